Context: an optimization exercise on an open-source flow, tuned for small area. The choices shown serve that exercise and are no tape-out recipe. RTL that was checked went through simulation tests only; none was proved equivalent to the original. Order is by start time. A run may have started before the one above it ended, and the first run may already hold edits. Some runs may be left out. An edit can pass the tests and still lose a function that they never use. Only the layout flow was run in run 4; the RTL was not checked for function there. Power and IR drop assume default switching activity. No driver is modelled on the clock port, so clocking that relies on it looks cheaper here than on a real chip.

[flow/config.mk]
export PLATFORM = sky130hd
export DESIGN_NAME = wb_trace_drain
export DESIGN_NICKNAME = wb_trace_drain
export VERILOG_FILES = /design/flow/design.v
export SDC_FILE = /design/flow/constraint.sdc
export NUM_CORES = 4
export LEC_CHECK = 0
export CAP_MARGIN = 20
export CORE_MARGIN = 2
export CORE_UTILIZATION = 40
export SLEW_MARGIN = 20
[flow/run.sh]
#!/bin/bash
# synth_recipe.tcl (not shown) runs the flow's synth.tcl, then flattens the netlist and writes it again
# the make line also repeats each setting of config.mk as NAME=value (left out here)
make -C /OpenROAD-flow-scripts/flow DESIGN_CONFIG=/design/flow/config.mk WORK_HOME=/design/flow/orfs CLKGATE_MAP_FILE= SYNTH_SCRIPT=/design/flow/synth_recipe.tcl finish
[flow/design.v]
module wb_trace_drain #(
    parameter int          DEPTH       = 16,
    parameter int          MAX_COMMITS = 1200,
    parameter logic [31:0] BUBBLE_IR   = 32'hffffffff
) (
    input  logic              clk_in,
    input  logic              reset,
    input  logic [31:0]       wb_pc,
    input  logic [31:0]       wb_ir,
    input  logic              wb_rf_w,
    input  logic [4:0]        wb_rd,
    input  logic [31:0]       wb_wdata,
    input  logic              rd_ready,
    output logic [31:0]       rd_data,
    output logic              rd_valid,
    output logic              rd_last,
    output logic [15:0]       commit_count,
    output logic              overflow,
    output logic              done,
    output logic [0:0]        dbg_state
);
    localparam int          AW      = $clog2(DEPTH);
    localparam logic [AW:0] PTR_ONE = (AW+1)'(1);
    localparam logic [15:0] MAX_C   = 16'(MAX_COMMITS);
    localparam logic [2:0]  LAST_IDX = 3'd3;
    localparam int          EW       = 102;
    localparam logic [0:0] S_IDLE = 1'b0;
    localparam logic [0:0] S_SEND = 1'b1;
    typedef struct packed {
        logic [31:0] pc;
        logic [31:0] ir;
        logic        rf_w;
        logic [4:0]  rd;
        logic [31:0] wdata;
    } entry_t;
    logic [EW-1:0] mem_q [0:DEPTH-1];
    entry_t      entry_new;
    logic [AW:0] wr_ptr_q, wr_ptr_d;
    logic [AW:0] rd_ptr_q, rd_ptr_d;
    logic [AW:0] rd_ptr_inc;
    logic [0:0]  state_q, state_d;
    logic [2:0]  idx_q, idx_d;
    logic [31:0] rd_data_q, rd_data_d;
    logic        rd_valid_q, rd_valid_d;
    logic        rd_last_q, rd_last_d;
    logic [15:0] count_q, count_d;
    logic        overflow_q, overflow_d;
    logic        done_q, done_d;
    logic empty, full, more, qual, push, pop;
    assign empty      = (wr_ptr_q == rd_ptr_q);
    assign full       = (wr_ptr_q[AW] != rd_ptr_q[AW]) &&
                        (wr_ptr_q[AW-1:0] == rd_ptr_q[AW-1:0]);
    assign rd_ptr_inc = rd_ptr_q + PTR_ONE;
    assign more       = (rd_ptr_inc != wr_ptr_q);
    function automatic logic [31:0] word_sel(input logic [EW-1:0] ev, input logic [2:0] i);
        logic [31:0] w;
        entry_t      e;
        e = ev;
        case (i)
            3'd0:    w = e.pc;
            3'd1:    w = e.ir;
            3'd2:    w = {26'b0, e.rf_w, e.rd};
            3'd3:    w = e.rf_w ? e.wdata : 32'd0;
            default: w = 32'd0;
        endcase
        word_sel = w;
    endfunction
    always_comb begin
        state_d    = state_q;
        idx_d      = idx_q;
        rd_ptr_d   = rd_ptr_q;
        rd_data_d  = rd_data_q;
        rd_valid_d = rd_valid_q;
        rd_last_d  = rd_last_q;
        pop        = 1'b0;
        case (state_q)
            S_IDLE: begin
                if (!empty) begin
                    state_d    = S_SEND;
                    idx_d      = 3'd0;
                    rd_valid_d = 1'b1;
                    rd_data_d  = word_sel(mem_q[rd_ptr_q[AW-1:0]], 3'd0);
                    rd_last_d  = 1'b0;
                end
            end
            S_SEND: begin
                if (rd_valid_q && rd_ready) begin
                    if (idx_q == LAST_IDX) begin
                        pop      = 1'b1;
                        rd_ptr_d = rd_ptr_inc;
                        idx_d    = 3'd0;
                        if (more) begin
                            rd_valid_d = 1'b1;
                            rd_data_d  = word_sel(mem_q[rd_ptr_inc[AW-1:0]], 3'd0);
                            rd_last_d  = 1'b0;
                        end else begin
                            state_d    = S_IDLE;
                            rd_valid_d = 1'b0;
                            rd_data_d  = 32'd0;
                            rd_last_d  = 1'b0;
                        end
                    end else begin
                        idx_d     = idx_q + 3'd1;
                        rd_data_d = word_sel(mem_q[rd_ptr_q[AW-1:0]], idx_q + 3'd1);
                        rd_last_d = ((idx_q + 3'd1) == LAST_IDX);
                    end
                end
            end
            default: begin
                state_d    = S_IDLE;
                rd_valid_d = 1'b0;
                rd_data_d  = 32'd0;
                rd_last_d  = 1'b0;
            end
        endcase
    end
    always_comb begin
        entry_new       = '0;
        entry_new.pc    = wb_pc;
        entry_new.ir    = wb_ir;
        entry_new.rf_w  = wb_rf_w;
        entry_new.rd    = wb_rd;
        entry_new.wdata = wb_wdata;
        qual       = (wb_ir != BUBBLE_IR) && (count_q < MAX_C);
        push       = qual && (!full || pop);
        wr_ptr_d   = push ? (wr_ptr_q + PTR_ONE) : wr_ptr_q;
        count_d    = qual ? (count_q + 16'd1) : count_q;
        overflow_d = overflow_q | (qual && full && !pop);
        done_d     = done_q | ((count_q == MAX_C) && empty && (state_q == S_IDLE));
    end
    always_ff @(posedge clk_in) begin
        if (push) begin
            mem_q[wr_ptr_q[AW-1:0]] <= entry_new;
        end
    end
    always_ff @(posedge clk_in) begin
        if (!reset) begin
            wr_ptr_q   <= '0;
            rd_ptr_q   <= '0;
            state_q    <= S_IDLE;
            idx_q      <= 3'd0;
            rd_data_q  <= 32'd0;
            rd_valid_q <= 1'b0;
            rd_last_q  <= 1'b0;
            count_q    <= 16'd0;
            overflow_q <= 1'b0;
            done_q     <= 1'b0;
        end else begin
            wr_ptr_q   <= wr_ptr_d;
            rd_ptr_q   <= rd_ptr_d;
            state_q    <= state_d;
            idx_q      <= idx_d;
            rd_data_q  <= rd_data_d;
            rd_valid_q <= rd_valid_d;
            rd_last_q  <= rd_last_d;
            count_q    <= count_d;
            overflow_q <= overflow_d;
            done_q     <= done_d;
        end
    end
    assign rd_data       = rd_data_q;
    assign rd_valid      = rd_valid_q;
    assign rd_last       = rd_last_q;
    assign commit_count  = count_q;
    assign overflow      = overflow_q;
    assign done          = done_q;
    assign dbg_state     = state_q;
endmodule
[flow/constraint.sdc]
create_clock -name core_clock -period 5.0 [get_ports {clk_in}]
set_input_delay 1.0000 -clock core_clock [delete_from_list [all_inputs] [get_ports {clk_in}]]
set_output_delay 1.0000 -clock core_clock [all_outputs]
set_load 0.01 [all_outputs]
==> qor.txt, run 1 <==
outcome: no timing/DRC/antenna violations
via/cell ratio: 5.86
Max-Cap Viols: 0
CP endpoint kind: flop
number of global-route vias before repair: 35826
initial core utilization: 40.1%
Syn-to-layout area delta: 15.2%
worst hold-check path type: flop to flop
share of cells above drive strength 1: 26.2%
RePlAce Congestion: 0.782
Yosys reg bits: 1702
Worst Max-Slew Pin Slew: 1.03 ns
cts repair resizes: 0
largest cells by area after synthesis: edfxtp_1 70%, mux4_2 18%, dfxtp_1 2.0%, mux2i_1 1.9%, a211oi_1 1.8%
cell area after layout: 0.0802 sq mm
maximum vdd drop: 0.313 mV
Post-Route WL: 180 mm
WP data arrival: 4.26 ns
layout net count: 3652
post-synth cell types: 62
Skew-Pair Late Insertion Delay: 0.81 ns
Root Driver: clkbuf_16
startpoint types: primary input
buffer count from post-CTS setup fixing: 0
Post-DRT Antenna Nets: 0
largest net degree at the start of global routing: 129
Initial DRC Count: 3973
Pwr Density: 368 mW/mm^2
crit share post-route: 75.7%
non-filler instance count after layout: 5990
CTS tree: done
First-pass DRT Iterations: 5
setup tns final: 0 ns
top-area cell type share of the netlist area: 70.4%
cts bufs inserted: 169
Avg Inst Size Synth: 21.3 sq um
placed insts: 5687
Min Hold Slack: 0.498 ns
Ports: 158
Post-synth EDFFs: 1632
RSZ-0062 raised after global routing: no
Core ar.: 0.173 sq mm
Ys Warns: 1
Post-Syn Area: 0.0696 sq mm
Gate Count Post-Synth: 3274
Clock Skew: 0.0237 ns
final setup fails: 0
Area after DPL: 0.0750 sq mm
Power Total: 29.5 mW
Die Span Y: 421 microns
row count: 153
Final Max Slew Viols: 0
vias: 35118
achievable clock frequency: 264 MHz
critical path type: primary input to flop
CTS H-tree lvls: 4
Min Clock Period, post-route: 3.79 ns
Synth area leader: edfxtp_1
CTS Buffer Depth: 3
Die W: 421 microns
gr usage total: 20.2%
Seq/Total Area, Yosys: 72.4%
Buffers on Ports: 157
CP max FO: 56
asr flop ratio synth: 0%
initial antenna violation count: 15
CP required: 5.48 ns
die area: 0.177 sq mm
clock transition at the registers of the reported paths: 0.06 ns
final hold violation count: 0
hold buffers post-CTS: 0
first-pass GRT wire length: 261 mm
Leak Pwr: 24.4 nW
DPL Wire Length: 101 mm
drt wl/cell: 30.1 microns
GRT Residual Overflow: 0
drt drc: 0
Synth Flop Type: edfxtp_1
Slew headroom: 31.0%
Num Clock Sinks: 1702
## synthesized netlist by cell type (all sizes together) (14+ instances only)
master	count
edfxtp	1632
mux4	554
a211oi	163
mux2i	135
buf	115
and2	105
clkbuf	99
a21oi	86
dfxtp	70
o21ai	38
nand3	27
nor3	25
nand2	24
nor2	19
inv	18
ha	14
## metal layers
metal  global-route usage (%)  wire length, microns  up-vias
met5                        0                    15        -
met4                     5.39                  3840        4
met3                     3.66                 11900      244
met2                     32.4                 87600     1270
met1                     28.7                 77000    19074
li1                         -                     -    14526
## power by group
part	total [mW]	switching, mW	internal (mW)
clock network	12.0	5.26	6.75
logic	1.37	0.848	0.527
registers	16.2	0.147	16.0
total	29.5	6.26	23.3
## per-stage QoR
step                      util, %  setup WS, ns
after CTS                    46.2          1.22
after global placement       43.3         0.375
after detailed placement     43.3         0.365
final                        46.2          1.21
after global routing         46.2          1.01
after floorplan                 -         -1.23
## path summary, 6_finish.rpt
path                                              endpoint  slack, ns                startpoint  cells after the start
worst max register to register  rd_data_q[27]$_SDFFE_PN0P_       1.35                      flop                      7
worst min-delay path              count_q[12]$_SDFFE_PN0P_       0.50  count_q[12]$_SDFFE_PN0P_                      1
worst min register to register    count_q[12]$_SDFFE_PN0P_       0.50  count_q[12]$_SDFFE_PN0P_                      1
worst max-delay path                mem_q[7][20]$_DFFE_PP_       1.21                 wb_ir[29]                     10
## flip-flops by register name, summed over array words and instances, names as in the netlist, named ones only
register,cells
count_q,16
done_q,1
idx_q,3
mem_q,1632
overflow_q,1
rd_data_q,32
rd_last_q,1
rd_ptr_q,5
rd_valid_q,1
state_q,1
wr_ptr_q,5
## cell families (layout without fill, tap and decap cells)
logic type / after synthesis / after routing / share of synthesized area [%]
multiplexers: 693 / 693 / 19.9
buffers and inverters: 233 / 621 / 1.61
adder cells (fa/ha/maj): 14 / 14 / 0.252
XOR/XNOR: 24 / 24 / 0.313
AO/OA/AOI/OAI: 347 / 347 / 3.34
AND/OR/NAND/NOR: 261 / 261 / 2.17
other: 0 / 3 / 0
flip-flops: 1702 / 1702 / 72.4
## critical path, cell delays in order
cell and delay (ns):
clkdlybuf4s50_1 0.93, nand4_1 0.31, nor4_1 0.66, buf_4 0.25, nand2_1 0.11, and3_1 0.21
nand3_1 0.21, buf_4 0.19, nor2_4 0.05, buf_12 0.23
## area by class of cell
cell class | count | area [sq um]
antenna | 3 | 7.51
clock buffer | 215 | 4540
clock inverter | 85 | 614
fill | 14460 | 93200
inverter | 19 | 78.8
multi-input combinational | 1339 | 18300
sequential | 1702 | 50400
tap | 2325 | 2910
timing repair buffer | 302 | 3270
## placed cells by master, fill, tap and decap left out, drive strengths merged, types with 6 or more instances in the layout
| cell type | netlist | final |
|---|---|---|
| clkinv | 1 | 75 |
| mux2i | 135 | 135 |
| a22oi | 7 | 7 |
| clkdlybuf4s50 | 0 | 156 |
| a21oi | 86 | 86 |
| nand3 | 27 | 27 |
| nor2b | 9 | 9 |
| inv | 18 | 22 |
| xnor2 | 13 | 13 |
| buf | 115 | 146 |
| nor4 | 11 | 11 |
| bufinv | 0 | 7 |
| nand2b | 6 | 6 |
| and2 | 105 | 105 |
| nor3 | 25 | 25 |
| ha | 14 | 14 |
| and3 | 8 | 8 |
| nand4 | 13 | 13 |
| o21a | 6 | 6 |
| xor2 | 11 | 11 |
| nor2 | 19 | 19 |
| o22ai | 7 | 7 |
| edfxtp | 1632 | 1632 |
| a211oi | 163 | 163 |
| nand2 | 24 | 24 |
| mux4 | 554 | 554 |
| clkbuf | 99 | 215 |
| o211ai | 6 | 6 |
| o21ai | 38 | 38 |
| dfxtp | 70 | 70 |
==> run 2, diff against run 1 <==
==> flow/design.v (replaced) <==
module wb_trace_drain_row #(
    parameter int W = 102
) (
    input  logic [W-1:0] q,
    input  logic [W-1:0] d,
    input  logic         hold,
    input  logic         we,
    output logic [W-1:0] nx
);
    assign nx = (q & {W{hold}}) | (d & {W{we}});
endmodule
module wb_trace_drain_rdterm (
    input  logic [31:0] pc,
    input  logic [31:0] ir,
    input  logic [5:0]  rr,
    input  logic [31:0] wd,
    input  logic [3:0]  s,
    output logic [31:0] yn,
    output logic [5:0]  rn
);
    assign yn = ~((pc & {32{s[0]}}) | (ir & {32{s[1]}}) | (wd & {32{s[3]}}));
    assign rn = ~(rr & {6{s[2]}});
endmodule
module wb_trace_drain_rdmerge #(
    parameter int N = 16
) (
    input  logic [N*32-1:0] yn,
    input  logic [N*6-1:0]  rn,
    output logic [31:0]     data
);
    always_comb begin
        data = '0;
        for (int k = 0; k < N; k++) begin
            data       = data | ~yn[k*32 +: 32];
            data[5:0]  = data[5:0] | ~rn[k*6 +: 6];
        end
    end
endmodule
module wb_trace_drain #(
    parameter int          DEPTH       = 16,
    parameter int          MAX_COMMITS = 1200,
    parameter logic [31:0] BUBBLE_IR   = 32'hffffffff
) (
    input  logic              clk_in,
    input  logic              reset,
    input  logic [31:0]       wb_pc,
    input  logic [31:0]       wb_ir,
    input  logic              wb_rf_w,
    input  logic [4:0]        wb_rd,
    input  logic [31:0]       wb_wdata,
    input  logic              rd_ready,
    output logic [31:0]       rd_data,
    output logic              rd_valid,
    output logic              rd_last,
    output logic [15:0]       commit_count,
    output logic              overflow,
    output logic              done,
    output logic [0:0]        dbg_state
);
    localparam int            AW    = $clog2(DEPTH);
    localparam int            CW    = $clog2(MAX_COMMITS + 1);
    localparam logic [CW-1:0] MAX_C = CW'(MAX_COMMITS);
    localparam int            EW    = 102;
    logic [EW-1:0] mem_q [DEPTH];
    logic [EW-1:0] mem_d [DEPTH];
    logic [AW:0]   wr_ptr_q, rd_ptr_q;
    logic [1:0]    idx_q;
    logic          valid_q;
    logic [CW-1:0] count_q;
    logic          overflow_q, done_q;
    logic empty, full, more, qual, push, pop, xfer;
    logic [AW:0] wr_ptr_inc, rd_ptr_inc;
    logic [AW-1:0] nxt_ptr;
    logic [1:0]    nxt_idx;
    logic [31:0]   rd_word, rd_data_q;
    assign empty      = (wr_ptr_q == rd_ptr_q);
    assign full       = (wr_ptr_q[AW] != rd_ptr_q[AW]) &&
                        (wr_ptr_q[AW-1:0] == rd_ptr_q[AW-1:0]);
    assign rd_ptr_inc = rd_ptr_q + 1'b1;
    assign wr_ptr_inc = wr_ptr_q + 1'b1;
    assign more       = (rd_ptr_inc != wr_ptr_q);
    assign xfer = valid_q && rd_ready;
    assign pop  = xfer && (idx_q == 2'd3);
    assign qual = (wb_ir != BUBBLE_IR) && (count_q < MAX_C);
    assign push = qual && (!full || pop);
    assign nxt_ptr = pop ? rd_ptr_inc[AW-1:0] : rd_ptr_q[AW-1:0];
    assign nxt_idx = idx_q + {1'b0, xfer};
    logic [EW-1:0] entry_new;
    assign entry_new = {(wb_rf_w ? wb_wdata : 32'd0), wb_rf_w, wb_rd, wb_ir, wb_pc};
    logic [DEPTH-1:0] we;
    logic [DEPTH-1:0] s0, s1, s2, s3;
    logic [DEPTH*32-1:0] yn;
    logic [DEPTH*6-1:0]  rn;
    for (genvar k = 0; k < DEPTH; k++) begin : g_slot
        assign we[k] = push && (wr_ptr_q[AW-1:0] == AW'(k));
        wb_trace_drain_row #(.W(EW)) u_row (
            .q(mem_q[k]), .d(entry_new), .hold(!we[k]), .we(we[k]), .nx(mem_d[k])
        );
        always_ff @(posedge clk_in) mem_q[k] <= mem_d[k];
        logic rsel;
        assign rsel  = (nxt_ptr == AW'(k));
        assign s0[k] = rsel && (nxt_idx == 2'd0);
        assign s1[k] = rsel && (nxt_idx == 2'd1);
        assign s2[k] = rsel && (nxt_idx == 2'd2);
        assign s3[k] = rsel && (nxt_idx == 2'd3);
        wb_trace_drain_rdterm u_rd (
            .pc(mem_q[k][31:0]), .ir(mem_q[k][63:32]), .rr(mem_q[k][69:64]), .wd(mem_q[k][101:70]),
            .s({s3[k], s2[k], s1[k], s0[k]}), .yn(yn[k*32 +: 32]), .rn(rn[k*6 +: 6])
        );
    end
    wb_trace_drain_rdmerge #(.N(DEPTH)) u_merge (.yn(yn), .rn(rn), .data(rd_word));
    always_ff @(posedge clk_in) rd_data_q <= rd_word;
    always_ff @(posedge clk_in) begin
        if (!reset) begin
            wr_ptr_q   <= '0;
            rd_ptr_q   <= '0;
            idx_q      <= 2'd0;
            valid_q    <= 1'b0;
            count_q    <= '0;
            overflow_q <= 1'b0;
            done_q     <= 1'b0;
        end else begin
            if (push) wr_ptr_q <= wr_ptr_inc;
            if (pop)  rd_ptr_q <= rd_ptr_inc;
            if (xfer) idx_q    <= idx_q + 2'd1;
            if (!valid_q)  valid_q <= !empty;
            else if (pop)  valid_q <= more;
            if (qual) count_q <= count_q + 1'b1;
            if (qual && full && !pop) overflow_q <= 1'b1;
            if ((count_q == MAX_C) && empty && !valid_q) done_q <= 1'b1;
        end
    end
    assign rd_data      = rd_data_q;
    assign rd_valid     = valid_q;
    assign rd_last      = (idx_q == 2'd3);
    assign commit_count = 16'(count_q);
    assign overflow     = overflow_q;
    assign done         = done_q;
    assign dbg_state    = valid_q;
endmodule
--- a/flow/config.mk
+++ b/flow/config.mk
@@ -9,3 +9,4 @@
 export CORE_MARGIN = 2
 export CORE_UTILIZATION = 40
 export SLEW_MARGIN = 20
+export SYNTH_HIERARCHICAL = 1
==> run 2 against run 1 <==
Fmax decreased by 16%. Sequential share of layout area decreased by 15 points. Register-to-register slack got worse by 0.86 ns. Non-clock buffer count increased by 158. Setup slack got worse by 0.72 ns. Still clean on timing, DRC and antenna. Sequential power increased by 5%. Synthesized area decreased by 13%. Die area decreased by 13%. Critical path type is now flop to flop. Clock skew increased by 0.0084 ns. Clock power increased by 11%. Wire length increased by 27%.
==> qor.txt, run 2 <==
outcome: no timing/DRC/antenna violations
Post-synth EDFFs: 0 (-100%)
Post-Syn Area: 0.0605 sq mm (-13%)
Ys Warns: 11 (+10)
WP data arrival: 5.18 ns (+0.92 ns)
Avg Inst Size Synth: 12.2 sq um (-43%)
commonest cells after routing, fill and taps aside: 1690 x dfxtp_1, 1635 x a22o_1, 512 x a222oi_1
Pwr Density: 480 mW/mm^2 (+30%)
Root Driver: clkbuf_16
share of cells above drive strength 1: 12.7% (-14 points)
largest net degree at the start of global routing: 64 (-50%)
Skew-Pair Late Insertion Delay: 0.83 ns (+0.02 ns)
cts repair resizes: 0 (unchanged)
CTS tree: done
multiplexer area fraction after synthesis: 0.215% (-20 points)
post-synth cell types: 48 (-23%)
largest cells by area after synthesis: dfxtp_1 56%, a22o_1 24%, a222oi_1 8.5%, buf_4 2.7%, buf_6 1.9%
Syn-to-layout area delta: 17.0%
post-synthesis simple-gate area fraction: 4.76% (+2.6 points)
Min Hold Slack: 0.472 ns (-0.0256 ns)
Max-Cap Viols: 0 (unchanged)
Buffers on Ports: 152 (-3.2%)
Hold Path Origin: done_q$_SDFFE_PN0P_
CP max FO: 19 (-66%)
die area: 0.154 sq mm (-13%)
Final Max Slew Viols: 0 (unchanged)
Die Span Y: 393 microns (-6.7%)
max reg flops: 1632 (unchanged)
Worst Max-Slew Pin Slew: 1.27 ns (+0.244 ns)
gr usage total: 28.9% (+8.7 points)
First-pass DRT Iterations: 10 (+5)
achievable clock frequency: 222 MHz (-16%)
Area after DPL: 0.0650 sq mm (-13%)
crit path buf inv count: 1 (-3)
crit share post-route: 90.2% (+14 points)
slowest cell on the critical path: nor4_1
slowest stage delay, CP: 0.89 ns (-0.04 ns)
delay-heaviest family, CP: simple AND/OR/NAND/NOR gates
DPL Wire Length: 148 mm (+46%)
Synth area leader: dfxtp_1
RSZ-0062 raised after global routing: no
post-layout util: 47.2% (+0.99 points)
Ports: 158 (unchanged)
Clock Skew: 0.0320 ns (+0.00837 ns)
Reg-to-Reg Start: rd_ptr_q[0]$_SDFFE_PN0N_
hold buffers post-CTS: 0 (unchanged)
final hold violation count: 0 (unchanged)
Adder-Cell Fraction of Synth Area: 0.186% (-0.065 points)
top cells by count, synth: 1690 x dfxtp_1, 1635 x a22o_1, 512 x a222oi_1, 214 x buf_4, 170 x nand4_1
Die W: 393 microns (-6.7%)
commonest non-fill, non-tap cell in the layout: dfxtp_1
CTS H-tree lvls: 4 (unchanged)
Min Clock Period, post-route: 4.51 ns (+0.722 ns)
Post-Route WL: 230 mm (+27%)
layout net count: 5200 (+42%)
Core ar.: 0.150 sq mm (-14%)
critical path type: flop to flop
startpoint types: flop
compound-gate portion of the synthesized area: 32.5% (+29 points)
drt wl/cell: 31.7 microns (+5.4%)
CP required: 5.67 ns (+0.19 ns)
top-area cell type share of the netlist area: 55.9% (-14 points)
cell area after layout: 0.0708 sq mm (-12%)
vias: 48589 (+38%)
initial core utilization: 40.4% (+0.21 points)
via/cell ratio: 6.71 (+14%)
largest family of logic cells by synthesized area: compound AO/OA/AOI/OAI gates
initial antenna violation count: 8 (-7)
final setup fails: 0 (unchanged)
xor and xnor area share after synthesis: 0.203% (-0.11 points)
buffer count from post-CTS setup fixing: 0 (unchanged)
CP endpoint kind: flop
placed insts: 6930 (+22%)
asr flop ratio synth: 0% (unchanged)
crit path cell chain: ha_1, nand4_1, a22o_1, nand2_1, nor2_4, buf_4, a222oi_1, nand4_1, nor4_1, nand2_1
Gate Count Post-Synth: 4980 (+52%)
drt drc: 0 (unchanged)
top-count cell post-synth: dfxtp_1
number of global-route vias before repair: 46139 (+29%)
area of the multi-input gates: 0.0235 sq mm (+28%)
row count: 142 (-7.2%)
Initial DRC Count: 7751 (+95%)
Synth Flop Type: dfxtp_1
Critical path origin: rd_ptr_q[0]$_SDFFE_PN0N_
Yosys reg bits: 1690 (-0.71%)
Num Clock Sinks: 1690 (-0.71%)
worst hold-check path type: flop to flop
clock transition at the registers of the reported paths: 0.07 ns (about the same)
fillers: 13411 (-7.3%)
Slew headroom: 14.9% (-16 points)
maximum vdd drop: 0.368 mV (+18%)
CTS Buffer Depth: 3 (unchanged)
Leak Pwr: 27.1 nW (+11%)
Post-DRT Antenna Nets: 0 (unchanged)
GRT Residual Overflow: 0 (unchanged)
cts bufs inserted: 169 (unchanged)
first-pass GRT wire length: 331 mm (+27%)
Reg area: 0.0338 sq mm (-33%)
RePlAce Congestion: 0.888 (+13%)
Seq/Total Area, Yosys: 55.9% (-16 points)
non-filler instance count after layout: 7242 (+21%)
## run 2: cell count changes in the layout (fill, tap and decap cells not counted), sizes merged, moves of 66 or more
cell	previous run	this run
mux2i	135	13
dfxtp	70	1690
a211oi	163	0
edfxtp	1632	0
nand2	24	140
nand4	13	170
a21oi	86	1
and2	105	39
buf	146	310
a222oi	0	512
mux4	554	0
a22o	3	1635
## run 2: final cells by class
cell class                      count  share of cell area (%)
Tap cell                         2016                    3.56
Timing Repair Buffer              460                    7.16
Inverter                            7                  0.0406
Antenna cell                        4                  0.0141
Clock buffer                      248                    6.97
Clock inverter                     59                    1.28
Multi-Input combinational cell   2758                    33.2
Sequential cell                  1690                    47.8
## run 2: per-layer routing
layer  track usage, %  vias to the layer above  wire length (microns)
li1                 -                    20763                      -
met1             39.6                    24601                  96000
met2             43.9                     2801                 101000
met3             6.45                      422                  23700
met4             11.9                        2                   9200
met5                0                        -                     13
## run 2: kinds of logic after synthesis
logic type	Yosys count
adder cells (fa/ha/maj)	9
other	1
AO/OA/AOI/OAI	2179
flip-flops	1690
XOR/XNOR	14
buffers and inverters	536
AND/OR/NAND/NOR	538
multiplexers	13
## run 2: path summary, 6_finish.rpt
kind | end | slack [ns] | cells past startpoint
max | rd_data_q[0]$_DFF_P_ | 0.49 | 10
max reg2reg | rd_data_q[0]$_DFF_P_ | 0.49 | 10
min reg2reg | done_q$_SDFFE_PN0P_ | 0.47 | 1
min | done_q$_SDFFE_PN0P_ | 0.47 | 1
## run 2: through the flow
stage	total power, mW	setup WS (ns)	setup TNS [ns]
after floorplan	19.3	1.74	0
after global placement	20.8	-0.0543	-0.0979
after detailed placement	20.9	-0.0161	-0.0263
after CTS	34.1	0.613	0
after global routing	35.2	0.387	0
final	34.0	0.492	0
## run 2: modules after synthesis (local to each module, per instance), a selection
module,cells inside,times used
wb_trace_drain_rdterm,47,16
wb_trace_drain,2048,1
## run 2: power breakdown
group / total [mW] / internal (mW) / switching, mW
clock: 13.3 / 7.69 / 5.61
sequential: 17.0 / 15.7 / 1.29
combinational: 3.74 / 2.19 / 1.55
total: 34.0 / 25.6 / 8.45
==> run 3, diff against run 2 <==
==> flow/flow/run.sh (new file) <==
#!/bin/bash
# Layout flow: the standard ORFS flow, with a lighter clock tree (larger sink clusters,
# no dummy loads) and small port buffers. Each tool's full output stays in orfs/logs; make's own
# output goes to make.log here.
set -euo pipefail
CTS="-sink_clustering_enable -repair_clock_nets -buf_list sky130_fd_sc_hd__clkbuf_16"
CTS="$CTS -sink_clustering_size 30 -sink_clustering_max_diameter 100 -dont_use_dummy_load"
bash standard.sh "CTS_ARGS=$CTS" \
    "BUFFER_PORTS_ARGS=-buffer_cell sky130_fd_sc_hd__buf_2" \
    finish > make.log 2>&1
==> flow/standard.sh (new file) <==
#!/bin/bash
# synth_recipe.tcl (not shown) runs the flow's synth.tcl, then flattens the netlist and writes it again
# the make line also repeats each setting of config.mk as NAME=value (left out here)
make -C /OpenROAD-flow-scripts/flow DESIGN_CONFIG=/design/flow/config.mk WORK_HOME=/design/flow/orfs CLKGATE_MAP_FILE= SYNTH_SCRIPT=/design/flow/synth_recipe.tcl "${@:-finish}"
removed: flow/run.sh
==> run 3 against run 2 <==
Still clean. Design area down 8.0%. Clock skew up 0.070 ns. Clock-buffer cell count down 180. Die area unchanged. Non-clock buffer count down 86. Flip-flop and latch count unchanged. First-iteration DRC count up 0.40%. Critical endpoint is now rd_data_q[9]$_DFF_P_. Largest cell class unchanged.
==> qor.txt, run 3 <==
outcome: no timing/DRC/antenna violations
top-count cell post-synth: dfxtp_1
hold buffers post-CTS: 0 (unchanged)
crit path buf inv count: 3 (+2)
delay-heaviest family, CP: simple AND/OR/NAND/NOR gates
Synth Flop Type: dfxtp_1
startpoint types: flop
max reg flops: 1632 (unchanged)
vias: 47770 (-1.7%)
Pwr Density: 417 mW/mm^2 (-13%)
Max-Cap Viols: 0 (unchanged)
Synth area leader: dfxtp_1
via/cell ratio: 6.90 (+2.9%)
CTS Buffer Depth: 3 (unchanged)
initial core utilization: 40.4% (unchanged)
share of cells above drive strength 1: 10.7% (-2.0 points)
drt drc: 0 (unchanged)
Gate Count Post-Synth: 4980 (unchanged)
cts bufs inserted: 68 (-60%)
Core ar.: 0.150 sq mm (unchanged)
Num Clock Sinks: 1690 (unchanged)
buffer count from post-CTS setup fixing: 0 (unchanged)
largest net degree at the start of global routing: 61 (-4.7%)
maximum vdd drop: 0.275 mV (-25%)
most frequent CP cell: buf_4
cts repair resizes: 0 (unchanged)
initial antenna violation count: 15 (+7)
drt wl/cell: 33.0 microns (+3.9%)
row count: 142 (unchanged)
commonest cells after routing, fill and taps aside: 1690 x dfxtp_1, 1635 x a22o_1, 512 x a222oi_1
Clock Skew: 0.102 ns (+0.0699 ns)
crit share post-route: 90.2% (about the same)
number of global-route vias before repair: 44430 (-3.7%)
CP required: 5.59 ns (-0.08 ns)
top cells by count, synth: 1690 x dfxtp_1, 1635 x a22o_1, 512 x a222oi_1, 214 x buf_4, 170 x nand4_1
CP endpoint kind: flop
top-area cell type share of the netlist area: 55.9% (unchanged)
GRT Residual Overflow: 0 (unchanged)
WP data arrival: 5.10 ns (-0.08 ns)
CTS tree: done
setup tns final: 0 ns (unchanged)
Ys Warns: 11 (unchanged)
first-pass GRT wire length: 325 mm (-1.9%)
post-layout util: 43.5% (-3.8 points)
RePlAce Congestion: 0.874 (-1.6%)
First-pass DRT Iterations: 8 (-2)
achievable clock frequency: 222 MHz (about the same)
RSZ-0062 raised after global routing: no
clock transition at the registers of the reported paths: 0.11 ns (+0.04 ns)
Final Max Slew Viols: 0 (unchanged)
placed insts: 6845 (-1.2%)
Post-synth EDFFs: 0 (unchanged)
worst hold-check path type: flop to flop
Syn-to-layout area delta: 7.71%
R2R setup slack: 0.49 ns (about the same)
Die Span Y: 393 microns (unchanged)
asr flop ratio synth: 0% (unchanged)
final setup margin: 0.489 ns (-0.00216 ns)
final hold violation count: 0 (unchanged)
Place WS: 0.446 ns (+0.462 ns)
Avg Inst Size Synth: 12.2 sq um (unchanged)
Seq/Total Area, Yosys: 55.9% (unchanged)
slowest stage delay, CP: 0.87 ns (-0.02 ns)
slowest cell on the critical path: a222oi_1
post-synth cell types: 48 (unchanged)
commonest non-fill, non-tap cell in the layout: dfxtp_1
CP max FO: 19 (unchanged)
Skew-Pair Late Insertion Delay: 0.75 ns (-0.08 ns)
Ports: 158 (unchanged)
Slew headroom: 15.9% (+0.92 points)
Die W: 393 microns (unchanged)
Root Driver: clkbuf_16
Worst Max-Slew Pin Slew: 1.26 ns (-0.0155 ns)
Post-Route WL: 228 mm (-0.73%)
Initial DRC Count: 7782 (+0.40%)
Yosys reg bits: 1690 (unchanged)
critical path type: flop to flop
Min Clock Period, post-route: 4.51 ns (+0.00216 ns)
Post-DRT Antenna Nets: 0 (unchanged)
die area: 0.154 sq mm (unchanged)
Leak Pwr: 24.6 nW (-9.1%)
crit path cell chain: ha_1, nand4_1, nand3_1, o31ai_1, buf_4, nand2_1, nor2_4, a222oi_1, buf_4, nand4_1, buf_4, or4_1
cell area after layout: 0.0652 sq mm (-8.0%)
layout net count: 5013 (-3.6%)
Buffers on Ports: 152 (unchanged)
Area after DPL: 0.0635 sq mm (-2.3%)
largest cells by area after synthesis: dfxtp_1 56%, a22o_1 24%, a222oi_1 8.5%, buf_4 2.7%, buf_6 1.9%
Post-Syn Area: 0.0605 sq mm (unchanged)
non-filler instance count after layout: 6921 (-4.4%)
gr usage total: 28.4% (-0.50 points)
CTS H-tree lvls: 3 (-1)
DPL Wire Length: 142 mm (-4.1%)
final setup fails: 0 (unchanged)
-- run 3: cell types whose count changed in the layout (fill, tap and decap cells not counted), sizes merged --
cell / change
diode: +4
buf: +64
inv: -10
clkbuf: -180
clkinvlp: -1
clkdlybuf4s50: -150
clkinv: -33
bufinv: -15
-- run 3: kinds of logic after synthesis --
logic type | share of synthesized area [%]
multiplexers | 0.215
flip-flops | 55.9
other | 0.00620
buffers and inverters | 6.23
XOR/XNOR | 0.203
adder cells (fa/ha/maj) | 0.186
AND/OR/NAND/NOR | 4.76
AO/OA/AOI/OAI | 32.5
-- run 3: metrics by stage --
step | hold WS (ns) | power (mW)
floorplan | 0.454 | 19.3
global placement | 0.465 | 20.6
detailed placement | 0.470 | 20.7
CTS | 0.482 | 27.2
global route | 0.502 | 28.1
finish | 0.482 | 27.2
-- run 3: final timing paths --
check | start | endpoint | cells after the start
setup / recovery | rd_ptr_q[0]$_SDFFE_PN0N_ | rd_data_q[9]$_DFF_P_ | 12
hold reg to reg | mem_q[0][42]$_DFF_P_ | mem_q[0][42]$_DFF_P_ | 1
setup reg to reg | rd_ptr_q[0]$_SDFFE_PN0N_ | rd_data_q[9]$_DFF_P_ | 12
hold / removal | mem_q[0][42]$_DFF_P_ | mem_q[0][42]$_DFF_P_ | 1
-- run 3: layout make-up --
type / instances / area (sq um)
flip-flops and latches: 1690 / 33800
diodes: 8 / 20.0
repair buffers: 374 / 3550
multi-input cells: 2758 / 23500
inverters: 7 / 28.8
clock buffers: 68 / 1700
fillers: 13924 / 84800
well taps: 2016 / 2520
-- run 3: routing by layer --
| layer | wire length [microns] | vias up | GRT usage [%] |
|---|---|---|---|
| met5 | 25 | - | 0 |
| met1 | 94900 | 24293 | 39.0 |
| li1 | - | 20255 | - |
| met2 | 100000 | 2802 | 43.3 |
| met4 | 8880 | 4 | 11.6 |
| met3 | 24000 | 416 | 6.01 |
-- run 3: per-module statistics from Yosys (local to each module, per instance), a selection --
module	cells	cell area, sq um	times used	flops+latches
wb_trace_drain	2048	35900	1	1690
wb_trace_drain_rdterm	47	425	16	0
-- run 3: worst reg2reg max path: cells and delay by family, from the launching register on --
family          cells  cell delay [ns]
simple gates        6             1.67
compound gates      2             0.97
flops               1             0.75
buf+inv             3             0.63
fa+ha+maj           1             0.38
-- run 3: where the power goes --
group | switching, mW | total [mW] | internal [mW] | leakage (nW)
sequential | 1.28 | 17.0 | 15.7 | 13.9
clock | 4.24 | 6.71 | 2.47 | 0.838
combinational | 1.49 | 3.51 | 2.02 | 9.91
total | 7.01 | 27.2 | 20.2 | 24.6
==> run 4, diff against run 3 <==
--- a/flow/design.v
+++ b/flow/design.v
@@ -9,6 +9,20 @@
 );
     assign nx = (q & {W{hold}}) | (d & {W{we}});
 endmodule
+module wb_trace_drain_grp #(
+    parameter int W = 26
+) (
+    input  logic [W-1:0] q,
+    input  logic [W-1:0] d,
+    input  logic         push,
+    input  logic         sel,
+    output logic [W-1:0] nx
+);
+    logic we, hold;
+    assign we   = push & sel;
+    assign hold = ~(push & sel);
+    wb_trace_drain_row #(.W(W)) u_row (.q(q), .d(d), .hold(hold), .we(we), .nx(nx));
+endmodule
 module wb_trace_drain_rdterm (
     input  logic [31:0] pc,
     input  logic [31:0] ir,
@@ -18,7 +32,9 @@
     output logic [31:0] yn,
     output logic [5:0]  rn
 );
-    assign yn = ~((pc & {32{s[0]}}) | (ir & {32{s[1]}}) | (wd & {32{s[3]}}));
+    logic s3;
+    assign s3 = s[3] & rr[5];
+    assign yn = ~((pc & {32{s[0]}}) | (ir & {32{s[1]}}) | (wd & {32{s3}}));
     assign rn = ~(rr & {6{s[2]}});
 endmodule
 module wb_trace_drain_rdmerge #(
@@ -61,6 +77,9 @@
     localparam int            CW    = $clog2(MAX_COMMITS + 1);
     localparam logic [CW-1:0] MAX_C = CW'(MAX_COMMITS);
     localparam int            EW    = 102;
+    localparam int            NG    = 4;
+    localparam int            GW    = 26;
+    localparam int            GL    = EW - (NG - 1) * GW;
     logic [EW-1:0] mem_q [DEPTH];
     logic [EW-1:0] mem_d [DEPTH];
     logic [AW:0]   wr_ptr_q, rd_ptr_q;
@@ -86,16 +105,21 @@
     assign nxt_ptr = pop ? rd_ptr_inc[AW-1:0] : rd_ptr_q[AW-1:0];
     assign nxt_idx = idx_q + {1'b0, xfer};
     logic [EW-1:0] entry_new;
-    assign entry_new = {(wb_rf_w ? wb_wdata : 32'd0), wb_rf_w, wb_rd, wb_ir, wb_pc};
-    logic [DEPTH-1:0] we;
+    assign entry_new = {wb_wdata, wb_rf_w, wb_rd, wb_ir, wb_pc};
     logic [DEPTH-1:0] s0, s1, s2, s3;
     logic [DEPTH*32-1:0] yn;
     logic [DEPTH*6-1:0]  rn;
     for (genvar k = 0; k < DEPTH; k++) begin : g_slot
-        assign we[k] = push && (wr_ptr_q[AW-1:0] == AW'(k));
-        wb_trace_drain_row #(.W(EW)) u_row (
-            .q(mem_q[k]), .d(entry_new), .hold(!we[k]), .we(we[k]), .nx(mem_d[k])
-        );
+        logic wsel;
+        assign wsel = (wr_ptr_q[AW-1:0] == AW'(k));
+        for (genvar g = 0; g < NG; g++) begin : g_grp
+            localparam int LO = g * GW;
+            localparam int W  = (g == NG - 1) ? GL : GW;
+            wb_trace_drain_grp #(.W(W)) u_grp (
+                .q(mem_q[k][LO +: W]), .d(entry_new[LO +: W]), .push(push), .sel(wsel),
+                .nx(mem_d[k][LO +: W])
+            );
+        end
         always_ff @(posedge clk_in) mem_q[k] <= mem_d[k];
         logic rsel;
         assign rsel  = (nxt_ptr == AW'(k));
--- a/flow/config.mk
+++ b/flow/config.mk
@@ -7,6 +7,6 @@
 export LEC_CHECK = 0
 export CAP_MARGIN = 20
 export CORE_MARGIN = 2
-export CORE_UTILIZATION = 40
+export CORE_UTILIZATION = 60
 export SLEW_MARGIN = 20
 export SYNTH_HIERARCHICAL = 1
==> run 4 against run 3 <==
Synthesized area increased by 4.2%. Cell count decreased by 7.5%. Synthesized cell count increased by 2.0%. Largest power group unchanged.
==> qor.txt, run 4 <==
outcome: no timing/DRC/antenna violations
first-pass GRT wire length: 335 mm (+3.1%)
First-pass DRT Iterations: 10 (+2)
setup tns final: 0 ns (unchanged)
achievable clock frequency: 220 MHz (-0.58%)
DPL Wire Length: 155 mm (+9.7%)
number of global-route vias before repair: 46638 (+5.0%)
Buffers on Ports: 152 (unchanged)
cell area after layout: 0.0650 sq mm (-0.24%)
CTS H-tree lvls: 3 (unchanged)
final hold violation count: 0 (unchanged)
RSZ-0062 raised after global routing: no
max reg flops: 1632 (unchanged)
crit path buf inv count: 2 (-1)
Post-Syn Area: 0.0631 sq mm (+4.2%)
slowest stage delay, CP: 0.85 ns (-0.02 ns)
top cells by count, synth: 1690 x dfxtp_1, 1281 x a22o_1, 512 x a222oi_1, 369 x buf_6, 352 x a22o_2
share of cells above drive strength 1: 17.2% (+6.5 points)
gr usage total: 42.2% (+14 points)
Skew-Pair Late Insertion Delay: 0.69 ns (-0.06 ns)
Synth area leader: dfxtp_1
Slew headroom: 13.3% (-2.6 points)
slowest cell on the critical path: nor2_4
worst hold-check path type: flop to flop
multiplexer area fraction after synthesis: 0.254% (+0.039 points)
Gate Count Post-Synth: 5082 (+2.0%)
GRT Residual Overflow: 0 (unchanged)
Pwr Density: 426 mW/mm^2 (+2.2%)
crit share post-route: 90.7% (+0.52 points)
post-synthesis simple-gate area fraction: 5.35% (+0.59 points)
commonest non-fill, non-tap cell in the layout: dfxtp_1
layout net count: 5124 (+2.2%)
vias: 49383 (+3.4%)
Avg Inst Size Synth: 12.4 sq um (+2.1%)
Seq/Total Area, Yosys: 53.7% (-2.3 points)
Clock Skew: 0.0488 ns (-0.0531 ns)
cts bufs inserted: 66 (-2.9%)
buffer count from post-CTS setup fixing: 0 (unchanged)
Post-Route WL: 235 mm (+3.2%)
row count: 118 (-17%)
Area after DPL: 0.0633 sq mm (-0.20%)
Yosys reg bits: 1690 (unchanged)
Initial DRC Count: 8375 (+7.6%)
Ports: 158 (unchanged)
largest cells by area after synthesis: dfxtp_1 54%, a22o_1 18%, a222oi_1 8.1%, buf_6 6.6%, a22o_2 5.6%
initial antenna violation count: 29 (+14)
compound-gate portion of the synthesized area: 31.8% (-0.65 points)
via/cell ratio: 7.71 (+12%)
Root Driver: clkbuf_16
largest net degree at the start of global routing: 70 (+15%)
Die Span Y: 328 microns (-16%)
commonest cells after routing, fill and taps aside: 1690 x dfxtp_1, 1281 x a22o_1, 512 x a222oi_1
final setup fails: 0 (unchanged)
delay-heaviest family, CP: simple AND/OR/NAND/NOR gates
Ys Warns: 11 (unchanged)
maximum vdd drop: 0.410 mV (+49%)
CP required: 5.64 ns (+0.05 ns)
post-synth cell types: 49 (+2.1%)
WP data arrival: 5.18 ns (+0.08 ns)
critical path type: flop to flop
drt drc: 0 (unchanged)
RePlAce Congestion: 0.963 (+10%)
startpoint types: flop
CTS Buffer Depth: 3 (unchanged)
top-count cell post-synth: dfxtp_1
xor and xnor area share after synthesis: 0.194% (-0.0082 points)
Synth Flop Type: dfxtp_1
Max-Cap Viols: 0 (unchanged)
largest family of logic cells by synthesized area: compound AO/OA/AOI/OAI gates
Final Max Slew Viols: 0 (unchanged)
hold buffers post-CTS: 0 (unchanged)
Min Clock Period, post-route: 4.54 ns (+0.0262 ns)
Syn-to-layout area delta: 3.12%
clock transition at the registers of the reported paths: 0.11 ns (about the same)
CTS tree: done
Die W: 328 microns (-16%)
cts repair resizes: 0 (unchanged)
Worst Max-Slew Pin Slew: 1.30 ns (+0.0430 ns)
initial core utilization: 60.7% (+20 points)
crit path cell chain: ha_1, nand4_1, o31ai_1, nand2_1, nor2_4, buf_4, a222oi_1, nand4_1, nor4_1, buf_4, nand2_1
die area: 0.108 sq mm (-30%)
top-area cell type share of the netlist area: 53.7% (-2.3 points)
Adder-Cell Fraction of Synth Area: 0.179% (-0.0075 points)
drt wl/cell: 36.8 microns (+11%)
Post-synth EDFFs: 0 (unchanged)
Post-DRT Antenna Nets: 0 (unchanged)
CP endpoint kind: flop
Leak Pwr: 25.1 nW (+2.1%)
Num Clock Sinks: 1690 (unchanged)
CP max FO: 23 (+4)
Core ar.: 0.104 sq mm (-31%)
asr flop ratio synth: 0% (unchanged)
[run 4: area by class of cell]
cell class	instances	area, sq um
antenna	16	40.0
clock buffer	66	1650
fill	8400	38900
inverter	6	22.5
multi-input combinational	2855	24100
sequential	1690	33800
tap	1380	1730
timing repair buffer	391	3680
[run 4: per-module statistics from Yosys (local to each module, per instance), excerpt]
module                 cells  times used
wb_trace_drain_rdterm     49          16
wb_trace_drain          1990           1
[run 4: metal layers]
layer | vias up | wire length (microns) | track usage, %
li1 | 20565 | - | -
met1 | 24481 | 90200 | 56.4
met2 | 3550 | 98500 | 61.1
met3 | 757 | 27400 | 9.27
met4 | 30 | 19200 | 28.7
met5 | - | 194 | 0
[run 4: logic make-up (layout without fill, tap and decap cells)]
| logic type | after synthesis | in the layout |
|---|---|---|
| buffers and inverters | 541 | 463 |
| XOR/XNOR | 14 | 14 |
| multiplexers | 16 | 16 |
| adder cells (fa/ha/maj) | 9 | 9 |
| flip-flops | 1690 | 1690 |
| AND/OR/NAND/NOR | 637 | 637 |
| AO/OA/AOI/OAI | 2174 | 2174 |
| other | 1 | 21 |
[run 4: stage by stage]
stage,hold slack [ns],cells,setup slack [ns],power (mW),utilization (%)
3_3_place_gp,0.447,6322,0.597,21.2,60.9
5_1_grt,0.500,6395,0.283,28.6,62.5
6_report,0.487,6404,0.463,27.7,62.6
4_1_cts,0.490,6388,0.631,27.6,62.5
2_1_floorplan,0.454,5086,0.845,20.0,-
3_5_place_dp,0.470,6322,0.514,21.3,60.9
[run 4: final timing paths]
check                                            end  cells past startpoint                      from  slack [ns]
worst min register to register  mem_q[5][35]$_DFF_P_                      1      mem_q[5][35]$_DFF_P_        0.49
worst max-delay path            rd_data_q[3]$_DFF_P_                     11  rd_ptr_q[0]$_SDFFE_PN0N_        0.46
worst max register to register  rd_data_q[3]$_DFF_P_                     11  rd_ptr_q[0]$_SDFFE_PN0N_        0.46
worst min-delay path            mem_q[5][35]$_DFF_P_                      1      mem_q[5][35]$_DFF_P_        0.49
[run 4: report_power, final]
part	internal, mW	switching [mW]	total, mW
Clock	2.41	4.14	6.55
Combinational	2.31	1.57	3.88
Sequential	15.9	1.39	17.3
Total	20.6	7.10	27.7
==> run 5, diff against run 4 <==
==> flow/design.v: back to that of run 2 <==
==> run 5 against run 4 <==
Still clean. Synthesized area shrank 4.0%. Clock skew shrank 0.0034 ns. Wire length shrank 6.3%. Design area shrank 1.7%. Clock-buffer cell count is the same. Largest power group unchanged.
==> qor.txt, run 5 <==
outcome: no timing/DRC/antenna violations
final hold violation count: 0 (unchanged)
worst hold-check path type: flop to flop
commonest non-fill, non-tap cell in the layout: dfxtp_1
hold path cells: 1 (unchanged)
Post-Route WL: 221 mm (-6.3%)
Ports: 158 (unchanged)
post-synth cell types: 48 (-2.0%)
largest cells by area after synthesis: dfxtp_1 56%, a22o_1 24%, a222oi_1 8.5%, buf_4 2.7%, buf_6 1.9%
Max-Cap Viols: 0 (unchanged)
layout net count: 4984 (-2.7%)
vias: 48127 (-2.5%)
Die W: 322 microns (-2.0%)
hold path endpoint: done_q$_SDFFE_PN0P_
buffer count from post-CTS setup fixing: 0 (unchanged)
Reg-to-Reg Start: rd_ptr_q[0]$_SDFFE_PN0N_
crit share post-route: 86.5% (-4.2 points)
Place WS: 0.351 ns (-0.163 ns)
largest net degree at the start of global routing: 103 (+47%)
fillers: 7871 (-6.3%)
initial antenna violation count: 14 (-52%)
Initial DRC Count: 8610 (+2.8%)
Reg area: 0.0338 sq mm (unchanged)
CP endpoint kind: flop
R2R setup slack: 0.67 ns (+0.21 ns)
Syn-to-layout area delta: 5.63%
Post-Syn Area: 0.0605 sq mm (-4.0%)
critical path type: flop to flop
top-count cell post-synth: dfxtp_1
cts bufs inserted: 66 (unchanged)
initial core utilization: 60.5% (-0.15 points)
Synth area leader: dfxtp_1
commonest cells after routing, fill and taps aside: 1690 x dfxtp_1, 1635 x a22o_1, 512 x a222oi_1
maximum vdd drop: 0.381 mV (-7.1%)
Post-DRT Antenna Nets: 0 (unchanged)
Power Total: 27.1 mW (-2.3%)
share of cells above drive strength 1: 10.1% (-7.0 points)
reg2reg end: rd_data_q[3]$_DFF_P_
Synth Flop Type: dfxtp_1
Core ar.: 0.100 sq mm (-3.8%)
Buffers on Ports: 152 (unchanged)
Min Clock Period, post-route: 4.33 ns (-0.210 ns)
Pwr Density: 424 mW/mm^2 (-0.60%)
CTS Buffer Depth: 3 (unchanged)
Avg Inst Size Synth: 12.2 sq um (-2.1%)
non-filler instance count after layout: 6170 (-3.7%)
startpoint types: flop
drt wl/cell: 35.8 microns (-2.8%)
top cells by count, synth: 1690 x dfxtp_1, 1635 x a22o_1, 512 x a222oi_1, 214 x buf_4, 170 x nand4_1
achievable clock frequency: 231 MHz (+4.9%)
gr usage total: 41.0% (-1.2 points)
Worst Max-Slew Pin Slew: 1.22 ns (-0.0783 ns)
CP max FO: 19 (-17%)
max reg flops: 1632 (unchanged)
Critical path origin: rd_ptr_q[0]$_SDFFE_PN0N_
Leak Pwr: 24.4 nW (-2.9%)
Die Span Y: 322 microns (-2.0%)
First-pass DRT Iterations: 9 (-1)
area of the multi-input gates: 0.0235 sq mm (-2.3%)
final setup fails: 0 (unchanged)
clock transition at the registers of the reported paths: 0.10 ns (about the same)
RSZ-0062 raised after global routing: no
Yosys reg bits: 1690 (unchanged)
CTS H-tree lvls: 3 (unchanged)
Post-synth EDFFs: 0 (unchanged)
Slew headroom: 18.3% (+5.0 points)
placed insts: 6099 (-3.5%)
Clock Skew: 0.0454 ns (-0.00342 ns)
drt drc: 0 (unchanged)
Gate Count Post-Synth: 4980 (-2.0%)
final setup margin: 0.674 ns (+0.210 ns)
die area: 0.103 sq mm (-4.0%)
via/cell ratio: 7.80 (+1.2%)
Final Max Slew Viols: 0 (unchanged)
GRT Residual Overflow: 0 (unchanged)
Num Clock Sinks: 1690 (unchanged)
DPL Wire Length: 138 mm (-11%)
row count: 116 (-1.7%)
Seq/Total Area, Yosys: 55.9% (+2.3 points)
top-area cell type share of the netlist area: 55.9% (+2.3 points)
asr flop ratio synth: 0% (unchanged)
first-pass GRT wire length: 316 mm (-5.7%)
Skew-Pair Late Insertion Delay: 0.69 ns (about the same)
hold buffers post-CTS: 0 (unchanged)
Hold Path Origin: done_q$_SDFFE_PN0P_
RePlAce Congestion: 0.900 (-6.6%)
setup tns final: 0 ns (unchanged)
CTS tree: done
WP data arrival: 4.85 ns (-0.33 ns)
number of global-route vias before repair: 44230 (-5.2%)
Ys Warns: 11 (unchanged)
Root Driver: clkbuf_16
cts repair resizes: 0 (unchanged)
CP required: 5.53 ns (-0.11 ns)
Worst R2R Path Depth: 11 (unchanged)
## run 5: cell count changes in the layout (fill, tap and decap cells not counted), moves of 24 or more
cell / before / now
nor2_4: 24 / 48
a22o_2: 352 / 0
and2_1: 81 / 38
buf_4: 149 / 113
nand2_1: 206 / 140
a22o_1: 1281 / 1635
## run 5: worst max-delay path, cell delays in order, from the launching register on
cell	delay, ns
dfxtp_1	0.73
ha_1	0.37
and4b_1	0.23
mux2i_1	0.13
o22ai_1	0.18
nand3_1	0.40
nor2_4	0.24
buf_4	0.33
a222oi_1	0.60
nand4_1	0.21
nor4_1	0.64
nand2_1	0.11
## run 5: metal layers
layer	GRT usage (%)	wire (microns)	vias up
met5	0	70	-
met4	19.1	11800	10
met3	10.9	29200	556
met2	60.0	92700	3413
met1	56.5	86900	23970
li1	-	-	20178
## run 5: logic make-up (layout without fill, tap and decap cells)
family                   count (synthesis)  count (layout)  share of synthesized area, %
flip-flops                            1690            1690                          55.9
AND/OR/NAND/NOR                        538             538                          4.76
XOR/XNOR                                14              14                         0.203
multiplexers                            13              13                         0.215
buffers and inverters                  536             420                          6.23
adder cells (fa/ha/maj)                  9               9                         0.186
AO/OA/AOI/OAI                         2179            2179                          32.5
other                                    1               9                       0.00620
## run 5: power breakdown
group | internal (mW) | leakage [nW] | switching, mW
logic | 2.02 | 9.73 | 1.49
registers | 15.7 | 13.9 | 1.35
clock network | 2.41 | 0.813 | 4.14
## run 5: layout make-up
cell class | instances | area share [%]
Multi-Input combinational cell | 2758 | 36.8
Antenna cell | 4 | 0.0157
Sequential cell | 1690 | 52.9
Clock buffer | 66 | 2.58
Inverter | 7 | 0.0450
Tap cell | 1298 | 2.54
Timing Repair Buffer | 347 | 5.10
## run 5: Yosys stat by module, one instance, submodules excluded, a selection
module	flops+latches	times used
wb_trace_drain	1690	1
wb_trace_drain_rdterm	0	16
## run 5: per-stage QoR
step	instance area (sq um)	hold WS, ns	utilization (%)
after detailed placement	62200	0.459	62.2
after global routing	63900	0.497	63.9
after global placement	62200	0.452	62.2
after CTS	63900	0.482	63.9
final	63900	0.477	63.9
after floorplan	60500	0.454	-
## run 5: how the worst max path moves through the flow
stage	endpoint	slack, ns	depth (start not counted)
after CTS	rd_data_q[3]$_DFF_P_	0.87	11
after detailed placement	mem_q[5][22]$_DFF_P_	0.35	9
after global placement	mem_q[5][57]$_DFF_P_	0.36	9
after floorplan	rd_data_q[30]$_DFF_P_	1.74	10
final	rd_data_q[3]$_DFF_P_	0.67	11
after global routing	rd_data_q[19]$_DFF_P_	0.68	9
==> run 6, diff against run 5 <==
==> flow/flow/run.sh (replaced) <==
#!/bin/bash
# Layout flow: the standard ORFS flow, with a lighter clock tree (larger sink clusters,
# no dummy loads), small port buffers, and no very large buffers for the resizer after synthesis.
# The standard synthesis runs first, unchanged. Each tool's full output stays in orfs/logs;
# make's own output goes to make_synth.log and make_layout.log here.
set -euo pipefail
PLATFORM_DONT_USE="sky130_fd_sc_hd__probe_p_8 sky130_fd_sc_hd__probec_p_8 sky130_fd_sc_hd__lpflow_bleeder_1
 sky130_fd_sc_hd__lpflow_clkbufkapwr_1 sky130_fd_sc_hd__lpflow_clkbufkapwr_16 sky130_fd_sc_hd__lpflow_clkbufkapwr_2
 sky130_fd_sc_hd__lpflow_clkbufkapwr_4 sky130_fd_sc_hd__lpflow_clkbufkapwr_8 sky130_fd_sc_hd__lpflow_clkinvkapwr_1
 sky130_fd_sc_hd__lpflow_clkinvkapwr_16 sky130_fd_sc_hd__lpflow_clkinvkapwr_2 sky130_fd_sc_hd__lpflow_clkinvkapwr_4
 sky130_fd_sc_hd__lpflow_clkinvkapwr_8 sky130_fd_sc_hd__lpflow_decapkapwr_12 sky130_fd_sc_hd__lpflow_decapkapwr_3
 sky130_fd_sc_hd__lpflow_decapkapwr_4 sky130_fd_sc_hd__lpflow_decapkapwr_6 sky130_fd_sc_hd__lpflow_decapkapwr_8
 sky130_fd_sc_hd__lpflow_inputiso0n_1 sky130_fd_sc_hd__lpflow_inputiso0p_1 sky130_fd_sc_hd__lpflow_inputiso1n_1
 sky130_fd_sc_hd__lpflow_inputiso1p_1 sky130_fd_sc_hd__lpflow_inputisolatch_1 sky130_fd_sc_hd__lpflow_isobufsrc_1
 sky130_fd_sc_hd__lpflow_isobufsrc_16 sky130_fd_sc_hd__lpflow_isobufsrc_2 sky130_fd_sc_hd__lpflow_isobufsrc_4
 sky130_fd_sc_hd__lpflow_isobufsrc_8 sky130_fd_sc_hd__lpflow_isobufsrckapwr_16
 sky130_fd_sc_hd__lpflow_lsbuf_lh_hl_isowell_tap_1 sky130_fd_sc_hd__lpflow_lsbuf_lh_hl_isowell_tap_2
 sky130_fd_sc_hd__lpflow_lsbuf_lh_hl_isowell_tap_4 sky130_fd_sc_hd__lpflow_lsbuf_lh_isowell_4
 sky130_fd_sc_hd__lpflow_lsbuf_lh_isowell_tap_1 sky130_fd_sc_hd__lpflow_lsbuf_lh_isowell_tap_2
 sky130_fd_sc_hd__lpflow_lsbuf_lh_isowell_tap_4"
BIG_BUFFERS="sky130_fd_sc_hd__buf_8 sky130_fd_sc_hd__buf_12 sky130_fd_sc_hd__buf_16
 sky130_fd_sc_hd__bufbuf_8 sky130_fd_sc_hd__bufbuf_16 sky130_fd_sc_hd__bufinv_8 sky130_fd_sc_hd__bufinv_16"
CTS="-sink_clustering_enable -repair_clock_nets -buf_list sky130_fd_sc_hd__clkbuf_16"
CTS="$CTS -sink_clustering_size 30 -sink_clustering_max_diameter 100 -dont_use_dummy_load"

bash standard.sh synth > make_synth.log 2>&1
bash standard.sh "DONT_USE_CELLS=$(echo $PLATFORM_DONT_USE $BIG_BUFFERS)" \
    "CTS_ARGS=$CTS" \
    "BUFFER_PORTS_ARGS=-buffer_cell sky130_fd_sc_hd__buf_2" \
    finish > make_layout.log 2>&1
==> run 6 against run 5 <==
Still clean on timing, DRC and antenna. Utilization down 1.0 points. Critical path depth down 1. Clock power about the same. Combinational power down 2%. Sequential share of layout area up 0.86 points. Setup slack worse by 0.28 ns. Global-route usage down 0.11 points.
==> qor.txt, run 6 <==
Synth Flop Type: dfxtp_1
achievable clock frequency: 217 MHz (-6.1%)
Gate Count Post-Synth: 4980 (unchanged)
commonest non-fill, non-tap cell in the layout: dfxtp_1
max reg flops: 1632 (unchanged)
Initial DRC Count: 8893 (+3.3%)
CP max FO: 19 (unchanged)
non-filler instance count after layout: 6224 (+0.88%)
Yosys reg bits: 1690 (unchanged)
number of global-route vias before repair: 44438 (+0.47%)
largest net degree at the start of global routing: 72 (-30%)
CTS H-tree lvls: 3 (unchanged)
first-pass GRT wire length: 314 mm (-0.37%)
R2R setup slack: 0.39 ns (-0.28 ns)
delay-heaviest family, CP: simple AND/OR/NAND/NOR gates
drt drc: 0 (unchanged)
Buffers on Ports: 152 (unchanged)
gr usage total: 40.9% (-0.11 points)
slowest cell on the critical path: nor2_4
startpoint types: flop
GRT met3 Usage: 9.85% (-1.0 points)
Max-Cap Viols: 0 (unchanged)
Final Max Slew Viols: 0 (unchanged)
vias: 48336 (+0.43%)
placed insts: 6151 (+0.85%)
die area: 0.103 sq mm (unchanged)
top-count cell post-synth: dfxtp_1
outcome: no timing/DRC/antenna violations
Die W: 322 microns (unchanged)
Hold Path Origin: done_q$_SDFFE_PN0P_
Avg Inst Size Synth: 12.2 sq um (unchanged)
Post-Route WL: 219 mm (-0.61%)
buffer count from post-CTS setup fixing: 0 (unchanged)
Reg-to-Reg Start: rd_ptr_q[0]$_SDFFE_PN0N_
WP data arrival: 5.23 ns (+0.38 ns)
Core ar.: 0.100 sq mm (unchanged)
Post-DRT Antenna Nets: 0 (unchanged)
Worst Max-Slew Pin Slew: 1.33 ns (+0.104 ns)
post-synth cell types: 48 (unchanged)
First-pass DRT Iterations: 10 (+1)
Ys Warns: 11 (unchanged)
row count: 116 (unchanged)
crit path cell chain: ha_1, nor2b_1, mux2i_1, o22ai_1, nand3_1, nor2_4, buf_2, a222oi_1, nand4_1, or4_1
crit share post-route: 92.2% (+5.7 points)
cts repair resizes: 0 (unchanged)
Place WS: 0.366 ns (+0.0150 ns)
via/cell ratio: 7.77 (-0.44%)
final setup margin: 0.390 ns (-0.283 ns)
Post-Syn Area: 0.0605 sq mm (unchanged)
hold path endpoint: done_q$_SDFFE_PN0P_
Die Span Y: 322 microns (unchanged)
Root Driver: clkbuf_16
RSZ-0062 raised after global routing: no
CP endpoint kind: flop
initial antenna violation count: 13 (-1)
slowest stage delay, CP: 0.86 ns (+0.13 ns)
reg2reg end: rd_data_q[31]$_DFF_P_
critical path type: flop to flop
Synth area leader: dfxtp_1
post-layout util: 62.9% (-1.0 points)
Pwr Density: 428 mW/mm^2 (+1.1%)
Skew-Pair Late Insertion Delay: 0.70 ns (about the same)
Num Clock Sinks: 1690 (unchanged)
Clock Skew: 0.0626 ns (+0.0173 ns)
worst hold-check path type: flop to flop
CTS tree: done
Min Clock Period, post-route: 4.61 ns (+0.283 ns)
Min Hold Slack: 0.468 ns (-0.00887 ns)
share of cells above drive strength 1: 11.1% (+0.95 points)
CP required: 5.62 ns (+0.09 ns)
hold buffers post-CTS: 0 (unchanged)
GRT Residual Overflow: 0 (unchanged)
Worst R2R Path Depth: 10 (-1)
Seq/Total Area, Yosys: 55.9% (unchanged)
top-area cell type share of the netlist area: 55.9% (unchanged)
Leak Pwr: 24.2 nW (-0.83%)
commonest cells after routing, fill and taps aside: 1690 x dfxtp_1, 1635 x a22o_1, 512 x a222oi_1
asr flop ratio synth: 0% (unchanged)
initial core utilization: 60.5% (unchanged)
M1 GR Usage: 58.0% (+1.5 points)
cts bufs inserted: 66 (unchanged)
GR Util met2: 59.6% (-0.44 points)
busiest grt layer: met2
setup tns final: 0 ns (unchanged)
clock transition at the registers of the reported paths: 0.11 ns (about the same)
layout net count: 5036 (+1.0%)
top cells by count, synth: 1690 x dfxtp_1, 1635 x a22o_1, 512 x a222oi_1, 214 x buf_4, 170 x nand4_1
RePlAce Congestion: 0.897 (-0.29%)
Ports: 158 (unchanged)
Post-synth EDFFs: 0 (unchanged)
DPL Wire Length: 139 mm (+0.81%)
final setup fails: 0 (unchanged)
CTS Buffer Depth: 3 (unchanged)
Slew headroom: 11.4% (-7.0 points)
Syn-to-layout area delta: 3.95%
largest cells by area after synthesis: dfxtp_1 56%, a22o_1 24%, a222oi_1 8.5%, buf_4 2.7%, buf_6 1.9%
crit path buf inv count: 1 (unchanged)
Critical path origin: rd_ptr_q[0]$_SDFFE_PN0N_
maximum vdd drop: 0.310 mV (-19%)
drt wl/cell: 35.2 microns (-1.5%)
final hold violation count: 0 (unchanged)
hold path cells: 1 (unchanged)
-- run 6: cell counts after synthesis --
No cell type changed its count.
-- run 6: logic make-up after synthesis --
family | share of synthesized area (%)
simple gates | 4.76
mux | 0.215
flops | 55.9
buf+inv | 6.23
compound gates | 32.5
other cells | 0.00620
fa+ha+maj | 0.186
xor+xnor | 0.203
-- run 6: layer usage --
metal / vias up / wire length (microns)
li1: 20324 / -
met1: 24349 / 89200
met2: 3192 / 92100
met3: 465 / 27600
met4: 6 / 10100
met5: - / 216
-- run 6: area by class of cell --
type                    count  area (sq um)
repair buffers            399          2230
inverters                   7          28.8
well taps                1298          1620
flip-flops and latches   1690         33800
fillers                  7995         37100
multi-input cells        2758         23500
diodes                      6          15.0
clock buffers              66          1650
-- run 6: where the power goes --
group          leakage (nW)  total [mW]  internal, mW  switching [mW]
Sequential             13.9        17.0          15.7            1.29
Combinational          9.53        3.45          1.97            1.48
Clock                 0.813        6.53          2.41            4.12
Total                  24.2        26.9          20.1            6.89
-- run 6: worst max-delay path by stage --
stage / end / slack [ns] / cells after the start
4_1_cts: rd_data_q[31]$_DFF_P_ / 0.62 / 10
6_report: rd_data_q[31]$_DFF_P_ / 0.39 / 10
3_3_place_gp: mem_q[9][94]$_DFF_P_ / 0.43 / 9
3_5_place_dp: mem_q[9][95]$_DFF_P_ / 0.37 / 9
5_1_grt: rd_data_q[31]$_DFF_P_ / 0.27 / 10
2_1_floorplan: rd_data_q[30]$_DFF_P_ / 1.74 / 10
-- run 6: through the flow --
stage                     area [sq um]  total power, mW
after floorplan                  60500             19.3
after global placement           61200             20.5
final                            62900             26.9
after global routing             62900             27.9
after CTS                        62900             26.9
after detailed placement         61200             20.6
-- run 6: per-module statistics from Yosys, one instance, submodules excluded, a selection --
module | cells inside | flops+latches | copies in the design
wb_trace_drain | 2048 | 1690 | 1
wb_trace_drain_rdterm | 47 | 0 | 16
==> run 7, diff against run 6 <==
--- a/flow/design.v
+++ b/flow/design.v
@@ -18,7 +18,9 @@
     output logic [31:0] yn,
     output logic [5:0]  rn
 );
-    assign yn = ~((pc & {32{s[0]}}) | (ir & {32{s[1]}}) | (wd & {32{s[3]}}));
+    logic s3;
+    assign s3 = s[3] & rr[5];
+    assign yn = ~((pc & {32{s[0]}}) | (ir & {32{s[1]}}) | (wd & {32{s3}}));
     assign rn = ~(rr & {6{s[2]}});
 endmodule
 module wb_trace_drain_rdmerge #(
@@ -86,7 +88,7 @@
     assign nxt_ptr = pop ? rd_ptr_inc[AW-1:0] : rd_ptr_q[AW-1:0];
     assign nxt_idx = idx_q + {1'b0, xfer};
     logic [EW-1:0] entry_new;
-    assign entry_new = {(wb_rf_w ? wb_wdata : 32'd0), wb_rf_w, wb_rd, wb_ir, wb_pc};
+    assign entry_new = {wb_wdata, wb_rf_w, wb_rd, wb_ir, wb_pc};
     logic [DEPTH-1:0] we;
     logic [DEPTH-1:0] s0, s1, s2, s3;
     logic [DEPTH*32-1:0] yn;
--- a/flow/config.mk
+++ b/flow/config.mk
@@ -7,6 +7,6 @@
 export LEC_CHECK = 0
 export CAP_MARGIN = 20
 export CORE_MARGIN = 2
-export CORE_UTILIZATION = 60
+export CORE_UTILIZATION = 70
 export SLEW_MARGIN = 20
 export SYNTH_HIERARCHICAL = 1
==> run 7 against run 6 <==
Critical endpoint is now rd_data_q[9]$_DFF_P_. Total power is 2.1% higher. Largest power group unchanged. Still clean. Sequential power hardly changed. Utilization is 11 points higher. Synthesized cell count hardly changed.
==> qor.txt, run 7 <==
vias: 48460 (+0.26%)
Post-DRT Antenna Nets: 0 (unchanged)
Skew-Pair Late Insertion Delay: 0.68 ns (-0.02 ns)
cell area after layout: 0.0626 sq mm (-0.47%)
first-pass GRT wire length: 301 mm (-4.4%)
layout net count: 5034 (-0.040%)
largest net degree at the start of global routing: 60 (-17%)
Syn-to-layout area delta: 3.74%
Synth area leader: dfxtp_1
drt wl/cell: 34.0 microns (-3.4%)
top-count cell post-synth: dfxtp_1
hold buffers post-CTS: 0 (unchanged)
CP required: 5.60 ns (-0.02 ns)
row count: 107 (-7.8%)
final setup fails: 0 (unchanged)
WP data arrival: 5.04 ns (-0.19 ns)
CTS tree: done
post-synth cell types: 50 (+4.2%)
via/cell ratio: 7.98 (+2.8%)
critical path type: flop to flop
Area after DPL: 0.0609 sq mm (-0.49%)
Clock Skew: 0.0644 ns (+0.00174 ns)
Core ar.: 0.0853 sq mm (-15%)
Die Span Y: 298 microns (-7.4%)
GRT Residual Overflow: 0 (unchanged)
Buffers on Ports: 152 (unchanged)
cts bufs inserted: 66 (unchanged)
Worst Max-Slew Pin Slew: 1.23 ns (-0.0966 ns)
initial antenna violation count: 16 (+3)
share of cells above drive strength 1: 11.4% (+0.29 points)
Min Hold Slack: 0.480 ns (+0.0121 ns)
Num Clock Sinks: 1690 (unchanged)
First-pass DRT Iterations: 10 (unchanged)
Gate Count Post-Synth: 4976 (-0.080%)
final hold violation count: 0 (unchanged)
Final Max Slew Viols: 0 (unchanged)
number of global-route vias before repair: 45024 (+1.3%)
Max-Cap Viols: 0 (unchanged)
CP endpoint kind: flop
Avg Inst Size Synth: 12.1 sq um (-0.18%)
drt drc: 0 (unchanged)
Min Clock Period, post-route: 4.44 ns (-0.172 ns)
worst hold-check path type: flop to flop
commonest cells after routing, fill and taps aside: 1690 x dfxtp_1, 1634 x a22o_1, 512 x a222oi_1
cts repair resizes: 0 (unchanged)
Synth Flop Type: dfxtp_1
maximum vdd drop: 0.389 mV (+26%)
achievable clock frequency: 225 MHz (+3.9%)
Power Total: 27.5 mW (+2.1%)
Leak Pwr: 24.3 nW (+0.30%)
RePlAce Congestion: 0.901 (+0.42%)
buffer count from post-CTS setup fixing: 0 (unchanged)
gr usage total: 44.6% (+3.7 points)
clock transition at the registers of the reported paths: 0.11 ns (about the same)
largest cells by area after synthesis: dfxtp_1 56%, a22o_1 24%, a222oi_1 8.5%, buf_4 2.7%, nand4_1 1.8%
die area: 0.0886 sq mm (-14%)
CP max FO: 21 (+2)
Post-synth EDFFs: 0 (unchanged)
post-layout util: 73.4% (+11 points)
Slew headroom: 17.8% (+6.5 points)
crit share post-route: 88.8% (-3.4 points)
top-area cell type share of the netlist area: 56.1% (+0.15 points)
asr flop ratio synth: 0% (unchanged)
RSZ-0062 raised after global routing: no
Reg area: 0.0338 sq mm (unchanged)
startpoint types: flop
commonest non-fill, non-tap cell in the layout: dfxtp_1
area of the multi-input gates: 0.0233 sq mm (-0.91%)
CTS H-tree lvls: 3 (unchanged)
Post-Syn Area: 0.0604 sq mm (-0.26%)
max reg flops: 1632 (unchanged)
DPL Wire Length: 131 mm (-6.1%)
initial core utilization: 70.8% (+10 points)
Ys Warns: 11 (unchanged)
Initial DRC Count: 9102 (+2.4%)
CTS Buffer Depth: 3 (unchanged)
setup tns final: 0 ns (unchanged)
fillers: 6098 (-24%)
top cells by count, synth: 1690 x dfxtp_1, 1634 x a22o_1, 512 x a222oi_1, 214 x buf_4, 169 x nand4_1
Die W: 298 microns (-7.4%)
Seq/Total Area, Yosys: 56.1% (+0.15 points)
outcome: no timing/DRC/antenna violations
Pwr Density: 439 mW/mm^2 (+2.6%)
Post-Route WL: 207 mm (-5.8%)
Root Driver: clkbuf_16
Ports: 158 (unchanged)
Yosys reg bits: 1690 (unchanged)
-- run 7: where the power goes --
part | total, mW | switching, mW | internal [mW]
clock | 6.46 | 4.06 | 2.40
sequential | 17.3 | 1.42 | 15.9
combinational | 3.70 | 1.53 | 2.17
total | 27.5 | 7.00 | 20.5
-- run 7: final cells by class --
class	instances	area share, %
diodes	7	0.0280
clock buffers	66	2.64
inverters	9	0.0580
multi-input cells	2742	37.2
flip-flops and latches	1690	54.0
well taps	1144	2.29
repair buffers	411	3.73
-- run 7: routing by layer --
metal  part of all wire [%]  global-route usage [%]
met1                     38                    60.6
met2                     42                    64.2
met3                     13                    11.1
met4                    7.2                    27.0
met5                  0.022                       0
-- run 7: cells by family after synthesis --
kind of cell | after synthesis | synth area share [%]
simple gates | 519 | 4.62
buf+inv | 548 | 6.11
other cells | 1 | 0.00621
xor+xnor | 14 | 0.203
fa+ha+maj | 9 | 0.187
mux | 10 | 0.166
flops | 1690 | 56.1
compound gates | 2185 | 32.7
-- run 7: per-module statistics from Yosys, one instance, submodules excluded, excerpt --
module	cells inside	flip-flops and latches	area [sq um]
wb_trace_drain	2012	1690	35700
wb_trace_drain_rdterm	49	0	430
-- run 7: path summary, 6_finish.rpt --
path / start / to / slack [ns] / cells past startpoint
worst min register to register: overflow_q$_SDFFE_PN0P_ / overflow_q$_SDFFE_PN0P_ / 0.48 / 1
worst min-delay path: overflow_q$_SDFFE_PN0P_ / overflow_q$_SDFFE_PN0P_ / 0.48 / 1
worst max register to register: rd_ptr_q[1]$_SDFFE_PN0N_ / rd_data_q[9]$_DFF_P_ / 0.56 / 9
worst max-delay path: rd_ptr_q[1]$_SDFFE_PN0N_ / rd_data_q[9]$_DFF_P_ / 0.56 / 9
-- run 7: stage by stage --
| step | instances | setup slack [ns] |
|---|---|---|
| after floorplan | 4980 | 1.63 |
| after global placement | 5992 | 0.376 |
| after detailed placement | 5995 | 0.331 |
| after CTS | 6061 | 0.853 |
| after global routing | 6064 | 0.520 |
| final | 6069 | 0.562 |
-- run 7: critical path: stages (launching register included) --
cell and delay (ns):
dfxtp_1 0.62, ha_1 0.37, nand4_1 0.32, o31ai_1 0.74
nand2_1 0.35, nor2_4 0.89, buf_2 0.52, a222oi_1 0.20
nand4_1 0.19, or4_1 0.15
==> run 8, diff against run 7 <==
--- a/flow/config.mk
+++ b/flow/config.mk
@@ -7,6 +7,6 @@
 export LEC_CHECK = 0
 export CAP_MARGIN = 20
 export CORE_MARGIN = 2
-export CORE_UTILIZATION = 70
+export CORE_UTILIZATION = 80
 export SLEW_MARGIN = 20
 export SYNTH_HIERARCHICAL = 1
==> run 8 against run 7 <==
Still clean on timing, DRC and antenna. Die area fell by 12%. Wire length rose by 1.7%. Sequential share of layout area rose by 0.29 points. Critical endpoint is now rd_data_q[11]$_DFF_P_.
==> qor.txt, run 8 <==
Die W: 279 microns (-6.4%)
Num Clock Sinks: 1690 (unchanged)
number of global-route vias before repair: 47297 (+5.0%)
CP required: 5.60 ns (about the same)
hold path cells: 1 (unchanged)
fillers: 4301 (-29%)
R2R setup slack: 0.59 ns (+0.02 ns)
Worst R2R Path Depth: 9 (unchanged)
WP data arrival: 5.01 ns (-0.03 ns)
reg2reg end: rd_data_q[11]$_DFF_P_
slowest stage delay, CP: 0.85 ns (-0.04 ns)
Buffers on Ports: 152 (unchanged)
commonest cells after routing, fill and taps aside: 1690 x dfxtp_1, 1634 x a22o_1, 512 x a222oi_1
Clock Skew: 0.0848 ns (+0.0204 ns)
RSZ-0062 raised after global routing: no
final setup fails: 0 (unchanged)
setup tns final: 0 ns (unchanged)
Die Span Y: 279 microns (-6.4%)
max reg flops: 1632 (unchanged)
die area: 0.0777 sq mm (-12%)
First-pass DRT Iterations: 14 (+4)
Post-Route WL: 210 mm (+1.7%)
CTS Buffer Depth: 3 (unchanged)
Post-DRT Antenna Nets: 0 (unchanged)
largest net degree at the start of global routing: 65 (+8.3%)
layout net count: 5009 (-0.50%)
row count: 100 (-6.5%)
top cells by count, synth: 1690 x dfxtp_1, 1634 x a22o_1, 512 x a222oi_1, 214 x buf_4, 169 x nand4_1
crit share post-route: 88.3% (-0.50 points)
via/cell ratio: 8.55 (+7.1%)
initial antenna violation count: 22 (+6)
Max-Cap Viols: 0 (unchanged)
Slew headroom: 13.7% (-4.1 points)
maximum vdd drop: 0.366 mV (-5.9%)
drt wl/cell: 35.7 microns (+5.0%)
cts bufs inserted: 66 (unchanged)
most frequent CP cell: nand4_1
non-filler instance count after layout: 5880 (-3.1%)
slowest cell on the critical path: nor2_4
Skew-Pair Late Insertion Delay: 0.67 ns (about the same)
hold path endpoint: mem_q[5][36]$_DFF_P_
hold buffers post-CTS: 0 (unchanged)
largest cells by area after synthesis: dfxtp_1 56%, a22o_1 24%, a222oi_1 8.5%, buf_4 2.7%, nand4_1 1.8%
asr flop ratio synth: 0% (unchanged)
Synth area leader: dfxtp_1
CTS tree: done
Post-synth EDFFs: 0 (unchanged)
Gate Count Post-Synth: 4976 (unchanged)
crit path cell chain: ha_1, nand4_1, o31ai_1, nand2_1, nor2_4, buf_2, a222oi_1, nand4_1, or4_1
Initial DRC Count: 10931 (+20%)
CP max FO: 17 (-19%)
Min Clock Period, post-route: 4.41 ns (-0.0248 ns)
clock transition at the registers of the reported paths: 0.11 ns (about the same)
Pwr Density: 443 mW/mm^2 (+0.76%)
share of cells above drive strength 1: 10.9% (-0.49 points)
Reg-to-Reg Start: rd_ptr_q[1]$_SDFFE_PN0N_
CTS H-tree lvls: 3 (unchanged)
Syn-to-layout area delta: 3.19%
Hold Path Origin: mem_q[5][36]$_DFF_P_
vias: 50298 (+3.8%)
Root Driver: clkbuf_16
top-count cell post-synth: dfxtp_1
drt drc: 0 (unchanged)
GRT Residual Overflow: 0 (unchanged)
Leak Pwr: 24.2 nW (-0.42%)
outcome: no timing/DRC/antenna violations
buffer count from post-CTS setup fixing: 0 (unchanged)
Synth Flop Type: dfxtp_1
placed insts: 5795 (-3.3%)
RePlAce Congestion: 0.947 (+5.1%)
startpoint types: flop
initial core utilization: 80.9% (+10 points)
Avg Inst Size Synth: 12.1 sq um (unchanged)
Ys Warns: 11 (unchanged)
DPL Wire Length: 130 mm (-0.58%)
cts repair resizes: 0 (unchanged)
post-synth cell types: 50 (unchanged)
Worst Max-Slew Pin Slew: 1.29 ns (+0.0618 ns)
Ports: 158 (unchanged)
Final Max Slew Viols: 0 (unchanged)
CP endpoint kind: flop
commonest non-fill, non-tap cell in the layout: dfxtp_1
first-pass GRT wire length: 305 mm (+1.4%)
final hold violation count: 0 (unchanged)
Post-Syn Area: 0.0604 sq mm (unchanged)
critical path type: flop to flop
Yosys reg bits: 1690 (unchanged)
Core ar.: 0.0746 sq mm (-13%)
Seq/Total Area, Yosys: 56.1% (unchanged)
top-area cell type share of the netlist area: 56.1% (unchanged)
achievable clock frequency: 227 MHz (+0.56%)
worst hold-check path type: flop to flop
gr usage total: 51.9% (+7.3 points)
## run 8: cell counts after synthesis
No cell type changed its count.
## run 8: final cells by class
cell class	instances	area [sq um]	area share (%)
antenna	18	45.0	0.0723
inverter	9	36.3	0.0583
sequential	1690	33800	54.3
clock buffer	66	1650	2.65
tap	969	1210	1.95
timing repair buffer	386	2210	3.55
multi-input combinational	2742	23300	37.4
## run 8: critical path: cells and delay by family, from the launching register on
kind / cells / cell delay (ns)
AOI/OAI and AO/OA: 2 / 0.92
and+or+nand+nor: 5 / 1.82
adders and majority gates: 1 / 0.35
buffers and inverters: 1 / 0.70
DFF: 1 / 0.57
## run 8: cells by family after synthesis
family,share of synthesized area (%)
xor+xnor,0.203
compound gates,32.7
other cells,0.00621
simple gates,4.62
fa+ha+maj,0.187
mux,0.166
flops,56.1
buf+inv,6.11
## run 8: worst max path at each step
| stage | from | end | slack [ns] | depth (start not counted) |
|---|---|---|---|---|
| after floorplan | rd_ready | rd_data_q[10]$_DFF_P_ | 1.63 | 13 |
| after global placement | rd_ready | rd_data_q[4]$_DFF_P_ | 0.60 | 13 |
| after detailed placement | rd_ready | rd_data_q[4]$_DFF_P_ | 0.60 | 13 |
| after CTS | rd_ptr_q[1]$_SDFFE_PN0N_ | rd_data_q[13]$_DFF_P_ | 0.99 | 9 |
| after global routing | rd_ptr_q[1]$_SDFFE_PN0N_ | rd_data_q[11]$_DFF_P_ | 0.59 | 9 |
| final | rd_ptr_q[1]$_SDFFE_PN0N_ | rd_data_q[11]$_DFF_P_ | 0.59 | 9 |
## run 8: per-layer routing
layer / GRT usage, % / wire length [microns] / vias to the layer above
met5: 0.438 / 141 / -
li1: - / - / 20248
met1: 68.0 / 72000 / 23966
met2: 71.1 / 82600 / 4937
met3: 18.1 / 36700 / 1134
met4: 37.4 / 18700 / 13
## run 8: modules after synthesis (local to each module, per instance), excerpt
module,flops+latches,cell area [sq um],times used,cells
wb_trace_drain,1690,35700,1,2012
wb_trace_drain_rdterm,0,430,16,49
## run 8: stage by stage
step	instance area, sq um	util (%)	setup slack (ns)	total power [mW]	hold slack [ns]
after global placement	60600	81.2	0.603	21.0	0.448
after floorplan	60400	-	1.63	19.9	0.454
after detailed placement	60600	81.2	0.602	21.2	0.456
final	62300	83.5	0.587	27.6	0.486
after global routing	62300	83.5	0.585	28.3	0.504
after CTS	62200	83.4	0.992	27.3	0.483
## run 8: report_power, final
part	internal (mW)	total [mW]	switching [mW]
Sequential	15.9	17.4	1.50
Clock	2.40	6.40	4.00
Combinational	2.17	3.74	1.56
==> run 9, diff against run 8 <==
--- a/flow/config.mk
+++ b/flow/config.mk
@@ -7,6 +7,6 @@
 export LEC_CHECK = 0
 export CAP_MARGIN = 20
 export CORE_MARGIN = 2
-export CORE_UTILIZATION = 80
+export CORE_UTILIZATION = 88
 export SLEW_MARGIN = 20
 export SYNTH_HIERARCHICAL = 1
==> run 9 against run 8 <==
Now fails the layout checks on setup timing. Flip-flop and latch count stayed put. Clock power hardly changed. Worst hold slack better by 0.0035 ns. Synthesized area stayed put. Wire length is 3.7% higher. Highest routed layer unchanged. Combinational power is 4% higher. Die area is 9.0% lower. Design area is 0.68% lower.
==> qor.txt, run 9 <==
achievable clock frequency: 197 MHz (-13%)
row count: 96 (-4.0%)
Yosys reg bits: 1690 (unchanged)
Die W: 266 microns (-4.6%)
cts bufs inserted: 66 (unchanged)
initial antenna violation count: 44 (+100%)
Synth area leader: dfxtp_1
post-layout util: 90.7% (+7.1 points)
top-area cell type share of the netlist area: 56.1% (unchanged)
share of cells above drive strength 1: 9.67% (-1.2 points)
Adder-Cell Fraction of Synth Area: 0.187% (unchanged)
layout net count: 4943 (-1.3%)
first-pass GRT wire length: 315 mm (+3.3%)
initial core utilization: 88.5% (+7.5 points)
Syn-to-layout area delta: 2.49%
hold path endpoint: done_q$_SDFFE_PN0P_
CTS H-tree lvls: 3 (unchanged)
WP data arrival: 5.71 ns (+0.70 ns)
largest net degree at the start of global routing: 80 (+23%)
Clock Skew: 0.0935 ns (+0.00875 ns)
Hold Path Origin: done_q$_SDFFE_PN0P_
die area: 0.0707 sq mm (-9.0%)
Initial DRC Count: 13224 (+21%)
RePlAce Congestion: 0.932 (-1.5%)
commonest cells after routing, fill and taps aside: 1690 x dfxtp_1, 1634 x a22o_1, 512 x a222oi_1
final hold violation count: 0 (unchanged)
Post-synth EDFFs: 0 (unchanged)
Num Clock Sinks: 1690 (unchanged)
final setup fails: 1 (+1)
CP max FO: 23 (+6)
buffer count from post-CTS setup fixing: 0 (unchanged)
Synth Flop Type: dfxtp_1
DPL Wire Length: 124 mm (-4.6%)
Seq/Total Area, Yosys: 56.1% (unchanged)
vias: 52905 (+5.2%)
Post-DRT Antenna Nets: 0 (unchanged)
maximum vdd drop: 0.538 mV (+47%)
gr usage total: 58.6% (+6.7 points)
Reg-to-Reg Start: rd_ptr_q[0]$_SDFFE_PN0N_
drt wl/cell: 37.9 microns (+6.1%)
crit share post-route: 102% (+13 points)
post-synth cell types: 50 (unchanged)
CTS tree: done
max reg flops: 1632 (unchanged)
Min Clock Period, post-route: 5.08 ns (+0.670 ns)
Max-Cap Viols: 0 (unchanged)
commonest non-fill, non-tap cell in the layout: dfxtp_1
compound-gate portion of the synthesized area: 32.7% (unchanged)
Ports: 158 (unchanged)
largest family of logic cells by synthesized area: compound AO/OA/AOI/OAI gates
Fail Reasons: setup timing
clock transition at the registers of the reported paths: 0.11 ns (about the same)
Worst R2R Path Depth: 9 (unchanged)
most frequent CP cell: nand4_1
hold buffers post-CTS: 0 (unchanged)
slowest stage delay, CP: 1.04 ns (+0.19 ns)
Core ar.: 0.0682 sq mm (-8.5%)
via/cell ratio: 9.21 (+7.6%)
Slew headroom: 5.80% (-7.9 points)
outcome: complete, but fails checks
R2R setup slack: -0.08 ns (-0.67 ns)
post-synthesis simple-gate area fraction: 4.62% (unchanged)
final setup margin: -0.0836 ns (-0.670 ns)
CP required: 5.63 ns (+0.03 ns)
slowest cell on the critical path: nor2_4
Post-Route WL: 218 mm (+3.7%)
hold path cells: 1 (unchanged)
Avg Inst Size Synth: 12.1 sq um (unchanged)
drt drc: 0 (unchanged)
xor and xnor area share after synthesis: 0.203% (unchanged)
multiplexer area fraction after synthesis: 0.166% (unchanged)
Die Span Y: 266 microns (-4.6%)
Pwr Density: 450 mW/mm^2 (+1.6%)
Root Driver: clkbuf_16
Leak Pwr: 23.9 nW (-1.0%)
number of global-route vias before repair: 51171 (+8.2%)
largest cells by area after synthesis: dfxtp_1 56%, a22o_1 24%, a222oi_1 8.5%, buf_4 2.7%, nand4_1 1.8%
CP endpoint kind: flop
Buffers on Ports: 152 (unchanged)
top cells by count, synth: 1690 x dfxtp_1, 1634 x a22o_1, 512 x a222oi_1, 214 x buf_4, 169 x nand4_1
startpoint types: flop
cts repair resizes: 0 (unchanged)
reg2reg end: rd_data_q[20]$_DFF_P_
Post-Syn Area: 0.0604 sq mm (unchanged)
crit path cell chain: ha_1, nand4_1, o31ai_1, nand2_1, nor2_4, buf_2, a222oi_1, nand4_1, or4_1
RSZ-0062 raised after global routing: no
Ys Warns: 11 (unchanged)
First-pass DRT Iterations: 13 (-1)
asr flop ratio synth: 0% (unchanged)
Skew-Pair Late Insertion Delay: 0.69 ns (+0.02 ns)
top-count cell post-synth: dfxtp_1
Worst Max-Slew Pin Slew: 1.41 ns (+0.118 ns)
critical path type: flop to flop
Min Hold Slack: 0.490 ns (+0.00354 ns)
worst hold-check path type: flop to flop
Final Max Slew Viols: 0 (unchanged)
GRT Residual Overflow: 0 (unchanged)
Gate Count Post-Synth: 4976 (unchanged)
CTS Buffer Depth: 3 (unchanged)
## run 9: cell counts after synthesis
Identical to the previous run, type by type.
## run 9: worst max path at each step
stage / from / end / slack [ns] / cells past startpoint
floorplan: rd_ready / rd_data_q[10]$_DFF_P_ / 1.63 / 13
global placement: rd_ready / rd_data_q[25]$_DFF_P_ / 0.58 / 10
detailed placement: rd_ready / rd_data_q[25]$_DFF_P_ / 0.55 / 10
CTS: rd_ptr_q[0]$_SDFFE_PN0N_ / rd_data_q[20]$_DFF_P_ / 0.63 / 9
global route: rd_ptr_q[0]$_SDFFE_PN0N_ / rd_data_q[20]$_DFF_P_ / 0.03 / 9
finish: rd_ptr_q[0]$_SDFFE_PN0N_ / rd_data_q[20]$_DFF_P_ / -0.08 / 9
## run 9: report_power, final
group | internal (mW) | switching, mW
combinational | 2.17 | 1.73
clock | 2.40 | 4.02
sequential | 15.9 | 1.58
## run 9: cells by family after synthesis
kind of cell | after synthesis
xor+xnor | 14
fa+ha+maj | 9
simple gates | 519
flops | 1690
compound gates | 2185
mux | 10
other cells | 1
buf+inv | 548
## run 9: cell type report
cell class | instances | area [sq um]
Sequential cell | 1690 | 33800
Multi-Input combinational cell | 2742 | 23300
Fill cell | 2731 | 6370
Timing Repair Buffer | 320 | 1840
Clock buffer | 66 | 1650
Tap cell | 882 | 1100
Antenna cell | 38 | 95.1
Inverter | 9 | 36.3
## run 9: Yosys stat by module, one instance, submodules excluded, a selection
module                 flip-flops and latches  times used  cell area (sq um)
wb_trace_drain                           1690           1              35700
wb_trace_drain_rdterm                       0          16                430
## run 9: metal layers
layer / track usage [%] / up-vias / share of wire, %
li1: - / 20159 / -
met1: 68.9 / 24566 / 31
met2: 81.6 / 6032 / 40
met3: 26.8 / 2122 / 18
met4: 49.3 / 26 / 11
met5: 0.624 / - / 0.17
## run 9: critical path, delay by kind of cell (launching register included)
family,cells,cell delay [ns]
buffers and inverters,1,0.54
DFF,1,0.72
and+or+nand+nor,5,2.32
AOI/OAI and AO/OA,2,1.06
adders and majority gates,1,0.38
## run 9: metrics by stage
step	instance area, sq um	total power, mW	cells	setup TNS (ns)	setup WS, ns
2_1_floorplan	60400	19.9	4980	0	1.63
3_3_place_gp	60000	20.9	5637	0	0.581
3_5_place_dp	60000	21.2	5637	0	0.553
4_1_cts	61600	27.3	5703	0	0.633
5_1_grt	61800	28.4	5733	0	0.0295
6_report	61900	27.8	5747	-0.0836	-0.0836

## separate check: timing with driven ports
How much do the figures lean on ideal ports? The routed layouts below were timed once more, with nothing changed but the port constraints.
Step 1, drivers: a clkbuf_16 drives clk_in and a buf_2 each remaining input, both assumed.
Step 2 moves the port delays by t, midway between the first and last clock arrival at a register: inputs arrive t later, outputs are due t later. That takes back most of the time a late clock gives input paths.
a / b / c = no drivers / after step 1 / after step 2; a / b = the first two.
| run | t, ns | setup WS [ns] | worst setup path after step 2 | latest minus earliest clock arrival (ns) |
|---|---|---|---|---|
| run 1 | 0.879 | 1.214 / 1.262 / 0.383 | input to register | 0.034 / 0.034 |
| run 2 | 0.899 | 0.492 / 0.492 / -0.086 | input to register | 0.039 / 0.039 |
| run 3 | 0.769 | 0.489 / 0.489 / 0.393 | input to register | 0.123 / 0.123 |
| run 4 | 0.746 | 0.463 / 0.463 / 0.321 | input to register | 0.051 / 0.051 |
| run 5 | 0.752 | 0.674 / 0.674 / 0.248 | input to register | 0.045 / 0.045 |
| run 6 | 0.749 | 0.390 / 0.390 / 0.242 | input to register | 0.064 / 0.064 |
| run 7 | 0.726 | 0.562 / 0.562 / 0.119 | input to register | 0.065 / 0.065 |
| run 8 | 0.707 | 0.587 / 0.587 / 0.395 | input to register | 0.086 / 0.085 |
| run 9 | 0.716 | -0.084 / -0.084 / -0.084 | register to register | 0.094 / 0.094 |
With both steps, setup timing fails in run 2, where it was met with ideal ports. The setup slack of run 1, which loses most, moves by +0.048 ns with the drivers and by -0.831 ns with both steps.
